Source: an optimization exercise on an open RTL-to-GDS flow (aim: small area, a short achievable clock period and few clock cycles per item). Production flows keep margins and buffers that such runs may drop.
The RTL was checked by simulation tests, not by an equivalence proof against the original design.
The runs stand in the order in which they began. Some may have run side by side, so a run need not build on the results above it, and the first need not be the original design.
Not every run is shown, and edits may drop behaviour that the tests do not exercise.
Power figures rest on the tool's default switching activity, not on a simulated workload.

==> flow/design.v <==
package cache_bank_pkg;
    localparam int WORD_BITS      = 32;
    localparam int WORD_BYTES     = WORD_BITS / 8;
    localparam int WORDS_PER_LINE = 4;
    localparam int LINE_BITS      = WORD_BITS * WORDS_PER_LINE;
    localparam int LINE_BYTES     = WORD_BYTES * WORDS_PER_LINE;
    localparam int WSEL_BITS      = $clog2(WORDS_PER_LINE);
    localparam int NUM_SETS       = 16;
    localparam int SET_BITS       = $clog2(NUM_SETS);
    localparam int LINE_ADDR_BITS = 12;
    localparam int TAG_BITS       = LINE_ADDR_BITS - SET_BITS;
    localparam int REQ_TAG_BITS   = 4;
    typedef enum logic {
        OP_READ  = 1'b0,
        OP_WRITE = 1'b1
    } mem_op_e;
    typedef enum logic [2:0] {
        ST_INIT,
        ST_IDLE,
        ST_LOOKUP,
        ST_FILL_REQ,
        ST_FILL_WAIT,
        ST_RESPOND,
        ST_WRITE_REQ
    } bank_state_e;
    typedef struct packed {
        mem_op_e                   op;
        logic [LINE_ADDR_BITS-1:0] line_addr;
        logic [WSEL_BITS-1:0]      wsel;
        logic [WORD_BYTES-1:0]     byteen;
        logic [WORD_BITS-1:0]      data;
        logic [REQ_TAG_BITS-1:0]   tag;
    } core_req_t;
    typedef struct packed {
        logic [WORD_BITS-1:0]    data;
        logic [REQ_TAG_BITS-1:0] tag;
    } core_rsp_t;
    typedef struct packed {
        mem_op_e                   op;
        logic [LINE_ADDR_BITS-1:0] line_addr;
        logic [LINE_BYTES-1:0]     byteen;
        logic [LINE_BITS-1:0]      data;
    } mem_req_t;
endpackage
`timescale 1ns/10ps
import cache_bank_pkg::*;
module set_sweep_counter (
    input  logic                clk,
    input  logic                rst_n,
    input  logic                enable,
    output logic [SET_BITS-1:0] set_idx,
    output logic                last
);
    logic [SET_BITS-1:0] count_q;
    always_ff @(posedge clk or negedge rst_n) begin
        if (!rst_n) begin
            count_q <= '0;
        end else if (enable) begin
            count_q <= count_q + 1'b1;
        end
    end
    assign set_idx = count_q;
    assign last = enable && (count_q == SET_BITS'(NUM_SETS - 1));
endmodule
`timescale 1ns/10ps
import cache_bank_pkg::*;
module tag_store (
    input  logic                      clk,
    input  logic                      rst_n,
    input  logic                      clear,
    input  logic [SET_BITS-1:0]       clear_set,
    input  logic                      write,
    input  logic [LINE_ADDR_BITS-1:0] write_addr,
    input  logic [LINE_ADDR_BITS-1:0] lookup_addr,
    output logic                      hit
);
    logic [NUM_SETS-1:0] valid_q;
    logic [TAG_BITS-1:0] tags_q [NUM_SETS];
    logic [SET_BITS-1:0] write_set;
    logic [TAG_BITS-1:0] write_tag;
    logic [SET_BITS-1:0] lookup_set;
    logic [TAG_BITS-1:0] lookup_tag;
    assign write_set  = write_addr[SET_BITS-1:0];
    assign write_tag  = write_addr[LINE_ADDR_BITS-1:SET_BITS];
    assign lookup_set = lookup_addr[SET_BITS-1:0];
    assign lookup_tag = lookup_addr[LINE_ADDR_BITS-1:SET_BITS];
    always_ff @(posedge clk or negedge rst_n) begin
        if (!rst_n) begin
            valid_q <= '0;
        end else begin
            if (clear) begin
                valid_q[clear_set] <= 1'b0;
            end
            if (write) begin
                valid_q[write_set] <= 1'b1;
            end
        end
    end
    always_ff @(posedge clk) begin
        if (write) begin
            tags_q[write_set] <= write_tag;
        end
    end
    assign hit = valid_q[lookup_set] && (tags_q[lookup_set] == lookup_tag);
endmodule
`timescale 1ns/10ps
import cache_bank_pkg::*;
module data_store (
    input  logic                  clk,
    input  logic                  fill,
    input  logic [SET_BITS-1:0]   fill_set,
    input  logic [LINE_BITS-1:0]  fill_line,
    input  logic                  word_write,
    input  logic [SET_BITS-1:0]   write_set,
    input  logic [WSEL_BITS-1:0]  write_wsel,
    input  logic [WORD_BYTES-1:0] write_byteen,
    input  logic [WORD_BITS-1:0]  write_word,
    input  logic [SET_BITS-1:0]   read_set,
    input  logic [WSEL_BITS-1:0]  read_wsel,
    output logic [WORD_BITS-1:0]  read_word
);
    logic [WORDS_PER_LINE-1:0][WORD_BITS-1:0] lines_q [NUM_SETS];
    logic [WORD_BITS-1:0] merged_word;
    always_comb begin
        merged_word = lines_q[write_set][write_wsel];
        for (int b = 0; b < WORD_BYTES; b++) begin
            if (write_byteen[b]) begin
                merged_word[b*8 +: 8] = write_word[b*8 +: 8];
            end
        end
    end
    always_ff @(posedge clk) begin
        if (fill) begin
            lines_q[fill_set] <= fill_line;
        end else if (word_write) begin
            lines_q[write_set][write_wsel] <= merged_word;
        end
    end
    assign read_word = lines_q[read_set][read_wsel];
endmodule
`timescale 1ns/10ps
import cache_bank_pkg::*;
module bank_ctrl (
    input  logic                      clk,
    input  logic                      rst_n,
    input  logic                      core_req_valid,
    output logic                      core_req_ready,
    input  cache_bank_pkg::core_req_t                 core_req,
    output logic                      core_rsp_valid,
    input  logic                      core_rsp_ready,
    output cache_bank_pkg::core_rsp_t                 core_rsp,
    output logic                      mem_req_valid,
    input  logic                      mem_req_ready,
    output cache_bank_pkg::mem_req_t                  mem_req,
    input  logic                      mem_rsp_valid,
    output logic                      mem_rsp_ready,
    input  logic [LINE_BITS-1:0]      mem_rsp_data,
    output logic                      sweep_enable,
    input  logic                      sweep_last,
    input  logic [SET_BITS-1:0]       sweep_set,
    output logic                      tag_clear,
    output logic [SET_BITS-1:0]       tag_clear_set,
    output logic                      tag_write,
    output logic [LINE_ADDR_BITS-1:0] lookup_addr,
    input  logic                      hit,
    output logic                      data_fill,
    output logic [LINE_BITS-1:0]      fill_line,
    output logic                      word_write,
    output logic [SET_BITS-1:0]       store_set,
    output logic [WSEL_BITS-1:0]      store_wsel,
    output logic [WORD_BYTES-1:0]     store_byteen,
    output logic [WORD_BITS-1:0]      store_word,
    input  logic [WORD_BITS-1:0]      read_word
);
    cache_bank_pkg::bank_state_e state_q;
    cache_bank_pkg::bank_state_e state_d;
    cache_bank_pkg::core_req_t   req_q;
    logic        fill_fire;
    always_ff @(posedge clk or negedge rst_n) begin
        if (!rst_n) begin
            state_q <= ST_INIT;
        end else begin
            state_q <= state_d;
        end
    end
    always_comb begin
        state_d = state_q;
        case (state_q)
            ST_INIT: begin
                if (sweep_last) state_d = ST_IDLE;
            end
            ST_IDLE: begin
                if (core_req_valid) state_d = ST_LOOKUP;
            end
            ST_LOOKUP: begin
                if (req_q.op == OP_WRITE) begin
                    state_d = ST_WRITE_REQ;
                end else if (hit) begin
                    state_d = ST_RESPOND;
                end else begin
                    state_d = ST_FILL_REQ;
                end
            end
            ST_FILL_REQ: begin
                if (mem_req_ready) state_d = ST_FILL_WAIT;
            end
            ST_FILL_WAIT: begin
                if (mem_rsp_valid) state_d = ST_RESPOND;
            end
            ST_RESPOND: begin
                if (core_rsp_ready) state_d = ST_IDLE;
            end
            ST_WRITE_REQ: begin
                if (mem_req_ready) state_d = ST_IDLE;
            end
            default: state_d = ST_INIT;
        endcase
    end
    always_ff @(posedge clk) begin
        if (core_req_valid && core_req_ready) begin
            req_q <= core_req;
        end
    end
    assign core_req_ready = (state_q == ST_IDLE);
    assign core_rsp_valid = (state_q == ST_RESPOND);
    assign mem_req_valid  = (state_q == ST_FILL_REQ) || (state_q == ST_WRITE_REQ);
    assign mem_rsp_ready  = (state_q == ST_FILL_WAIT);
    assign core_rsp.data = read_word;
    assign core_rsp.tag  = req_q.tag;
    always_comb begin
        mem_req.op        = req_q.op;
        mem_req.line_addr = req_q.line_addr;
        mem_req.byteen    = '1;
        mem_req.data      = '0;
        if (req_q.op == OP_WRITE) begin
            mem_req.byteen = '0;
            mem_req.byteen[req_q.wsel*WORD_BYTES +: WORD_BYTES] = req_q.byteen;
            mem_req.data   = {WORDS_PER_LINE{req_q.data}};
        end
    end
    assign sweep_enable  = (state_q == ST_INIT);
    assign tag_clear     = (state_q == ST_INIT);
    assign tag_clear_set = sweep_set;
    assign fill_fire   = (state_q == ST_FILL_WAIT) && mem_rsp_valid;
    assign tag_write   = fill_fire;
    assign data_fill   = fill_fire;
    assign fill_line   = mem_rsp_data;
    assign lookup_addr = req_q.line_addr;
    assign word_write   = (state_q == ST_LOOKUP) && (req_q.op == OP_WRITE) && hit;
    assign store_set    = req_q.line_addr[SET_BITS-1:0];
    assign store_wsel   = req_q.wsel;
    assign store_byteen = req_q.byteen;
    assign store_word   = req_q.data;
endmodule
`timescale 1ns/10ps
import cache_bank_pkg::*;
module cache_bank (
    input  logic                      clk,
    input  logic                      rst_n,
    input  logic                      core_req_valid,
    output logic                      core_req_ready,
    input  logic                      core_req_op,
    input  logic [LINE_ADDR_BITS-1:0] core_req_line_addr,
    input  logic [WSEL_BITS-1:0]      core_req_wsel,
    input  logic [WORD_BYTES-1:0]     core_req_byteen,
    input  logic [WORD_BITS-1:0]      core_req_data,
    input  logic [REQ_TAG_BITS-1:0]   core_req_tag,
    output logic                      core_rsp_valid,
    input  logic                      core_rsp_ready,
    output logic [WORD_BITS-1:0]      core_rsp_data,
    output logic [REQ_TAG_BITS-1:0]   core_rsp_tag,
    output logic                      mem_req_valid,
    input  logic                      mem_req_ready,
    output logic                      mem_req_op,
    output logic [LINE_ADDR_BITS-1:0] mem_req_line_addr,
    output logic [LINE_BYTES-1:0]     mem_req_byteen,
    output logic [LINE_BITS-1:0]      mem_req_data,
    input  logic                      mem_rsp_valid,
    output logic                      mem_rsp_ready,
    input  logic [LINE_BITS-1:0]      mem_rsp_data
);
    cache_bank_pkg::core_req_t core_req;
    cache_bank_pkg::core_rsp_t core_rsp;
    cache_bank_pkg::mem_req_t  mem_req;
    assign core_req.op        = cache_bank_pkg::mem_op_e'(core_req_op);
    assign core_req.line_addr = core_req_line_addr;
    assign core_req.wsel      = core_req_wsel;
    assign core_req.byteen    = core_req_byteen;
    assign core_req.data      = core_req_data;
    assign core_req.tag       = core_req_tag;
    assign core_rsp_data      = core_rsp.data;
    assign core_rsp_tag       = core_rsp.tag;
    assign mem_req_op         = mem_req.op;
    assign mem_req_line_addr  = mem_req.line_addr;
    assign mem_req_byteen     = mem_req.byteen;
    assign mem_req_data       = mem_req.data;
    logic                      sweep_enable;
    logic                      sweep_last;
    logic [SET_BITS-1:0]       sweep_set;
    logic                      tag_clear;
    logic [SET_BITS-1:0]       tag_clear_set;
    logic                      tag_write;
    logic [LINE_ADDR_BITS-1:0] lookup_addr;
    logic                      hit;
    logic                      data_fill;
    logic [LINE_BITS-1:0]      fill_line;
    logic                      word_write;
    logic [SET_BITS-1:0]       store_set;
    logic [WSEL_BITS-1:0]      store_wsel;
    logic [WORD_BYTES-1:0]     store_byteen;
    logic [WORD_BITS-1:0]      store_word;
    logic [WORD_BITS-1:0]      read_word;
    bank_ctrl u_ctrl (
        .clk            (clk),
        .rst_n          (rst_n),
        .core_req_valid (core_req_valid),
        .core_req_ready (core_req_ready),
        .core_req       (core_req),
        .core_rsp_valid (core_rsp_valid),
        .core_rsp_ready (core_rsp_ready),
        .core_rsp       (core_rsp),
        .mem_req_valid  (mem_req_valid),
        .mem_req_ready  (mem_req_ready),
        .mem_req        (mem_req),
        .mem_rsp_valid  (mem_rsp_valid),
        .mem_rsp_ready  (mem_rsp_ready),
        .mem_rsp_data   (mem_rsp_data),
        .sweep_enable   (sweep_enable),
        .sweep_last     (sweep_last),
        .sweep_set      (sweep_set),
        .tag_clear      (tag_clear),
        .tag_clear_set  (tag_clear_set),
        .tag_write      (tag_write),
        .lookup_addr    (lookup_addr),
        .hit            (hit),
        .data_fill      (data_fill),
        .fill_line      (fill_line),
        .word_write     (word_write),
        .store_set      (store_set),
        .store_wsel     (store_wsel),
        .store_byteen   (store_byteen),
        .store_word     (store_word),
        .read_word      (read_word)
    );
    set_sweep_counter u_sweep (
        .clk     (clk),
        .rst_n   (rst_n),
        .enable  (sweep_enable),
        .set_idx (sweep_set),
        .last    (sweep_last)
    );
    tag_store u_tags (
        .clk         (clk),
        .rst_n       (rst_n),
        .clear       (tag_clear),
        .clear_set   (tag_clear_set),
        .write       (tag_write),
        .write_addr  (lookup_addr),
        .lookup_addr (lookup_addr),
        .hit         (hit)
    );
    data_store u_data (
        .clk          (clk),
        .fill         (data_fill),
        .fill_set     (store_set),
        .fill_line    (fill_line),
        .word_write   (word_write),
        .write_set    (store_set),
        .write_wsel   (store_wsel),
        .write_byteen (store_byteen),
        .write_word   (store_word),
        .read_set     (store_set),
        .read_wsel    (store_wsel),
        .read_word    (read_word)
    );
endmodule
==> flow/run.sh <==
#!/bin/bash
# synth_recipe.tcl (not shown) runs the flow's synth.tcl, then flattens the netlist and writes it again
# the make line also repeats each setting of config.mk as NAME=value (left out here)
make -C /OpenROAD-flow-scripts/flow DESIGN_CONFIG=/design/flow/config.mk WORK_HOME=/design/flow/orfs CLKGATE_MAP_FILE= SYNTH_SCRIPT=/design/flow/synth_recipe.tcl finish
==> flow/config.mk <==
export PLATFORM = sky130hd
export DESIGN_NAME = cache_bank
export DESIGN_NICKNAME = cache_bank
export VERILOG_FILES = /design/flow/design.v
export SDC_FILE = /design/flow/constraint.sdc
export NUM_CORES = 4
export LEC_CHECK = 0
export CAP_MARGIN = 20
export CORE_MARGIN = 2
export CORE_UTILIZATION = 40
export PLACE_DENSITY = 0.6
export SLEW_MARGIN = 20
==> flow/constraint.sdc <==
create_clock -name core_clock -period 6.0 [get_ports {clk}]
set_input_delay 1.2000 -clock core_clock [delete_from_list [all_inputs] [get_ports {clk}]]
set_output_delay 1.2000 -clock core_clock [all_outputs]
set_load 0.01 [all_outputs]
==> summary.md, run 1 <==
| Metric | Value |
|---|---|
| Via/cell ratio | `5.807` |
| FF-to-FF End | `u_data.lines_q[5][5]$_DFFE_PP_` |
| Avg Cell Area, Syn | `19.35 µm²` |
| Vert. Die Dim | `480.4 µm` |
| Dpl cells | `8049` |
| Switching share of power | `0.3041` |
| First-pass GRT wire length | `384.4 mm` |
| CP Max Fanout | `34` |
| Worst EP arrival | `4.71 ns` |
| Unrepaired setup endpoints after global routing | `false` |
| Fin crit period | `5.906 ns` |
| Share of cells above drive strength 1 | `0.2327` |
| IO Port Bufs | `just under 400` |
| Largest net degree at the start of global routing | `between 80 and 90` |
| CTS tree | `done` |
| VDD IR-drop max | `around 0.00034 V` |
| Core area | `225100 µm²` |
| P_sw | `12920 µW` |
| Net count after synthesis | `4890` |
| Post-Syn Instances | `4690` |
| Status | `no timing/DRC/antenna violations` |
| Worst-Margin Slew | `1.183 ns` |
| WL final | `279.3 mm` |
| HPWL Detailed | `~180 mm` |
| Lkg Pwr | `0.03524 µW` |
| Num CTS Buffers | `225` |
| Final hold violation count | `0` |
| Iteration-0 DRC Markers | `5923` |
| Clock Path Buffers | `3` |
| Worst-skew pair later-pin latency | `a little under 0.9 ns` |
| Synth cell types | `70` |
| Vias in the first global route | `~50000` |
| Crit path capture | `core_rsp_data[1]` |
| H-tree level count | `4` |
| Clk pin slew, worst setup/hold paths | `0.06 ns` |
| Hold WC Path Type | `in2async` |
| Final ANT Viol Nets | `0` |
| Initial core utilization | `0.4032` |
| Die X | `roughly 480 µm` |
| Root buf cell | `clkbuf_16` |
| Setup TNS | `0 ns` |
| Internal | `just under 30000 µW` |
| Flop pwr share | `0.424` |
| I/O Pins | `between 300 and 400` |
| Fin nets | `5490` |
| Tcrit/Tclk final | `0.9843` |
| Synth Flop Type | `edfxtp_1` |
| Rel. slew slack | `0.2113` |
| First drt pass iteration count | `8` |
| FP Rows | `174` |
| DRC violations left | `0` |
| Worst Skew | `roughly 0.08 ns` |
| GR Overflow Total | `0` |
| Total of max-cap violations | `0` |
| Vias | `49221` |
| Fin. max-slew vios | `0` |
| Max Freq | `0.1693 GHz` |
| Total Routing Usage GR | `0.2386` |
| Clk pwr share | `0.318` |
| CP required | `around 4.8 ns` |
| Antenna violations before repair | `7` |
| RD Place Congestion | `0.8468` |
| Post-Syn Area | `around 91000 µm²` |
| Synth warnings | `16` |
| PwrDens | `392.3 nW/µm²` |
| Final core occ | `0.4810` |
| Number of synthesized flops with an enable pin | `2231` |
| Post-synthesis sequential area ratio | `0.7453` |
| Flop2flop setup slack | `0.99 ns` |
| Worst Setup Start Kind | `flop` |
| P&R area growth vs syn | `19.30%` |
| Crit Path Category | `reg2out` |
| Endpoints failing setup | `0` |
| Post-synthesis async set-or-reset flop share | `0.01019` |
| Worst reg2reg path depth | `10` |
| Die area | `230800 µm²` |
| Comb pwr share | `0.258` |
| Wire per inst | `32.96 µm` |
| CP Capture Type | `primary output` |
| Finished Layout Cells | `approximately 8500` |
| CTS sink count | `2258` |
| Synth Register Bits | `2258` |
-- cell usage in the layout, fill, tap and decap left out, types with 25 or more instances in the layout --
cell type	Yosys	layout
a22oi_1	172	172
clkbuf_1	107	64
clkinv_1	2	61
and3_1	48	48
clkdlybuf4s50_1	0	384
nor2_1	41	37
a21oi_4	0	64
buf_4	172	268
buf_12	0	102
nand2_1	201	200
mux2i_2	0	75
o21ai_0	50	42
a21oi_1	131	67
clkinv_2	0	36
a211oi_1	25	25
nand3_1	27	27
mux4_2	401	401
clkbuf_16	0	225
mux2i_1	463	388
inv_1	133	133
a221oi_1	52	52
and2_1	61	57
edfxtp_1	2231	2231
-- repair_timing --
item	CTS	global route
hold buffers	0	0
gates cloned	0	0
setup buffers	2	0
resized for setup	3	1
setup endpoints to repair	8	1
-- per-layer routing --
layer	part of all wire	up-vias	GRT usage
met5	0	-	0
met4	0.044	0	0.1021
met3	0.087	448	0.05199
met2	0.48	2347	0.3840
met1	0.39	26267	0.3132
li1	-	20159	-
-- area by class of cell --
type | instances | area [µm²]
antenna | 5 | 12.51
clock buffer | 289 | 5871
clock inverter | 127 | 1124
fill | 18642 | 116800
inverter | 136 | 513.0
multi-input combinational | 1907 | 21390
sequential | 2258 | 67660
tap | 2992 | 3744
timing repair buffer | 762 | 7968
-- how the worst min path moves through the flow --
| stage | from | end | slack (ns) | cells past startpoint |
|---|---|---|---|---|
| floorplan | u_tags.valid_q[4]$_DFF_PN0_ | u_tags.valid_q[4]$_DFF_PN0_ | 0.44 | 2 |
| global placement | u_tags.valid_q[12]$_DFF_PN0_ | u_tags.valid_q[12]$_DFF_PN0_ | 0.47 | 2 |
| detailed placement | u_tags.valid_q[14]$_DFF_PN0_ | u_tags.valid_q[14]$_DFF_PN0_ | 0.48 | 1 |
| CTS | u_tags.valid_q[12]$_DFF_PN0_ | u_tags.valid_q[12]$_DFF_PN0_ | 0.49 | 2 |
| global route | rst_n | u_sweep.count_q[2]$_DFFE_PN0P_ | 0.33 | 1 |
| finish | rst_n | u_sweep.count_q[2]$_DFFE_PN0P_ | 0.32 | 1 |
-- power groups by stage --
stage          sequential, µW  clock (µW)  combinational, µW
2_1_floorplan           18100           0               6190
3_3_place_gp            18400           0              10800
3_5_place_dp            18400           0              10800
4_1_cts                 18000       13700              10900
5_1_grt                 18000       14300              11400
6_report                18000       13500              10900
-- sequential cells by signal, summed over array words and instances (netlist names), named ones only --
| name | cells |
|---|---|
| u_ctrl.req_q | 55 |
| u_ctrl.state_q | 3 |
| u_data.lines_q | 2048 |
| u_sweep.count_q | 4 |
| u_tags.tags_q | 128 |
| u_tags.valid_q | 16 |
-- critical path: stages, from the launching register on --
cell and delay [ns]:
dfxtp_4 0.80, buf_12 0.38, buf_12 0.27, buf_4 0.41, mux4_2 0.27, a22oi_1 0.09, and3_1 0.26, nor3_1 0.48
buf_4 0.20, clkdlybuf4s50_1 0.54
-- cells in the mapped netlist, types with 48 or more instances --
| master | number | area [µm²] |
|---|---|---|
| edfxtp_1 | 2231 | 66990 |
| mux2i_1 | 463 | 4634 |
| mux4_2 | 401 | 9031 |
| nand2_1 | 201 | 754.5 |
| a22oi_1 | 172 | 1291 |
| buf_4 | 172 | 1291 |
| inv_1 | 133 | 499.2 |
| a21oi_1 | 131 | 655.6 |
| clkbuf_1 | 107 | 401.6 |
| buf_2 | 82 | 410.4 |
| and2_1 | 61 | 381.6 |
| a221oi_1 | 52 | 455.4 |
| o21ai_0 | 50 | 250.2 |
| and3_1 | 48 | 300.3 |
-- per-stage QoR --
step | setup WS, ns | total power, µW | hold WS, ns | cell area, µm²
global placement | 0.4566 | 29170 | 0.4659 | 101000
floorplan | 1.325 | 24310 | 0.4435 | 90770
finish | 0.09396 | 42480 | 0.3183 | 108300
detailed placement | 0.6692 | 29230 | 0.4800 | 101000
CTS | 0.03827 | 42620 | 0.4907 | 108000
global route | 0.004582 | 43760 | 0.3339 | 108300
-- kinds of logic after synthesis --
family / Yosys count / share of synthesized area
DFF: 2258 / 0.7453
muxes: 885 / 0.1534
adders and majority gates: 11 / 0.001516
buffers and inverters: 525 / 0.03111
xor gates and xnor gates: 18 / 0.001737
AOI/OAI and AO/OA: 531 / 0.04133
and+or+nand+nor: 462 / 0.02565
Testbench counts, summed over its fixed seeds: cycles 95,737, requests 24,000.
==> run 2, diff against run 1 <==
==> flow/design.v (replaced) <==
package cache_bank_pkg;
    localparam int WORD_BITS      = 32;
    localparam int WORD_BYTES     = WORD_BITS / 8;
    localparam int WORDS_PER_LINE = 4;
    localparam int LINE_BITS      = WORD_BITS * WORDS_PER_LINE;
    localparam int LINE_BYTES     = WORD_BYTES * WORDS_PER_LINE;
    localparam int WSEL_BITS      = $clog2(WORDS_PER_LINE);
    localparam int NUM_SETS       = 16;
    localparam int SET_BITS       = $clog2(NUM_SETS);
    localparam int LINE_ADDR_BITS = 12;
    localparam int TAG_BITS       = LINE_ADDR_BITS - SET_BITS;
    localparam int REQ_TAG_BITS   = 4;
    localparam int QUEUE_DEPTH    = 6;
    localparam logic [1:0] K_RD_HIT  = 2'd0;
    localparam logic [1:0] K_RD_MISS = 2'd1;
    localparam logic [1:0] K_WR_HIT  = 2'd2;
endpackage
`timescale 1ns/10ps
module skid_buffer #(
    parameter int W = 8
) (
    input  logic         clk,
    input  logic         rst_n,
    input  logic         in_valid,
    output logic         in_ready,
    input  logic [W-1:0] in_data,
    output logic         out_valid,
    input  logic         out_ready,
    output logic [W-1:0] out_data
);
    logic         main_v, skid_v;
    logic [W-1:0] skid_q;
    logic         main_free;
    assign in_ready  = !skid_v;
    assign main_free = !main_v || out_ready;
    always_ff @(posedge clk or negedge rst_n) begin
        if (!rst_n) begin
            main_v <= 1'b0;
            skid_v <= 1'b0;
        end else if (main_free) begin
            main_v <= skid_v || in_valid;
            skid_v <= 1'b0;
        end else if (in_valid && !skid_v) begin
            skid_v <= 1'b1;
        end
    end
    always_ff @(posedge clk) begin
        if (main_free) begin
            out_data <= skid_v ? skid_q : in_data;
        end
        if (!main_free && !skid_v) begin
            skid_q <= in_data;
        end
    end
    assign out_valid = main_v;
endmodule
`timescale 1ns/10ps
import cache_bank_pkg::*;
module tag_store (
    input  logic                      clk,
    input  logic                      rst_n,
    input  logic                      write,
    input  logic [LINE_ADDR_BITS-1:0] addr,
    output logic                      hit
);
    logic [NUM_SETS-1:0] valid_q;
    logic [TAG_BITS-1:0] tags_q [NUM_SETS];
    logic [SET_BITS-1:0] set;
    logic [TAG_BITS-1:0] tag;
    assign set = addr[SET_BITS-1:0];
    assign tag = addr[LINE_ADDR_BITS-1:SET_BITS];
    always_ff @(posedge clk or negedge rst_n) begin
        if (!rst_n) begin
            valid_q <= '0;
        end else if (write) begin
            valid_q[set] <= 1'b1;
        end
    end
    always_ff @(posedge clk) begin
        if (write) begin
            tags_q[set] <= tag;
        end
    end
    assign hit = valid_q[set] && (tags_q[set] == tag);
endmodule
`timescale 1ns/10ps
import cache_bank_pkg::*;
module data_store (
    input  logic                  clk,
    input  logic [SET_BITS-1:0]   set,
    input  logic [WSEL_BITS-1:0]  wsel,
    input  logic                  fill,
    input  logic                  fill_sel,    
    input  logic [LINE_BITS-1:0]  fill_line,
    input  logic                  word_write,
    input  logic [WORD_BYTES-1:0] write_byteen,
    input  logic [WORD_BITS-1:0]  write_word,
    output logic [WORD_BITS-1:0]  read_word
);
    logic [LINE_BITS-1:0] lines_q [NUM_SETS];
    for (genvar s = 0; s < NUM_SETS; s++) begin : g_set
        for (genvar w = 0; w < WORDS_PER_LINE; w++) begin : g_word
            for (genvar b = 0; b < WORD_BYTES; b++) begin : g_byte
                localparam int LO = (w * WORD_BYTES + b) * 8;
                always_ff @(posedge clk) begin
                    if (set == SET_BITS'(s) &&
                        (fill || (word_write && wsel == WSEL_BITS'(w) && write_byteen[b]))) begin
                        lines_q[s][LO +: 8] <= fill_sel ? fill_line[LO +: 8] : write_word[b*8 +: 8];
                    end
                end
            end
        end
    end
    assign read_word = lines_q[set][wsel*WORD_BITS +: WORD_BITS];
endmodule
`timescale 1ns/10ps
import cache_bank_pkg::*;
module bank_ctrl (
    input  logic                      clk,
    input  logic                      rst_n,
    input  logic                      core_req_valid,
    output logic                      core_req_ready,
    input  logic                      core_req_op,
    input  logic [LINE_ADDR_BITS-1:0] core_req_line_addr,
    input  logic [WSEL_BITS-1:0]      core_req_wsel,
    input  logic [WORD_BYTES-1:0]     core_req_byteen,
    input  logic [WORD_BITS-1:0]      core_req_data,
    input  logic [REQ_TAG_BITS-1:0]   core_req_tag,
    output logic                      tag_write,
    input  logic                      hit,
    output logic                      mreq_valid,
    input  logic                      mreq_ready,
    input  logic                      mem_rsp_valid,
    output logic                      mem_rsp_ready,
    output logic [SET_BITS-1:0]       store_set,
    output logic [WSEL_BITS-1:0]      store_wsel,
    output logic                      data_fill,
    output logic                      data_fill_sel,
    output logic                      word_write,
    output logic [WORD_BYTES-1:0]     store_byteen,
    output logic [WORD_BITS-1:0]      store_word,
    input  logic [WORD_BITS-1:0]      read_word,
    input  logic [WORD_BITS-1:0]      fill_word,
    output logic                      crsp_valid,
    input  logic                      crsp_ready,
    output logic [WORD_BITS-1:0]      crsp_data,
    output logic [REQ_TAG_BITS-1:0]   crsp_tag
);
    localparam int QN = QUEUE_DEPTH;
    logic [QN-1:0]           qv_q;
    logic [1:0]              qkind_q [QN];
    logic [SET_BITS-1:0]     qset_q  [QN];
    logic [WSEL_BITS-1:0]    qwsel_q [QN];
    logic [WORD_BYTES-1:0]   qbe_q   [QN];    
    logic [WORD_BITS-1:0]    qdata_q [QN];
    logic accept, push, pop;
    logic [1:0] new_kind;
    assign core_req_ready = mreq_ready && !qv_q[QN-1];
    assign accept         = core_req_valid && core_req_ready;
    assign tag_write  = accept && !core_req_op;
    assign mreq_valid = accept && (core_req_op || !hit);
    assign push       = accept && (!core_req_op || hit);
    assign new_kind   = core_req_op ? K_WR_HIT : (hit ? K_RD_HIT : K_RD_MISS);
    logic       head_v;
    logic [1:0] head_kind;
    logic       head_rd_miss;
    logic       head_wr;
    assign head_v       = qv_q[0];
    assign head_kind    = qkind_q[0];
    assign head_rd_miss = head_v && (head_kind == K_RD_MISS);
    assign head_wr      = head_v && (head_kind == K_WR_HIT);
    assign mem_rsp_ready = head_rd_miss && crsp_ready;
    assign crsp_valid    = head_v && !head_wr && (head_kind == K_RD_HIT || mem_rsp_valid) && crsp_ready;
    assign pop           = head_wr || crsp_valid;
    assign store_set     = qset_q[0];
    assign store_wsel    = qwsel_q[0];
    assign data_fill     = head_rd_miss && crsp_ready && mem_rsp_valid;
    assign data_fill_sel = (head_kind == K_RD_MISS);
    assign word_write    = head_wr;
    assign store_byteen  = qbe_q[0];
    assign store_word    = qdata_q[0];
    assign crsp_data = (head_kind == K_RD_MISS) ? fill_word : read_word;
    assign crsp_tag  = qbe_q[0];
    logic [QN-1:0] qv_shift;
    logic [QN-1:0] put;
    assign qv_shift = pop ? (qv_q >> 1) : qv_q;
    always_comb begin
        for (int i = 0; i < QN; i++) begin
            put[i] = !qv_shift[i] && (i == 0 || qv_shift[i-1]);
        end
    end
    always_ff @(posedge clk or negedge rst_n) begin
        if (!rst_n) begin
            qv_q <= '0;
        end else begin
            qv_q <= qv_shift | (put & {QN{push}});
        end
    end
    always_ff @(posedge clk) begin
        for (int i = 0; i < QN; i++) begin
            if (accept && put[i]) begin
                qkind_q[i] <= new_kind;
                qset_q[i]  <= core_req_line_addr[SET_BITS-1:0];
                qwsel_q[i] <= core_req_wsel;
                qbe_q[i]   <= core_req_op ? core_req_byteen : core_req_tag;
                qdata_q[i] <= core_req_data;
            end else if (pop && i < QN-1) begin
                qkind_q[i] <= qkind_q[i+1];
                qset_q[i]  <= qset_q[i+1];
                qwsel_q[i] <= qwsel_q[i+1];
                qbe_q[i]   <= qbe_q[i+1];
                qdata_q[i] <= qdata_q[i+1];
            end
        end
    end
endmodule
`timescale 1ns/10ps
import cache_bank_pkg::*;
module cache_bank (
    input  logic                      clk,
    input  logic                      rst_n,
    input  logic                      core_req_valid,
    output logic                      core_req_ready,
    input  logic                      core_req_op,
    input  logic [LINE_ADDR_BITS-1:0] core_req_line_addr,
    input  logic [WSEL_BITS-1:0]      core_req_wsel,
    input  logic [WORD_BYTES-1:0]     core_req_byteen,
    input  logic [WORD_BITS-1:0]      core_req_data,
    input  logic [REQ_TAG_BITS-1:0]   core_req_tag,
    output logic                      core_rsp_valid,
    input  logic                      core_rsp_ready,
    output logic [WORD_BITS-1:0]      core_rsp_data,
    output logic [REQ_TAG_BITS-1:0]   core_rsp_tag,
    output logic                      mem_req_valid,
    input  logic                      mem_req_ready,
    output logic                      mem_req_op,
    output logic [LINE_ADDR_BITS-1:0] mem_req_line_addr,
    output logic [LINE_BYTES-1:0]     mem_req_byteen,
    output logic [LINE_BITS-1:0]      mem_req_data,
    input  logic                      mem_rsp_valid,
    output logic                      mem_rsp_ready,
    input  logic [LINE_BITS-1:0]      mem_rsp_data
);
    logic                      tag_write;
    logic                      hit;
    logic                      mreq_valid;
    logic                      mreq_ready;
    logic [SET_BITS-1:0]       store_set;
    logic [WSEL_BITS-1:0]      store_wsel;
    logic                      data_fill;
    logic                      data_fill_sel;
    logic                      word_write;
    logic [WORD_BYTES-1:0]     store_byteen;
    logic [WORD_BITS-1:0]      store_word;
    logic [WORD_BITS-1:0]      read_word;
    logic [WORD_BITS-1:0]      fill_word;
    logic                      crsp_valid;
    logic                      crsp_ready;
    logic [WORD_BITS-1:0]      crsp_data;
    logic [REQ_TAG_BITS-1:0]   crsp_tag;
    bank_ctrl u_ctrl (
        .clk                (clk),
        .rst_n              (rst_n),
        .core_req_valid     (core_req_valid),
        .core_req_ready     (core_req_ready),
        .core_req_op        (core_req_op),
        .core_req_line_addr (core_req_line_addr),
        .core_req_wsel      (core_req_wsel),
        .core_req_byteen    (core_req_byteen),
        .core_req_data      (core_req_data),
        .core_req_tag       (core_req_tag),
        .tag_write          (tag_write),
        .hit                (hit),
        .mreq_valid         (mreq_valid),
        .mreq_ready         (mreq_ready),
        .mem_rsp_valid      (mem_rsp_valid),
        .mem_rsp_ready      (mem_rsp_ready),
        .store_set          (store_set),
        .store_wsel         (store_wsel),
        .data_fill          (data_fill),
        .data_fill_sel      (data_fill_sel),
        .word_write         (word_write),
        .store_byteen       (store_byteen),
        .store_word         (store_word),
        .read_word          (read_word),
        .fill_word          (fill_word),
        .crsp_valid         (crsp_valid),
        .crsp_ready         (crsp_ready),
        .crsp_data          (crsp_data),
        .crsp_tag           (crsp_tag)
    );
    tag_store u_tags (
        .clk   (clk),
        .rst_n (rst_n),
        .write (tag_write),
        .addr  (core_req_line_addr),
        .hit   (hit)
    );
    data_store u_data (
        .clk          (clk),
        .set          (store_set),
        .wsel         (store_wsel),
        .fill         (data_fill),
        .fill_sel     (data_fill_sel),
        .fill_line    (mem_rsp_data),
        .word_write   (word_write),
        .write_byteen (store_byteen),
        .write_word   (store_word),
        .read_word    (read_word)
    );
    assign fill_word = mem_rsp_data[store_wsel*WORD_BITS +: WORD_BITS];
    logic [LINE_BYTES-1:0] req_byteen;
    always_comb begin
        req_byteen = '0;
        req_byteen[core_req_wsel*WORD_BYTES +: WORD_BYTES] = core_req_byteen;
    end
    logic [WORD_BITS-1:0] mem_req_word;
    skid_buffer #(
        .W (1 + LINE_ADDR_BITS + LINE_BYTES + WORD_BITS)
    ) u_mreq (
        .clk       (clk),
        .rst_n     (rst_n),
        .in_valid  (mreq_valid),
        .in_ready  (mreq_ready),
        .in_data   ({core_req_op, core_req_line_addr, req_byteen, core_req_data}),
        .out_valid (mem_req_valid),
        .out_ready (mem_req_ready),
        .out_data  ({mem_req_op, mem_req_line_addr, mem_req_byteen, mem_req_word})
    );
    assign mem_req_data = {WORDS_PER_LINE{mem_req_word}};
    skid_buffer #(
        .W (WORD_BITS + REQ_TAG_BITS)
    ) u_crsp (
        .clk       (clk),
        .rst_n     (rst_n),
        .in_valid  (crsp_valid),
        .in_ready  (crsp_ready),
        .in_data   ({crsp_data, crsp_tag}),
        .out_valid (core_rsp_valid),
        .out_ready (core_rsp_ready),
        .out_data  ({core_rsp_data, core_rsp_tag})
    );
endmodule
==> run 2 against run 1 <==
Clock skew increased by 0.021 ns. Still clean. Cell count is 27% higher. Global-route usage increased by 7.1 points. Count of clock-buffer cells in the layout increased by 77. Highest routed layer is now met5.
==> summary.md, run 2 <==
| Metric | Value |
|---|---|
| Status | `no timing/DRC/antenna violations` |
| Synth Register Bits | `2660 (+18%)` |
| Most frequent cells in the layout | `edfxtp_1 (2634), nand2_1 (517), a22oi_1 (447), clkdlybuf4s50_1 (383)` |
| Number of synthesized flops with an enable pin | `2634 (+18%)` |
| Final hold violation count | `0 (unchanged)` |
| Fin. max-slew vios | `0 (unchanged)` |
| Total Routing Usage GR | `0.3098 (+0.07123)` |
| Crit Path Category | `reg2reg` |
| Fin crit period | `5.034 ns (-0.8719 ns)` |
| Clock Path Buffers | `4 (+1)` |
| Via/cell ratio | `6.567 (+13%)` |
| CP Max Fanout | `21 (-38%)` |
| Most flops, register | `u_data.lines_q` |
| GR Overflow Total | `0 (unchanged)` |
| H-tree level count | `5 (+1)` |
| CP Capture Type | `flop` |
| Synth top area cells | `edfxtp_1 (75%), mux2_2 (3.9%), a22oi_1 (3.2%)` |
| Post-synthesis sequential area ratio | `0.7594 (+0.01407)` |
| CP required | `6.78 ns (+1.98 ns)` |
| Fin nets | `7205 (+31%)` |
| Wire per inst | `39.44 µm (+20%)` |
| Vias in the first global route | `65329 (+34%)` |
| Endpoints failing setup | `0 (unchanged)` |
| Post-Syn Instances | `6469 (+38%)` |
| Count leader, synth | `edfxtp_1` |
| WL final | `424.7 mm (+52%)` |
| Worst-skew pair later-pin latency | `0.98 ns (+0.09 ns)` |
| Leading area contributor after synthesis | `edfxtp_1` |
| Largest net degree at the start of global routing | `80 (-5.9%)` |
| Commonest non-fill, non-tap cell in the layout | `edfxtp_1` |
| DRC violations left | `0 (unchanged)` |
| Post-Syn Area | `105000 µm² (+16%)` |
| Hold WC Path Type | `reg2reg` |
| Vert. Die Dim | `516.4 µm (+7.5%)` |
| Share of cells above drive strength 1 | `0.1830 (-0.04973)` |
| Core area | `261800 µm² (+16%)` |
| Synth warnings | `13 (-3)` |
| Worst EP arrival | `5.82 ns (+1.11 ns)` |
| FP Rows | `188 (+8.0%)` |
| CP max stage delay | `1.21 ns (+0.41 ns)` |
| Net count after synthesis | `6664 (+36%)` |
| Num CTS Buffers | `294 (+31%)` |
| # fillers | `22090 (+18%)` |
| Die area | `266700 µm² (+16%)` |
| Dpl cell area | `114400 µm² (+13%)` |
| CTS tree | `done` |
| First drt pass iteration count | `8 (unchanged)` |
| Post-synthesis async set-or-reset flop share | `0.009774 (-0.0004116)` |
| Synth cell types | `81 (+16%)` |
| Initial core utilization | `0.4011 (-0.002096)` |
| Max Freq | `0.1986 GHz (+17%)` |
| Number of flip-flops in the largest register | `2048 (unchanged)` |
| Iteration-0 DRC Markers | `13938 (+140%)` |
| HPWL Detailed | `276.0 mm (+58%)` |
| Worst Setup Start Kind | `flop` |
| Regs by FF count | `u_data.lines_q x2048, u_ctrl.qdata_q x192, u_tags.tags_q x128` |
| Root buf cell | `clkbuf_16` |
| Clk pin slew, worst setup/hold paths | `0.06 ns (about the same)` |
| RD Place Congestion | `0.9854 (+16%)` |
| Worst-Margin Slew | `1.297 ns (+0.1143 ns)` |
| IO Port Bufs | `385 (unchanged)` |
| First-pass GRT wire length | `562.6 mm (+46%)` |
| I/O Pins | `386 (unchanged)` |
| Postcts setup bufs | `0 (-2)` |
| Crit path cell chain | `nor4bb_4, buf_4, buf_4, a22oi_1, o211ai_1, a211oi_1, o21ai_0, o21ai_0, o32ai_1, mux2_2` |
| Crit-path slowest cell | `nor4bb_4` |
| Post-synth top cells | `edfxtp_1 (2634), nand2_1 (530), a22oi_1 (447)` |
| # resized after CTS | `0 (-3)` |
| Final ANT Viol Nets | `0 (unchanged)` |
| Unrepaired setup endpoints after global routing | `false` |
| Final standard cell area without fillers | `123600 µm² (+14%)` |
| Tcrit/Tclk final | `0.8390 (-0.1453)` |
| Flop2flop setup slack | `0.97 ns (-0.02 ns)` |
| Area share of the leading cell type in the synthesized netlist | `0.7532 (+0.01510)` |
| Setup TNS | `0 ns (unchanged)` |
| Vias | `70712 (+44%)` |
| Worst Skew | `0.1002 ns (+0.02114 ns)` |
| P&R area growth vs syn | `17.72%` |
| Synth Flop Type | `edfxtp_1` |
| Avg Cell Area, Syn | `16.23 µm² (-16%)` |
| CTS sink count | `2660 (+18%)` |
| Die X | `516.4 µm (+7.5%)` |
| Antenna violations before repair | `35 (+28)` |
| Hold Buf Count CTS | `0 (unchanged)` |
| Total of max-cap violations | `0 (unchanged)` |
| Rel. slew slack | `0.1318 (-0.07943)` |
run 2: layout make-up:
type / instances / area (µm²) / area share
sequential: 2660 / 79750 / 0.6450
multi-input combinational: 3254 / 23200 / 0.1877
clock buffer: 366 / 7755 / 0.06273
timing repair buffer: 775 / 7039 / 0.05694
tap: 3515 / 4398 / 0.03557
clock inverter: 134 / 1303 / 0.01054
antenna: 38 / 95.09 / 0.0007692
inverter: 25 / 93.84 / 0.0007590
run 2: critical path, delay by kind of cell, from the launching register on:
family          cells  cell delay (ns)
compound gates      6             1.26
buf+inv             2             1.13
flops               1             1.00
mux                 1             0.28
simple gates        1             1.21
run 2: cells by family (layout without fill, tap and decap cells):
kind of cell / count (synthesis) / after routing / share of synthesized area
xor gates and xnor gates: 11 / 11 / 0.0009174
adders and majority gates: 6 / 6 / 0.0007148
DFF: 2660 / 2660 / 0.7594
and+or+nand+nor: 1161 / 1161 / 0.04828
AOI/OAI and AO/OA: 1530 / 1530 / 0.1043
muxes: 546 / 546 / 0.06167
other: 0 / 38 / 0
buffers and inverters: 555 / 1300 / 0.02473
run 2: through the flow:
stage	utilization	worst slack, ns	instances	hold slack, ns
floorplan	-	0.5663	6469	0.4226
global placement	0.4365	1.233	10215	0.4404
detailed placement	0.4369	1.180	10222	0.4468
CTS	0.4715	1.290	10722	0.4570
global route	0.4720	1.164	10744	0.4729
finish	0.4722	0.9659	10767	0.4614
run 2: worst paths after layout:
path / startpoint / endpoint / cells past startpoint
setup / recovery: u_ctrl.qset_q[0][1]$_DFFE_PP_ / u_crsp.out_data[14]$_DFFE_PN_ / 10
hold / removal: u_tags.valid_q[10]$_DFFE_PN0P_ / u_tags.valid_q[10]$_DFFE_PN0P_ / 1
setup reg to reg: u_ctrl.qset_q[0][1]$_DFFE_PP_ / u_crsp.out_data[14]$_DFFE_PN_ / 10
hold reg to reg: u_tags.valid_q[10]$_DFFE_PN0P_ / u_tags.valid_q[10]$_DFFE_PN0P_ / 1
max in group asynchronous: rst_n / u_mreq.skid_v$_DFFE_PN0P_ / 2
min in group asynchronous: rst_n / u_tags.valid_q[7]$_DFFE_PN0P_ / 2
run 2: layer usage:
layer  up-vias  track usage  wire length, µm  share of wire
li1      26894            -                -              -
met3      1376       0.1503            74630           0.18
met1     35635       0.3964           148200           0.35
met5         -     0.009553              784         0.0018
met2      6777       0.4297           173800           0.41
met4        30       0.1654            27260          0.064
Testbench counts for the RTL of run 2, summed over its fixed seeds: cycles 24,040, requests 24,000.
Power of run 2 is not shown: the default activity estimate is doubtful for this run.
==> run 3, diff against run 2 <==
--- a/flow/design.v
+++ b/flow/design.v
@@ -13,2 +13,3 @@
     localparam int QUEUE_DEPTH    = 6;
+    localparam int WDATA_DEPTH    = 4;
     localparam logic [1:0] K_RD_HIT  = 2'd0;
@@ -18,28 +19,52 @@
 `timescale 1ns/10ps
-module skid_buffer #(
-    parameter int W = 8
-) (
-    input  logic         clk,
-    input  logic         rst_n,
-    input  logic         in_valid,
-    output logic         in_ready,
-    input  logic [W-1:0] in_data,
-    output logic         out_valid,
-    input  logic         out_ready,
-    output logic [W-1:0] out_data
+import cache_bank_pkg::*;
+module mem_req_stage (
+    input  logic                      clk,
+    input  logic                      rst_n,
+    input  logic                      in_valid,
+    input  logic                      in_take,
+    input  logic                      in_op,
+    input  logic [LINE_ADDR_BITS-1:0] in_line_addr,
+    input  logic [WSEL_BITS-1:0]      in_wsel,
+    input  logic [WORD_BYTES-1:0]     in_byteen,
+    input  logic [WORD_BITS-1:0]      in_data,
+    output logic                      full_next,
+    output logic                      mem_req_valid,
+    input  logic                      mem_req_ready,
+    output logic                      mem_req_op,
+    output logic [LINE_ADDR_BITS-1:0] mem_req_line_addr,
+    output logic [LINE_BYTES-1:0]     mem_req_byteen,
+    output logic [WORD_BITS-1:0]      mem_req_word
 );
-    logic         main_v, skid_v;
-    logic [W-1:0] skid_q;
-    logic         main_free;
-    assign in_ready  = !skid_v;
-    assign main_free = !main_v || out_ready;
+    logic                      m_v, s_v;
+    logic                      m_free;
+    logic                      s_op;
+    logic [LINE_ADDR_BITS-1:0] s_line_addr;
+    logic [WSEL_BITS-1:0]      s_wsel;
+    logic [WORD_BYTES-1:0]     s_byteen;
+    logic [WORD_BITS-1:0]      s_data;
+    logic                      n_op;
+    logic [LINE_ADDR_BITS-1:0] n_line_addr;
+    logic [WSEL_BITS-1:0]      n_wsel;
+    logic [WORD_BYTES-1:0]     n_byteen;
+    logic [WORD_BITS-1:0]      n_data;
+    logic [LINE_BYTES-1:0]     n_line_byteen;
+    assign m_free = !m_v || mem_req_ready;
+    assign n_op        = s_v ? s_op        : in_op;
+    assign n_line_addr = s_v ? s_line_addr : in_line_addr;
+    assign n_wsel      = s_v ? s_wsel      : in_wsel;
+    assign n_byteen    = s_v ? s_byteen    : in_byteen;
+    assign n_data      = s_v ? s_data      : in_data;
+    always_comb begin
+        n_line_byteen = '0;
+        n_line_byteen[n_wsel*WORD_BYTES +: WORD_BYTES] = n_byteen;
+    end
+    assign full_next = m_free ? 1'b0 : (s_v || in_take);
     always_ff @(posedge clk or negedge rst_n) begin
         if (!rst_n) begin
-            main_v <= 1'b0;
-            skid_v <= 1'b0;
-        end else if (main_free) begin
-            main_v <= skid_v || in_valid;
-            skid_v <= 1'b0;
-        end else if (in_valid && !skid_v) begin
-            skid_v <= 1'b1;
+            m_v <= 1'b0;
+            s_v <= 1'b0;
+        end else begin
+            if (m_free) m_v <= s_v || in_valid;
+            s_v <= m_free ? 1'b0 : (s_v || in_valid);
         end
@@ -47,10 +72,17 @@
     always_ff @(posedge clk) begin
-        if (main_free) begin
-            out_data <= skid_v ? skid_q : in_data;
+        if (m_free) begin
+            mem_req_op        <= n_op;
+            mem_req_line_addr <= n_line_addr;
+            mem_req_byteen    <= n_line_byteen;
+            mem_req_word      <= n_data;
         end
-        if (!main_free && !skid_v) begin
-            skid_q <= in_data;
+        if (!m_free && !s_v) begin
+            s_op        <= in_op;
+            s_line_addr <= in_line_addr;
+            s_wsel      <= in_wsel;
+            s_byteen    <= in_byteen;
+            s_data      <= in_data;
         end
     end
-    assign out_valid = main_v;
+    assign mem_req_valid = m_v;
 endmodule
@@ -89,4 +121,4 @@
     input  logic                  clk,
-    input  logic [SET_BITS-1:0]   set,
-    input  logic [WSEL_BITS-1:0]  wsel,
+    input  logic [NUM_SETS-1:0]       set_oh,
+    input  logic [NUM_SETS*WORDS_PER_LINE-1:0] word_oh,    
     input  logic                  fill,
@@ -105,4 +137,3 @@
                 always_ff @(posedge clk) begin
-                    if (set == SET_BITS'(s) &&
-                        (fill || (word_write && wsel == WSEL_BITS'(w) && write_byteen[b]))) begin
+                    if ((set_oh[s] && fill) || (word_write && word_oh[s*WORDS_PER_LINE+w] && write_byteen[b])) begin
                         lines_q[s][LO +: 8] <= fill_sel ? fill_line[LO +: 8] : write_word[b*8 +: 8];
@@ -113,3 +144,10 @@
     end
-    assign read_word = lines_q[set][wsel*WORD_BITS +: WORD_BITS];
+    always_comb begin
+        read_word = '0;
+        for (int s = 0; s < NUM_SETS; s++) begin
+            for (int w = 0; w < WORDS_PER_LINE; w++) begin
+                read_word |= lines_q[s][w*WORD_BITS +: WORD_BITS] & {WORD_BITS{word_oh[s*WORDS_PER_LINE+w]}};
+            end
+        end
+    end
 endmodule
@@ -131,7 +169,8 @@
     output logic                      mreq_valid,
-    input  logic                      mreq_ready,
+    input  logic                      mreq_full_next,
     input  logic                      mem_rsp_valid,
     output logic                      mem_rsp_ready,
-    output logic [SET_BITS-1:0]       store_set,
-    output logic [WSEL_BITS-1:0]      store_wsel,
+    input  logic [LINE_BITS-1:0]      mem_rsp_data,
+    output logic [NUM_SETS-1:0]       store_set_oh,
+    output logic [NUM_SETS*WORDS_PER_LINE-1:0] store_word_oh,
     output logic                      data_fill,
@@ -142,9 +181,9 @@
     input  logic [WORD_BITS-1:0]      read_word,
-    input  logic [WORD_BITS-1:0]      fill_word,
-    output logic                      crsp_valid,
-    input  logic                      crsp_ready,
-    output logic [WORD_BITS-1:0]      crsp_data,
-    output logic [REQ_TAG_BITS-1:0]   crsp_tag
+    output logic                      core_rsp_valid,
+    input  logic                      core_rsp_ready,
+    output logic [WORD_BITS-1:0]      core_rsp_data,
+    output logic [REQ_TAG_BITS-1:0]   core_rsp_tag
 );
     localparam int QN = QUEUE_DEPTH;
+    localparam int DN = WDATA_DEPTH;
     logic [QN-1:0]           qv_q;
@@ -154,7 +193,19 @@
     logic [WORD_BYTES-1:0]   qbe_q   [QN];    
-    logic [WORD_BITS-1:0]    qdata_q [QN];
-    logic accept, push, pop;
+    logic [NUM_SETS-1:0]       hset_oh_q;
+    logic [WORDS_PER_LINE-1:0] hwsel_oh_q;
+    logic [NUM_SETS*WORDS_PER_LINE-1:0] hword_oh_q;    
+    logic                      hmiss_q;       
+    logic                      hwr_q;         
+    logic [DN-1:0]           dv_q;
+    logic [WORD_BITS-1:0]    wdata_q [DN];
+    logic                    xv_q, rv_q;
+    logic                    x_free, r_free;
+    logic [WORD_BITS-1:0]    xdata_q;
+    logic [REQ_TAG_BITS-1:0] xtag_q;
+    logic                    ready_q;
+    logic accept, push, pop, convert, dpush, dpop, rsp_push;
     logic [1:0] new_kind;
-    assign core_req_ready = mreq_ready && !qv_q[QN-1];
-    assign accept         = core_req_valid && core_req_ready;
+    logic [WORD_BYTES-1:0] new_be;
+    assign core_req_ready = ready_q;
+    assign accept         = core_req_valid && ready_q;
     assign tag_write  = accept && !core_req_op;
@@ -162,25 +213,51 @@
     assign push       = accept && (!core_req_op || hit);
+    assign dpush      = accept && core_req_op && hit;
     assign new_kind   = core_req_op ? K_WR_HIT : (hit ? K_RD_HIT : K_RD_MISS);
-    logic       head_v;
-    logic [1:0] head_kind;
-    logic       head_rd_miss;
-    logic       head_wr;
-    assign head_v       = qv_q[0];
-    assign head_kind    = qkind_q[0];
-    assign head_rd_miss = head_v && (head_kind == K_RD_MISS);
-    assign head_wr      = head_v && (head_kind == K_WR_HIT);
-    assign mem_rsp_ready = head_rd_miss && crsp_ready;
-    assign crsp_valid    = head_v && !head_wr && (head_kind == K_RD_HIT || mem_rsp_valid) && crsp_ready;
-    assign pop           = head_wr || crsp_valid;
-    assign store_set     = qset_q[0];
-    assign store_wsel    = qwsel_q[0];
-    assign data_fill     = head_rd_miss && crsp_ready && mem_rsp_valid;
-    assign data_fill_sel = (head_kind == K_RD_MISS);
-    assign word_write    = head_wr;
+    assign new_be     = core_req_op ? core_req_byteen : core_req_tag;
+    logic head_rd_hit;
+    assign head_rd_hit = qv_q[0] && (qkind_q[0] == K_RD_HIT);
+    assign r_free      = !rv_q || core_rsp_ready;
+    assign x_free      = !xv_q || r_free;
+    assign mem_rsp_ready = hmiss_q;
+    assign rsp_push      = x_free && (head_rd_hit || (hmiss_q && mem_rsp_valid));
+    assign convert       = hmiss_q && mem_rsp_valid && !x_free;
+    assign pop           = hwr_q || rsp_push;
+    assign dpop          = hwr_q;
+    assign store_set_oh  = hset_oh_q;
+    assign store_word_oh = hword_oh_q;
+    assign data_fill     = hmiss_q && mem_rsp_valid;
+    assign data_fill_sel = hmiss_q;
+    assign word_write    = hwr_q;
     assign store_byteen  = qbe_q[0];
-    assign store_word    = qdata_q[0];
-    assign crsp_data = (head_kind == K_RD_MISS) ? fill_word : read_word;
-    assign crsp_tag  = qbe_q[0];
-    logic [QN-1:0] qv_shift;
+    assign store_word    = wdata_q[0];
+    logic [WORD_BITS-1:0] fill_word;
+    always_comb begin
+        fill_word = '0;
+        for (int w = 0; w < WORDS_PER_LINE; w++) begin
+            fill_word |= mem_rsp_data[w*WORD_BITS +: WORD_BITS] & {WORD_BITS{hwsel_oh_q[w]}};
+        end
+    end
+    always_ff @(posedge clk or negedge rst_n) begin
+        if (!rst_n) begin
+            xv_q <= 1'b0;
+            rv_q <= 1'b0;
+        end else begin
+            if (x_free) xv_q <= rsp_push;
+            if (r_free) rv_q <= xv_q;
+        end
+    end
+    always_ff @(posedge clk) begin
+        if (x_free) begin
+            xdata_q <= hmiss_q ? fill_word : read_word;
+            xtag_q  <= qbe_q[0];
+        end
+        if (r_free) begin
+            core_rsp_data <= xdata_q;
+            core_rsp_tag  <= xtag_q;
+        end
+    end
+    assign core_rsp_valid = rv_q;
+    logic [QN-1:0] qv_shift, qv_next;
     logic [QN-1:0] put;
+    logic [1:0]    kind0_next;
     assign qv_shift = pop ? (qv_q >> 1) : qv_q;
@@ -191,7 +268,18 @@
     end
+    assign qv_next = qv_shift | (put & {QN{push}});
+    always_comb begin
+        if (accept && put[0]) kind0_next = new_kind;
+        else if (pop)         kind0_next = qkind_q[1];
+        else if (convert)     kind0_next = K_RD_HIT;
+        else                  kind0_next = qkind_q[0];
+    end
     always_ff @(posedge clk or negedge rst_n) begin
         if (!rst_n) begin
-            qv_q <= '0;
+            qv_q    <= '0;
+            hmiss_q <= 1'b0;
+            hwr_q   <= 1'b0;
         end else begin
-            qv_q <= qv_shift | (put & {QN{push}});
+            qv_q    <= qv_next;
+            hmiss_q <= qv_next[0] && (kind0_next == K_RD_MISS);
+            hwr_q   <= qv_next[0] && (kind0_next == K_WR_HIT);
         end
@@ -199,11 +287,11 @@
     always_ff @(posedge clk) begin
+        qkind_q[0] <= kind0_next;
         for (int i = 0; i < QN; i++) begin
             if (accept && put[i]) begin
-                qkind_q[i] <= new_kind;
+                if (i > 0) qkind_q[i] <= new_kind;
                 qset_q[i]  <= core_req_line_addr[SET_BITS-1:0];
                 qwsel_q[i] <= core_req_wsel;
-                qbe_q[i]   <= core_req_op ? core_req_byteen : core_req_tag;
-                qdata_q[i] <= core_req_data;
+                qbe_q[i]   <= new_be;
             end else if (pop && i < QN-1) begin
-                qkind_q[i] <= qkind_q[i+1];
+                if (i > 0) qkind_q[i] <= qkind_q[i+1];
                 qset_q[i]  <= qset_q[i+1];
@@ -211,3 +299,36 @@
                 qbe_q[i]   <= qbe_q[i+1];
-                qdata_q[i] <= qdata_q[i+1];
+            end
+        end
+        if (accept && put[0]) begin
+            hset_oh_q  <= NUM_SETS'(1) << core_req_line_addr[SET_BITS-1:0];
+            hwsel_oh_q <= WORDS_PER_LINE'(1) << core_req_wsel;
+            hword_oh_q <= (NUM_SETS*WORDS_PER_LINE)'(1) << {core_req_line_addr[SET_BITS-1:0], core_req_wsel};
+        end else if (pop) begin
+            hset_oh_q  <= NUM_SETS'(1) << qset_q[1];
+            hwsel_oh_q <= WORDS_PER_LINE'(1) << qwsel_q[1];
+            hword_oh_q <= (NUM_SETS*WORDS_PER_LINE)'(1) << {qset_q[1], qwsel_q[1]};
+        end
+    end
+    logic [DN-1:0] dv_shift, dv_next;
+    logic [DN-1:0] dput;
+    assign dv_shift = dpop ? (dv_q >> 1) : dv_q;
+    always_comb begin
+        for (int i = 0; i < DN; i++) begin
+            dput[i] = !dv_shift[i] && (i == 0 || dv_shift[i-1]);
+        end
+    end
+    assign dv_next = dv_shift | (dput & {DN{dpush}});
+    always_ff @(posedge clk or negedge rst_n) begin
+        if (!rst_n) begin
+            dv_q <= '0;
+        end else begin
+            dv_q <= dv_next;
+        end
+    end
+    always_ff @(posedge clk) begin
+        for (int i = 0; i < DN; i++) begin
+            if (accept && core_req_op && dput[i]) begin
+                wdata_q[i] <= core_req_data;
+            end else if (dpop && i < DN-1) begin
+                wdata_q[i] <= wdata_q[i+1];
             end
@@ -215,2 +336,13 @@
     end
+    logic [QN-1:0] qv_room;
+    logic [DN-1:0] dv_room;
+    assign qv_room = qv_shift | (put & {QN{accept}});
+    assign dv_room = dv_shift | (dput & {DN{accept && core_req_op}});
+    always_ff @(posedge clk or negedge rst_n) begin
+        if (!rst_n) begin
+            ready_q <= 1'b1;
+        end else begin
+            ready_q <= !mreq_full_next && !qv_room[QN-1] && !dv_room[DN-1];
+        end
+    end
 endmodule
@@ -246,5 +378,5 @@
     logic                      mreq_valid;
-    logic                      mreq_ready;
-    logic [SET_BITS-1:0]       store_set;
-    logic [WSEL_BITS-1:0]      store_wsel;
+    logic                      mreq_full_next;
+    logic [NUM_SETS-1:0]       store_set_oh;
+    logic [NUM_SETS*WORDS_PER_LINE-1:0] store_word_oh;
     logic                      data_fill;
@@ -255,7 +387,3 @@
     logic [WORD_BITS-1:0]      read_word;
-    logic [WORD_BITS-1:0]      fill_word;
-    logic                      crsp_valid;
-    logic                      crsp_ready;
-    logic [WORD_BITS-1:0]      crsp_data;
-    logic [REQ_TAG_BITS-1:0]   crsp_tag;
+    logic [WORD_BITS-1:0]      mem_req_word;
     bank_ctrl u_ctrl (
@@ -274,7 +402,8 @@
         .mreq_valid         (mreq_valid),
-        .mreq_ready         (mreq_ready),
+        .mreq_full_next     (mreq_full_next),
         .mem_rsp_valid      (mem_rsp_valid),
         .mem_rsp_ready      (mem_rsp_ready),
-        .store_set          (store_set),
-        .store_wsel         (store_wsel),
+        .mem_rsp_data       (mem_rsp_data),
+        .store_set_oh       (store_set_oh),
+        .store_word_oh      (store_word_oh),
         .data_fill          (data_fill),
@@ -285,7 +414,6 @@
         .read_word          (read_word),
-        .fill_word          (fill_word),
-        .crsp_valid         (crsp_valid),
-        .crsp_ready         (crsp_ready),
-        .crsp_data          (crsp_data),
-        .crsp_tag           (crsp_tag)
+        .core_rsp_valid     (core_rsp_valid),
+        .core_rsp_ready     (core_rsp_ready),
+        .core_rsp_data      (core_rsp_data),
+        .core_rsp_tag       (core_rsp_tag)
     );
@@ -300,4 +428,4 @@
         .clk          (clk),
-        .set          (store_set),
-        .wsel         (store_wsel),
+        .set_oh       (store_set_oh),
+        .word_oh      (store_word_oh),
         .fill         (data_fill),
@@ -310,34 +438,21 @@
     );
-    assign fill_word = mem_rsp_data[store_wsel*WORD_BITS +: WORD_BITS];
-    logic [LINE_BYTES-1:0] req_byteen;
-    always_comb begin
-        req_byteen = '0;
-        req_byteen[core_req_wsel*WORD_BYTES +: WORD_BYTES] = core_req_byteen;
-    end
-    logic [WORD_BITS-1:0] mem_req_word;
-    skid_buffer #(
-        .W (1 + LINE_ADDR_BITS + LINE_BYTES + WORD_BITS)
-    ) u_mreq (
-        .clk       (clk),
-        .rst_n     (rst_n),
-        .in_valid  (mreq_valid),
-        .in_ready  (mreq_ready),
-        .in_data   ({core_req_op, core_req_line_addr, req_byteen, core_req_data}),
-        .out_valid (mem_req_valid),
-        .out_ready (mem_req_ready),
-        .out_data  ({mem_req_op, mem_req_line_addr, mem_req_byteen, mem_req_word})
+    mem_req_stage u_mreq (
+        .clk               (clk),
+        .rst_n             (rst_n),
+        .in_valid          (mreq_valid),
+        .in_take           (core_req_valid && core_req_ready),
+        .in_op             (core_req_op),
+        .in_line_addr      (core_req_line_addr),
+        .in_wsel           (core_req_wsel),
+        .in_byteen         (core_req_byteen),
+        .in_data           (core_req_data),
+        .full_next         (mreq_full_next),
+        .mem_req_valid     (mem_req_valid),
+        .mem_req_ready     (mem_req_ready),
+        .mem_req_op        (mem_req_op),
+        .mem_req_line_addr (mem_req_line_addr),
+        .mem_req_byteen    (mem_req_byteen),
+        .mem_req_word      (mem_req_word)
     );
     assign mem_req_data = {WORDS_PER_LINE{mem_req_word}};
-    skid_buffer #(
-        .W (WORD_BITS + REQ_TAG_BITS)
-    ) u_crsp (
-        .clk       (clk),
-        .rst_n     (rst_n),
-        .in_valid  (crsp_valid),
-        .in_ready  (crsp_ready),
-        .in_data   ({crsp_data, crsp_tag}),
-        .out_valid (core_rsp_valid),
-        .out_ready (core_rsp_ready),
-        .out_data  ({core_rsp_data, core_rsp_tag})
-    );
 endmodule
--- a/flow/config.mk
+++ b/flow/config.mk
@@ -8,5 +8,9 @@
 export CAP_MARGIN = 20
-export CORE_MARGIN = 2
+export CELL_PAD_IN_SITES_DETAIL_PLACEMENT = 1
+export CELL_PAD_IN_SITES_GLOBAL_PLACEMENT = 1
+export CORE_MARGIN = 5
 export CORE_UTILIZATION = 40
 export PLACE_DENSITY = 0.6
+export SETUP_SLACK_MARGIN = 3.3
 export SLEW_MARGIN = 20
+export TNS_END_PERCENT = 10
==> run 3 against run 2 <==
Sequential cell count grew 11. Die area shrank 0.75%. Area after synthesis shrank 3.1%. Setup slack gained 1.9 ns. Critical path depth shrank 3. Register-to-register slack gained 1.9 ns. Synthesized cell count shrank 5.8%. Global-route usage grew 3.1 points. First-iteration DRC count shrank 2.4%. Non-clock buffer count grew 9. Count of clock-buffer cells in the layout grew 5.
==> summary.md, run 3 <==
| Metric | Value |
|---|---|
| Status | `no timing/DRC/antenna violations` |
| Regs by FF count | `u_data.lines_q x2048, u_ctrl.wdata_q x128, u_tags.tags_q x128` |
| CP Max Fanout | `16 (-24%)` |
| Vias | `70784 (+0.10%)` |
| Post-synth top cells | `edfxtp_1 (2636), nand2_1 (609), a22oi_1 (518)` |
| Most frequent cells in the layout | `edfxtp_1 (2636), nand2_1 (539), a22oi_1 (488), clkbuf_16 (325), nand3_1 (324)` |
| Net count after synthesis | `6292 (-5.6%)` |
| Clk pin slew, worst setup/hold paths | `0.06 ns (about the same)` |
| Synth top area cells | `edfxtp_1 (78%), a22oi_1 (3.8%), nand2_1 (2.2%)` |
| Clock Path Buffers | `4 (unchanged)` |
| FP Rows | `185 (-1.6%)` |
| Largest net degree at the start of global routing | `166 (+110%)` |
| Synth Flop Type | `edfxtp_1` |
| Avg Cell Area, Syn | `16.70 µm² (+2.9%)` |
| Die X | `514.5 µm (-0.37%)` |
| Root buf cell | `clkbuf_16` |
| Total Routing Usage GR | `0.3412 (+0.03132)` |
| Vias in the first global route | `68161 (+4.3%)` |
| IO Port Bufs | `385 (unchanged)` |
| Reg-to-Reg Start | `u_ctrl.hmiss_q$_DFF_PN0_` |
| DRC violations left | `0 (unchanged)` |
| Commonest non-fill, non-tap cell in the layout | `edfxtp_1` |
| PwrDens | `between 500 and 600 nW/µm²` |
| Fin nets | `6854 (-4.9%)` |
| Die area | `264700 µm² (-0.75%)` |
| Unrepaired setup endpoints after global routing | `true` |
| Fin. max-slew vios | `0 (unchanged)` |
| RD Place Congestion | `0.9178 (-6.9%)` |
| Num CTS Buffers | `302 (+2.7%)` |
| Tcrit/Tclk final | `0.5200 (-0.3190)` |
| Dpl cell area | `109300 µm² (-4.4%)` |
| First drt pass iteration count | `9 (+1)` |
| Synth warnings | `12 (-1)` |
| VDD IR-drop max | `0.0004228 V` |
| Post-synthesis async set-or-reset flop share | `0.01235 (+0.002580)` |
| Endpoints failing setup | `0 (unchanged)` |
| Leading area contributor after synthesis | `edfxtp_1` |
| CP required | `6.42 ns (-0.36 ns)` |
| CTS tree | `done` |
| I/O Pins | `386 (unchanged)` |
| Rel. slew slack | `0.1107 (-0.02109)` |
| Count leader, synth | `edfxtp_1` |
| Post-Syn Instances | `6094 (-5.8%)` |
| Crit Path Category | `reg2reg` |
| Post-Syn Area | `101800 µm² (-3.1%)` |
| Worst Hold Margin | `0.3688 ns (-0.09254 ns)` |
| Final hold violation count | `0 (unchanged)` |
| Synth cell types | `63 (-22%)` |
| Hold WC Path Type | `in2async` |
| H-tree level count | `5 (unchanged)` |
| Initial core utilization | `0.4012 (about the same)` |
| Iteration-0 DRC Markers | `13597 (-2.4%)` |
| FF-to-FF End | `u_data.lines_q[3][49]$_DFFE_PP_` |
| Vert. Die Dim | `514.5 µm (-0.37%)` |
| Fin crit period | `3.120 ns (-1.914 ns)` |
| Final ANT Viol Nets | `0 (unchanged)` |
| Worst Setup Start Kind | `flop` |
| Setup TNS | `0 ns (unchanged)` |
| Share of cells above drive strength 1 | `0.1873 (+0.004349)` |
| Final core occ | `0.4842 (+0.01197)` |
| CP Capture Type | `flop` |
| Antenna violations before repair | `41 (+17%)` |
| Area share of the leading cell type in the synthesized netlist | `0.7776 (+0.02445)` |
| Core area | `253700 µm² (-3.1%)` |
| Total of max-cap violations | `0 (unchanged)` |
| Lkg Pwr | `0.04147 µW` |
| Wire per inst | `46.18 µm (+17%)` |
| Final standard cell area without fillers | `122800 µm² (-0.64%)` |
| Via/cell ratio | `6.907 (+5.2%)` |
| Most flops, register | `u_data.lines_q` |
| GR Overflow Total | `0 (unchanged)` |
| Worst reg2reg path depth | `7 (-3)` |
| Number of synthesized flops with an enable pin | `2636 (+0.076%)` |
| Worst EP arrival | `3.54 ns (-2.28 ns)` |
| First-pass GRT wire length | `613.5 mm (+9.0%)` |
| Max Freq | `0.3205 GHz (+61%)` |
| Worst-Margin Slew | `1.334 ns (+0.03642 ns)` |
| Synth Register Bits | `2671 (+0.41%)` |
| Worst-skew pair later-pin latency | `0.99 ns (about the same)` |
| Number of flip-flops in the largest register | `2048 (unchanged)` |
| Flop2flop setup slack | `2.88 ns (+1.91 ns)` |
| CTS sink count | `2671 (+0.41%)` |
| Tot Pwr | `71370 µW` |
| Post-synthesis sequential area ratio | `0.7861 (+0.02677)` |
| HPWL Detailed | `276.7 mm (+0.28%)` |
| P&R area growth vs syn | `20.67%` |
| WL final | `473.2 mm (+11%)` |
| Worst Skew | `0.08703 ns (-0.01318 ns)` |
[run 3: cell count changes after synthesis, moves of 58 or more]
| cell | previous run | this run |
|---|---|---|
| nand3_1 | 39 | 325 |
| nor2_1 | 372 | 81 |
| a22oi_1 | 447 | 518 |
| o22ai_1 | 80 | 6 |
| a221oi_1 | 95 | 229 |
| nor3_1 | 45 | 103 |
| nand2_1 | 530 | 609 |
| a22o_1 | 96 | 225 |
| nand4_1 | 10 | 160 |
| buf_2 | 84 | 20 |
| o21ai_0 | 272 | 22 |
| mux2_2 | 368 | 187 |
| mux2i_1 | 134 | 40 |
| a21oi_1 | 164 | 56 |
[run 3: power by group]
part | switching [µW] | internal [µW] | leakage, µW
combinational | 19400 | 5940 | 0.0124
sequential | 1590 | 26500 | 0.0246
clock | 7660 | 10300 | 0.00448
[run 3: per-stage QoR]
stage | setup WS [ns] | std cells
floorplan | 1.966 | 6094
global placement | 1.073 | 9494
detailed placement | 1.089 | 9496
CTS | 2.982 | 10139
global route | 2.963 | 10233
finish | 2.880 | 10248
[run 3: worst max path at each step]
stage,start,end
3_5_place_dp,mem_rsp_valid,u_ctrl.hword_oh_q[11]$_SDFFCE_PP0P_
6_report,u_ctrl.hmiss_q$_DFF_PN0_,u_data.lines_q[3][49]$_DFFE_PP_
2_1_floorplan,core_rsp_ready,u_ctrl.hset_oh_q[0]$_SDFFCE_PP0P_
5_1_grt,u_mreq.mem_req_word[22]$_DFFE_PP_,mem_req_data[22]
4_1_cts,u_ctrl.hmiss_q$_DFF_PN0_,mem_rsp_ready
3_3_place_gp,core_req_line_addr[1],u_mreq.m_v$_DFFE_PN0P_
[run 3: metal layers]
layer | vias up | share of wire | track usage | wire [µm]
met1 | 36603 | 0.36 | 0.4484 | 170900
met4 | 36 | 0.064 | 0.1715 | 30180
met2 | 6882 | 0.42 | 0.4892 | 198100
met5 | - | 0.00057 | 0.001461 | 268
met3 | 1523 | 0.16 | 0.1377 | 73800
li1 | 25740 | - | - | -
[run 3: kinds of logic (layout without fill, tap and decap cells)]
group                    after synthesis  in the layout  synth area share
AO/OA/AOI/OAI                       1210           1213           0.09473
XOR/XNOR                              14             14          0.001205
adder cells (fa/ha/maj)                9              9          0.001106
buffers and inverters                559           1321           0.02496
flip-flops                          2671           2671            0.7861
multiplexers                         246            246           0.02889
other                                  0             17                 0
AND/OR/NAND/NOR                     1385           1391           0.06297
[run 3: worst max-delay path: stages, from the launching register on]
cell and delay, ns:
dfrtp_4 0.55, buf_6 0.15, and2_4 0.16, clkbuf_16 0.17
buf_4 0.16, nand2_1 0.07, buf_4 0.41, nand2_1 0.85
[run 3: cell type report]
| type | count | area (µm²) |
|---|---|---|
| inverters | 24 | 97.59 |
| clock inverters | 142 | 1166 |
| well taps | 3366 | 4212 |
| flip-flops and latches | 2671 | 80030 |
| clock buffers | 371 | 8016 |
| diodes | 17 | 42.54 |
| repair buffers | 784 | 8432 |
| fillers | 23879 | 130900 |
| multi-input cells | 2873 | 20840 |
[run 3: repair_timing]
action | 4_1_cts | 5_1_grt
resized for setup | 522 | 267
hold buffers | 0 | 0
cloned | 27 | 16
setup buffers | 103 | 76
pin swaps | 40 | 54
endpoints found under the setup margin | 3713 | 3347
Testbench counts for the RTL of run 3, summed over its fixed seeds: cycles 24,106, requests 24,000.
==> run 4, diff against run 3 <==
--- a/flow/config.mk
+++ b/flow/config.mk
@@ -12,2 +12,4 @@
 export CORE_UTILIZATION = 40
+export CTS_CLUSTER_DIAMETER = 80
+export CTS_CLUSTER_SIZE = 20
 export PLACE_DENSITY = 0.6
==> run 4 against run 3 <==
Still clean. Maximum frequency fell by 1.2%. Area after synthesis did not move. Cell count fell by 2.5%. Largest power group unchanged.
==> summary.md, run 4 <==
| Metric | Value |
|---|---|
| Status | `no timing/DRC/antenna violations` |
| WL final | `467.8 mm (-1.1%)` |
| I/O Pins | `386 (unchanged)` |
| Flop pwr share | `0.430 (+0.036)` |
| GR Overflow Total | `0 (unchanged)` |
| Comb pwr share | `0.393 (+0.038)` |
| H-tree level count | `4 (-1)` |
| Unrepaired setup endpoints after global routing | `true` |
| Wire per inst | `46.80 µm (+1.4%)` |
| Hold Buf Count CTS | `0 (unchanged)` |
| CP Max Fanout | `14 (-2)` |
| Worst EP arrival | `3.51 ns (-0.03 ns)` |
| Crit-path slowest cell | `nand2_1` |
| # fillers | `24050 (+0.72%)` |
| Fin. max-slew vios | `0 (unchanged)` |
| Num CTS Buffers | `158 (-48%)` |
| Die area | `264700 µm² (unchanged)` |
| Post-Syn Area | `101800 µm² (unchanged)` |
| Total Routing Usage GR | `0.3382 (-0.003012)` |
| Synth warnings | `12 (unchanged)` |
| Endpoints failing setup | `0 (unchanged)` |
| First drt pass iteration count | `9 (unchanged)` |
| P&R area growth vs syn | `16.85%` |
| CP required | `6.35 ns (-0.07 ns)` |
| Post-synthesis async set-or-reset flop share | `0.01235 (unchanged)` |
| Vert. Die Dim | `514.5 µm (unchanged)` |
| Synth top area cells | `edfxtp_1 (78%), a22oi_1 (3.8%), nand2_1 (2.2%)` |
| Post-synth top cells | `edfxtp_1 (2636), nand2_1 (609), a22oi_1 (518)` |
| Number of synthesized flops with an enable pin | `2636 (unchanged)` |
| Vias | `69405 (-1.9%)` |
| Area share of the leading cell type in the synthesized netlist | `0.7776 (unchanged)` |
| Worst Setup Start Kind | `flop` |
| Hold WC Path Type | `reg2reg` |
| Synth Flop Type | `edfxtp_1` |
| Total of max-cap violations | `0 (unchanged)` |
| CP Buf/Inv Count | `2 (-2)` |
| Iteration-0 DRC Markers | `13692 (+0.70%)` |
| Commonest non-fill, non-tap cell in the layout | `edfxtp_1` |
| Most frequent cells in the layout | `edfxtp_1 (2636), nand2_1 (560), a22oi_1 (490), nand3_1 (323), buf_4 (256)` |
| Internal | `37720 µW (-12%)` |
| Count leader, synth | `edfxtp_1` |
| Via/cell ratio | `6.943 (+0.52%)` |
| Net count after synthesis | `6292 (unchanged)` |
| Max Freq | `0.3166 GHz (-1.2%)` |
| Die X | `514.5 µm (unchanged)` |
| Area used by multi-input combinational logic | `20950 µm² (+0.55%)` |
| Clock Path Buffers | `3 (-1)` |
| Share of cells above drive strength 1 | `0.1764 (-0.01091)` |
| Worst Skew | `0.04460 ns (-0.04243 ns)` |
| Final hold violation count | `0 (unchanged)` |
| Most flops, register | `u_data.lines_q` |
| Post-Syn Instances | `6094 (unchanged)` |
| Fin nets | `6756 (-1.4%)` |
| IO Port Bufs | `385 (unchanged)` |
| Lkg Pwr | `0.03983 µW (-3.9%)` |
| Tcrit/Tclk final | `0.5264 (+0.006332)` |
| First-pass GRT wire length | `607.8 mm (-0.92%)` |
| CP delay by family, top | `simple AND/OR/NAND/NOR gates` |
| Number of flip-flops in the largest register | `2048 (unchanged)` |
| Crit Path Category | `reg2reg` |
| Vias in the first global route | `66682 (-2.2%)` |
| Setup TNS | `0 ns (unchanged)` |
| PwrDens | `548.6 nW/µm² (-5.6%)` |
| Leading area contributor after synthesis | `edfxtp_1` |
| Avg Cell Area, Syn | `16.70 µm² (unchanged)` |
| CP max stage delay | `0.86 ns (about the same)` |
| Synth Register Bits | `2671 (unchanged)` |
| DRC violations left | `0 (unchanged)` |
| Post-synthesis sequential area ratio | `0.7861 (unchanged)` |
| Clk pin slew, worst setup/hold paths | `0.09 ns (+0.03 ns)` |
| RD Place Congestion | `0.9178 (unchanged)` |
| Worst-Margin Slew | `1.177 ns (-0.1572 ns)` |
| Switching share of power | `0.4219 (+0.02004)` |
| HPWL Detailed | `276.7 mm (unchanged)` |
| FP Rows | `185 (unchanged)` |
| Core area | `253700 µm² (unchanged)` |
| FF+latch area | `80030 µm² (unchanged)` |
| Tot Pwr | `65260 µW (-8.6%)` |
| VDD IR-drop max | `0.0004043 V (-4.4%)` |
| Initial core utilization | `0.4012 (unchanged)` |
| Clk pwr share | `0.177 (-0.074)` |
| P_sw | `27530 µW (-4.0%)` |
| Synth cell types | `63 (unchanged)` |
| CTS sink count | `2671 (unchanged)` |
| CTS tree | `done` |
| Worst-skew pair later-pin latency | `0.88 ns (-0.11 ns)` |
| Fin crit period | `3.158 ns (+0.03799 ns)` |
| Root buf cell | `clkbuf_16` |
| Crit path cell chain | `buf_6, and2_4, bufbuf_16, nand2_2, nand2_1` |
| Antenna violations before repair | `41 (unchanged)` |
| Final ANT Viol Nets | `0 (unchanged)` |
| CP Capture Type | `flop` |
| Regs by FF count | `u_data.lines_q x2048, u_ctrl.wdata_q x128, u_tags.tags_q x128` |
| Rel. slew slack | `0.2136 (+0.1029)` |
| Largest net degree at the start of global routing | `166 (unchanged)` |
==> run 4: repair_timing <==
action                                  in CTS  in global routing
setup buffers                              121                105
endpoints found under the setup margin    3846               2835
pin swaps                                   45                 79
cloned                                      29                 13
gates resized for setup                    419                436
==> run 4: power groups by stage <==
| stage | clock network, µW | registers (µW) | logic (µW) |
|---|---|---|---|
| 2_1_floorplan | 0 | 27400 | 9350 |
| 3_3_place_gp | 0 | 28700 | 20500 |
| 3_5_place_dp | 0 | 28700 | 20800 |
| 4_1_cts | 11500 | 28000 | 22800 |
| 5_1_grt | 12300 | 28200 | 25200 |
| 6_report | 11600 | 28100 | 25600 |
==> run 4: path summary, 6_finish.rpt <==
path	from	end	slack, ns	depth (start not counted)
setup / recovery	u_ctrl.hmiss_q$_DFF_PN0_	u_data.lines_q[15][18]$_DFFE_PP_	2.84	5
hold / removal	u_ctrl.xdata_q[10]$_DFFE_PP_	u_ctrl.core_rsp_data[10]$_DFFE_PP_	0.42	0
setup reg to reg	u_ctrl.hmiss_q$_DFF_PN0_	u_data.lines_q[15][18]$_DFFE_PP_	2.84	5
hold reg to reg	u_ctrl.xdata_q[10]$_DFFE_PP_	u_ctrl.core_rsp_data[10]$_DFFE_PP_	0.42	0
max in group asynchronous	rst_n	u_ctrl.hmiss_q$_DFF_PN0_	4.92	1
min in group asynchronous	rst_n	u_tags.valid_q[3]$_DFFE_PN0P_	0.43	1
==> run 4: final cells by class <==
| type | instances | area share |
|---|---|---|
| Clock buffer | 177 | 0.03402 |
| Clock inverter | 40 | 0.004618 |
| Inverter | 24 | 0.0008205 |
| Tap cell | 3366 | 0.03541 |
| Sequential cell | 2671 | 0.6728 |
| Antenna cell | 15 | 0.0003156 |
| Multi-Input combinational cell | 2875 | 0.1762 |
| Timing Repair Buffer | 828 | 0.07582 |
==> run 4: layer usage <==
layer,global-route usage,share of wire,up-vias
li1,-,-,25334
met4,0.1607,0.061,38
met2,0.4886,0.42,6489
met3,0.1319,0.15,1317
met5,0.01114,0.0015,-
met1,0.4472,0.36,36227
==> run 4: kinds of logic (layout without fill, tap and decap cells) <==
group,after synthesis,after routing,share of synthesized area
and+or+nand+nor,1385,1390,0.06297
muxes,246,246,0.02889
buffers and inverters,559,1069,0.02496
xor gates and xnor gates,14,14,0.001205
AOI/OAI and AO/OA,1210,1216,0.09473
DFF,2671,2671,0.7861
adders and majority gates,9,9,0.001106
other,0,15,0
==> run 4: per-stage QoR <==
step	std cells	hold WS (ns)	util	area [µm²]	setup slack (ns)
floorplan	6094	0.4003	-	101900	1.966
global placement	9494	0.4039	0.4308	109300	1.073
detailed placement	9496	0.4056	0.4310	109300	1.089
CTS	9863	0.4114	0.4600	116700	2.932
global route	9985	0.4281	0.4688	118900	2.965
finish	9996	0.4249	0.4689	118900	2.842
==> run 5, diff against run 4 <==
--- a/flow/design.v
+++ b/flow/design.v
@@ -200,6 +200,4 @@
     logic [WORD_BITS-1:0]    wdata_q [DN];
-    logic                    xv_q, rv_q;
-    logic                    x_free, r_free;
-    logic [WORD_BITS-1:0]    xdata_q;
-    logic [REQ_TAG_BITS-1:0] xtag_q;
+    logic                    rv_q;
+    logic                    r_free;
     logic                    ready_q;
@@ -219,6 +217,5 @@
     assign r_free      = !rv_q || core_rsp_ready;
-    assign x_free      = !xv_q || r_free;
     assign mem_rsp_ready = hmiss_q;
-    assign rsp_push      = x_free && (head_rd_hit || (hmiss_q && mem_rsp_valid));
-    assign convert       = hmiss_q && mem_rsp_valid && !x_free;
+    assign rsp_push      = r_free && (head_rd_hit || (hmiss_q && mem_rsp_valid));
+    assign convert       = hmiss_q && mem_rsp_valid && !r_free;
     assign pop           = hwr_q || rsp_push;
@@ -241,7 +238,5 @@
         if (!rst_n) begin
-            xv_q <= 1'b0;
             rv_q <= 1'b0;
-        end else begin
-            if (x_free) xv_q <= rsp_push;
-            if (r_free) rv_q <= xv_q;
+        end else if (r_free) begin
+            rv_q <= rsp_push;
         end
@@ -249,9 +244,5 @@
     always_ff @(posedge clk) begin
-        if (x_free) begin
-            xdata_q <= hmiss_q ? fill_word : read_word;
-            xtag_q  <= qbe_q[0];
-        end
         if (r_free) begin
-            core_rsp_data <= xdata_q;
-            core_rsp_tag  <= xtag_q;
+            core_rsp_data <= hmiss_q ? fill_word : read_word;
+            core_rsp_tag  <= qbe_q[0];
         end
==> run 5 against run 4 <==
Area after synthesis decreased by 1.2%. Design area decreased by 1.9%. Hold slack got worse by 0.026 ns. Count of clock-buffer cells in the layout decreased by 2.
==> summary.md, run 5 <==
| Metric | Value |
|---|---|
| First-pass GRT wire length | `602.9 mm (-0.81%)` |
| CP max stage delay | `0.54 ns (-0.32 ns)` |
| CTS tree | `done` |
| Worst Slack Setup Final | `2.899 ns (+0.05716 ns)` |
| Final standard cell area without fillers | `116600 µm² (-1.9%)` |
| VDD IR-drop max | `0.0004835 V (+20%)` |
| Iteration-0 DRC Markers | `13489 (-1.5%)` |
| Simple-gate share of the synthesized area | `0.06427 (+0.001298)` |
| Synth cell types | `61 (-3.2%)` |
| Finished Layout Cells | `9886 (-1.1%)` |
| Vert. Die Dim | `511.3 µm (-0.61%)` |
| Worst slack at placement | `0.9040 ns (-0.1848 ns)` |
| Crit-path slowest cell | `nor3_2` |
| Largest family of logic cells by synthesized area | `compound AO/OA/AOI/OAI gates` |
| Die X | `511.3 µm (-0.61%)` |
| H-tree level count | `4 (unchanged)` |
| Post-synthesis async set-or-reset flop share | `0.01215 (-0.0002061)` |
| Area used by multi-input combinational logic | `20880 µm² (-0.34%)` |
| Vias | `68716 (-0.99%)` |
| CP Capture Type | `flop` |
| Mux contribution to synthesized area | `0.02935 (+0.0004609)` |
| Status | `no timing/DRC/antenna violations` |
| Synth top area cells | `edfxtp_1 (78%), a22oi_1 (3.8%), nand2_1 (2.2%)` |
| Dpl cells | `9456 (-0.42%)` |
| DRC violations left | `0 (unchanged)` |
| Total Routing Usage GR | `0.3376 (-0.0005220)` |
| FF+latch area | `78930 µm² (-1.4%)` |
| Clk pin slew, worst setup/hold paths | `0.08 ns (about the same)` |
| Lkg Pwr | `0.03873 µW (-2.8%)` |
| Tcrit/Tclk final | `0.5168 (-0.009527)` |
| Leading area contributor after synthesis | `edfxtp_1` |
| Rel. slew slack | `0.1965 (-0.01714)` |
| Crit path cell chain | `buf_4, buf_4, a22oi_1, nand4_1, nor4_1, nand4_1, nor3_2, a31oi_1` |
| Post-Syn Area | `100500 µm² (-1.2%)` |
| Initial core utilization | `0.4010 (about the same)` |
| Fin crit period | `3.101 ns (-0.05716 ns)` |
| Worst-skew pair later-pin latency | `0.89 ns (about the same)` |
| Count leader, synth | `edfxtp_1` |
| CP delay by family, top | `simple AND/OR/NAND/NOR gates` |
| FF-to-FF End | `u_ctrl.core_rsp_data[4]$_DFFE_PN_` |
| # fillers | `23786 (-1.1%)` |
| Worst Skew | `0.05216 ns (+0.007562 ns)` |
| Clock Path Buffers | `3 (unchanged)` |
| Comb pwr share | `0.390 (-0.003)` |
| IO Port Bufs | `385 (unchanged)` |
| Commonest non-fill, non-tap cell in the layout | `edfxtp_1` |
| GRT busiest layer | `met2` |
| Met1 Usage GRT | `0.4475 (about the same)` |
| Flop2flop setup slack | `2.90 ns (+0.06 ns)` |
| Hold WC Path Type | `in2async` |
| Core area | `250700 µm² (-1.2%)` |
| Most flops, register | `u_data.lines_q` |
| Switching share of power | `0.4249 (+0.003001)` |
| Met2 GRT Util | `0.4955 (+0.006859)` |
| CP Buf/Inv Count | `2 (unchanged)` |
| First drt pass iteration count | `7 (-2)` |
| Worst reg2reg path depth | `8 (+3)` |
| Worst Setup Start Kind | `flop` |
| Fin nets | `6654 (-1.5%)` |
| Final ANT Viol Nets | `0 (unchanged)` |
| Compound-cell area share of the yosys netlist | `0.09450 (-0.0002339)` |
| Via/cell ratio | `6.951 (+0.11%)` |
| Endpoints failing setup | `0 (unchanged)` |
| Wire per inst | `46.40 µm (-0.86%)` |
| Reg-to-Reg Start | `u_ctrl.hword_oh_q[36]$_SDFFCE_PN0P_` |
| Crit Path Category | `reg2reg` |
| Synth warnings | `12 (unchanged)` |
| Net count after synthesis | `6243 (-0.78%)` |
| Met3 Use GR | `0.1273 (-0.004566)` |
| Post-synth top cells | `edfxtp_1 (2600), nand2_1 (601), a22oi_1 (514)` |
| Synth Register Bits | `2634 (-1.4%)` |
| Vias in the first global route | `66264 (-0.63%)` |
| Num CTS Buffers | `159 (+0.63%)` |
| Flop pwr share | `0.431 (about the same)` |
| Antenna violations before repair | `39 (-4.9%)` |
| P&R area growth vs syn | `16.02%` |
| Worst EP arrival | `3.69 ns (+0.18 ns)` |
| Post-synthesis sequential area ratio | `0.7850 (-0.001169)` |
| CTS sink count | `2634 (-1.4%)` |
| Number of synthesized flops with an enable pin | `2600 (-1.4%)` |
| Hold Buf Count CTS | `0 (unchanged)` |
| XOR/XNOR Fraction of Synth Area | `0.001207 (+0.000002621)` |
| Final hold violation count | `0 (unchanged)` |
| Fin. max-slew vios | `0 (unchanged)` |
| Adder-cell share of the synthesized area | `0.001120 (+0.00001384)` |
| Setup TNS | `0 ns (unchanged)` |
| Avg Cell Area, Syn | `16.63 µm² (-0.43%)` |
| Die area | `261500 µm² (-1.2%)` |
| Number of flip-flops in the largest register | `2048 (unchanged)` |
| Worst Hold Margin | `0.3986 ns (-0.02636 ns)` |
| Most frequent cells in the layout | `edfxtp_1 (2600), a22oi_1 (500), nand2_1 (494), nand3_1 (323), buf_4 (255)` |
| CP required | `6.59 ns (+0.24 ns)` |
| FP Rows | `184 (-0.54%)` |
| Total of max-cap violations | `0 (unchanged)` |
| CP Max Fanout | `15 (+1)` |
| PwrDens | `551.4 nW/µm² (+0.51%)` |
| Crit. path cell count | `8 (+3)` |
| I/O Pins | `386 (unchanged)` |
| Crit path capture | `u_ctrl.core_rsp_data[4]$_DFFE_PN_` |
| Dpl cell area | `108300 µm² (-0.97%)` |
| Root buf cell | `clkbuf_16` |
| WL final | `458.7 mm (-1.9%)` |
| Max Freq | `0.3225 GHz (+1.8%)` |
| HPWL Detailed | `279.9 mm (+1.1%)` |
| Area share of the leading cell type in the synthesized netlist | `0.7766 (-0.001027)` |
| GR Overflow Total | `0 (unchanged)` |
| Post-Syn Instances | `6045 (-0.80%)` |
| Worst-Margin Slew | `1.202 ns (+0.02565 ns)` |
| Unrepaired setup endpoints after global routing | `true` |
| P_sw | `27330 µW (-0.74%)` |
| Share of cells above drive strength 1 | `0.1736 (-0.002818)` |
| RD Place Congestion | `0.9263 (+0.93%)` |
| Clk pwr share | `0.180 (+0.003)` |
| Setup crit start | `u_ctrl.hword_oh_q[36]$_SDFFCE_PN0P_` |
| Synth Flop Type | `edfxtp_1` |
| Largest net degree at the start of global routing | `160 (-3.6%)` |
| Internal | `36980 µW (-2.0%)` |
| Regs by FF count | `u_data.lines_q x2048, u_ctrl.wdata_q x128, u_tags.tags_q x128` |
[run 5: area by class of cell]
type,instances,share of cell area
Multi-Input combinational cell,2863,0.1790
Timing Repair Buffer,773,0.06726
Sequential cell,2634,0.6767
Clock inverter,45,0.004699
Tap cell,3348,0.03591
Antenna cell,23,0.0004935
Clock buffer,175,0.03507
Inverter,25,0.0008582
[run 5: per-stage QoR]
stage | total power, µW | util
4_1_cts | 62540 | 0.4622
2_1_floorplan | 36420 | -
5_1_grt | 64680 | 0.4650
6_report | 64310 | 0.4652
3_5_place_dp | 49620 | 0.4319
3_3_place_gp | 49180 | 0.4317
[run 5: how the worst min path moves through the flow]
stage / from / endpoint / slack, ns / cells past startpoint
3_5_place_dp: u_tags.valid_q[14]$_DFFE_PN0P_ / u_tags.valid_q[14]$_DFFE_PN0P_ / 0.44 / 1
3_3_place_gp: u_tags.valid_q[13]$_DFFE_PN0P_ / u_tags.valid_q[13]$_DFFE_PN0P_ / 0.44 / 1
2_1_floorplan: u_tags.valid_q[10]$_DFFE_PN0P_ / u_tags.valid_q[10]$_DFFE_PN0P_ / 0.42 / 1
5_1_grt: rst_n / u_tags.valid_q[3]$_DFFE_PN0P_ / 0.43 / 1
6_report: rst_n / u_tags.valid_q[14]$_DFFE_PN0P_ / 0.40 / 1
4_1_cts: rst_n / u_tags.valid_q[14]$_DFFE_PN0P_ / 0.36 / 1
[run 5: power by group through the flow]
stage / clock network [µW] / logic [µW] / registers (µW)
after detailed placement: 0 / 21200 / 28500
after floorplan: 0 / 9320 / 27100
after CTS: 11500 / 23300 / 27700
after global routing: 12200 / 24600 / 27900
after global placement: 0 / 20800 / 28400
final: 11600 / 25100 / 27700
[run 5: metal layers]
| metal | vias to the layer above | wire [µm] |
|---|---|---|
| met5 | - | 232 |
| met2 | 6494 | 196200 |
| met1 | 35859 | 166300 |
| met3 | 1271 | 69970 |
| li1 | 25074 | - |
| met4 | 18 | 26000 |
[run 5: kinds of logic (layout without fill, tap and decap cells)]
kind of cell               Yosys count  count (layout)
DFF                               2634            2634
and+or+nand+nor                   1391            1396
AOI/OAI and AO/OA                 1199            1202
buffers and inverters              556            1018
muxes                              243             243
xor gates and xnor gates            13              13
adders and majority gates            9               9
other                                0              23
[run 5: repair_timing]
item,in CTS,in global routing
pin swaps,48,35
cloned,29,3
setup buffers,113,40
resized for setup,442,217
endpoints found under the setup margin,4247,2743
hold endpoints to repair,0,0
[run 5: worst register-to-register path, delay by kind of cell (launching register included)]
family                 cells  cell delay [ns]
DFF                        1             0.46
AOI/OAI and AO/OA          2             0.46
buffers and inverters      2             0.49
and+or+nand+nor            4             1.43
Testbench counts for the RTL of run 5, summed over its fixed seeds: cycles 24,098, requests 24,000.
==> run 6, diff against run 5 <==
--- a/flow/config.mk
+++ b/flow/config.mk
@@ -7,3 +7,3 @@
 export LEC_CHECK = 0
-export CAP_MARGIN = 20
+export CAP_MARGIN = 10
 export CELL_PAD_IN_SITES_DETAIL_PLACEMENT = 1
@@ -16,3 +16,3 @@
 export SETUP_SLACK_MARGIN = 3.3
-export SLEW_MARGIN = 20
-export TNS_END_PERCENT = 10
+export SLEW_MARGIN = 10
+export TNS_END_PERCENT = 0
==> run 6 against run 5 <==
Setup slack worse by 0.30 ns. Highest routed layer unchanged. Cell count is 0.83% lower. Maximum frequency is 8.9% lower. Hold slack better by 0.0050 ns.
==> summary.md, run 6 <==
| Metric | Value |
|---|---|
| Wire per inst | `46.30 µm (-0.21%)` |
| Die X | `511.3 µm (unchanged)` |
| Setup TNS | `0 ns (unchanged)` |
| H-tree level count | `4 (unchanged)` |
| # fillers | `23850 (+0.27%)` |
| Largest net degree at the start of global routing | `117 (-27%)` |
| Area share of the leading cell type in the synthesized netlist | `0.7766 (unchanged)` |
| GR Overflow Total | `0 (unchanged)` |
| Via/cell ratio | `6.957 (about the same)` |
| Die area | `261500 µm² (unchanged)` |
| IO Port Bufs | `385 (unchanged)` |
| HPWL Detailed | `280.8 mm (+0.34%)` |
| Crit Path Category | `reg2reg` |
| Worst-skew pair later-pin latency | `0.87 ns (-0.02 ns)` |
| Count leader, synth | `edfxtp_1` |
| Synth Flop Type | `edfxtp_1` |
| CP Capture Type | `flop` |
| Net count after synthesis | `6243 (unchanged)` |
| Endpoints failing setup | `0 (unchanged)` |
| Post-synthesis async set-or-reset flop share | `0.01215 (unchanged)` |
| Final hold violation count | `0 (unchanged)` |
| Num CTS Buffers | `157 (-1.3%)` |
| Vias | `68211 (-0.73%)` |
| Most frequent cells in the layout | `edfxtp_1 (2600), nand2_1 (551), a22oi_1 (511), nand3_1 (326), buf_4 (253)` |
| Share of cells above drive strength 1 | `0.1372 (-0.03640)` |
| DRC violations left | `0 (unchanged)` |
| Total of max-cap violations | `0 (unchanged)` |
| Most flops, register | `u_data.lines_q` |
| Synth top area cells | `edfxtp_1 (78%), a22oi_1 (3.8%), nand2_1 (2.2%)` |
| Worst Hold Margin | `0.4035 ns (+0.004970 ns)` |
| PwrDens | `550.4 nW/µm² (-0.18%)` |
| Number of flip-flops in the largest register | `2048 (unchanged)` |
| Iteration-0 DRC Markers | `13167 (-2.4%)` |
| Vert. Die Dim | `511.3 µm (unchanged)` |
| CP Max Fanout | `23 (+8)` |
| RD Place Congestion | `0.9419 (+1.7%)` |
| Synth warnings | `12 (unchanged)` |
| Worst Setup Start Kind | `flop` |
| Unrepaired setup endpoints after global routing | `true` |
| Fin nets | `6571 (-1.2%)` |
| Flop2flop setup slack | `2.60 ns (-0.30 ns)` |
| Post-Syn Area | `100500 µm² (unchanged)` |
| Synth Register Bits | `2634 (unchanged)` |
| Final ANT Viol Nets | `0 (unchanged)` |
| Tcrit/Tclk final | `0.5671 (+0.05023)` |
| Commonest non-fill, non-tap cell in the layout | `edfxtp_1` |
| Tot Pwr | `63030 µW (-2.0%)` |
| First-pass GRT wire length | `598.2 mm (-0.77%)` |
| Initial core utilization | `0.4010 (unchanged)` |
| Post-synthesis sequential area ratio | `0.7850 (unchanged)` |
| Lkg Pwr | `0.03773 µW (-2.6%)` |
| Synth cell types | `61 (unchanged)` |
| Regs by FF count | `u_data.lines_q x2048, u_ctrl.wdata_q x128, u_tags.tags_q x128` |
| First drt pass iteration count | `8 (+1)` |
| Post-Syn Instances | `6045 (unchanged)` |
| Hold WC Path Type | `in2async` |
| Fin crit period | `3.402 ns (+0.3014 ns)` |
| Leading area contributor after synthesis | `edfxtp_1` |
| P&R area growth vs syn | `13.92%` |
| Clock Path Buffers | `3 (unchanged)` |
| Max Freq | `0.2939 GHz (-8.9%)` |
| Worst Skew | `0.04489 ns (-0.007273 ns)` |
| VDD IR-drop max | `0.0004226 V (-13%)` |
| Rel. slew slack | `0.1050 (-0.09154)` |
| Number of synthesized flops with an enable pin | `2600 (unchanged)` |
| Post-synth top cells | `edfxtp_1 (2600), nand2_1 (601), a22oi_1 (514)` |
| Vias in the first global route | `65578 (-1.0%)` |
| CP required | `6.57 ns (-0.02 ns)` |
| I/O Pins | `386 (unchanged)` |
| Core area | `250700 µm² (unchanged)` |
| CTS tree | `done` |
| Worst-Margin Slew | `1.339 ns (+0.1370 ns)` |
| Antenna violations before repair | `34 (-13%)` |
| Avg Cell Area, Syn | `16.63 µm² (unchanged)` |
| FP Rows | `184 (unchanged)` |
| Worst EP arrival | `3.98 ns (+0.29 ns)` |
| Fin. max-slew vios | `0 (unchanged)` |
| Worst reg2reg path depth | `8 (unchanged)` |
| Root buf cell | `clkbuf_16` |
| Status | `no timing/DRC/antenna violations` |
| Clk pin slew, worst setup/hold paths | `0.09 ns (about the same)` |
| Total Routing Usage GR | `0.3350 (-0.002666)` |
| WL final | `454.0 mm (-1.0%)` |
| CTS sink count | `2634 (unchanged)` |
==> run 6: cell counts after synthesis <==
No cell type changed its count.
==> run 6: stage by stage <==
step | std cells | setup slack, ns | area (µm²) | util
floorplan | 6045 | 2.284 | 100600 | -
global placement | 9457 | 1.035 | 108200 | 0.4317
detailed placement | 9457 | 0.9182 | 108200 | 0.4317
CTS | 9776 | 2.943 | 114200 | 0.4557
global route | 9786 | 2.827 | 114500 | 0.4566
finish | 9804 | 2.598 | 114500 | 0.4568
==> run 6: cell type report <==
type,count,area (µm²),area share
antenna,20,50.05,0.0004370
clock buffer,175,4060,0.03545
clock inverter,47,565.5,0.004938
inverter,25,100.1,0.0008740
multi-input combinational,2861,20000,0.1746
sequential,2634,78930,0.6891
tap,3348,4189,0.03658
timing repair buffer,694,6638,0.05796
==> run 6: kinds of logic (layout without fill, tap and decap cells) <==
logic type | after synthesis | count (layout) | synth area share
DFF | 2634 | 2634 | 0.7850
adders and majority gates | 9 | 9 | 0.001120
AOI/OAI and AO/OA | 1199 | 1203 | 0.09450
other | 0 | 20 | 0
and+or+nand+nor | 1391 | 1393 | 0.06427
xor gates and xnor gates | 13 | 13 | 0.001207
buffers and inverters | 556 | 941 | 0.02459
muxes | 243 | 243 | 0.02935
==> run 6: path summary, 6_finish.rpt <==
check                                                          end                                 from
worst max-delay path            u_ctrl.core_rsp_data[23]$_DFFE_PN_  u_ctrl.hword_oh_q[35]$_SDFFCE_PN0P_
worst min-delay path                u_tags.valid_q[11]$_DFFE_PN0P_                                rst_n
worst max register to register  u_ctrl.core_rsp_data[23]$_DFFE_PN_  u_ctrl.hword_oh_q[35]$_SDFFCE_PN0P_
worst min register to register       u_tags.valid_q[4]$_DFFE_PN0P_        u_tags.valid_q[4]$_DFFE_PN0P_
max in group asynchronous                 u_ctrl.hmiss_q$_DFF_PN0_                                rst_n
min in group core_clock              u_tags.valid_q[4]$_DFFE_PN0P_        u_tags.valid_q[4]$_DFFE_PN0P_
==> run 6: layer usage <==
metal,track usage,routed length (µm),vias to the layer above
met3,0.1270,69050,1272
met4,0.1554,26060,32
li1,-,-,24900
met1,0.4444,165200,35590
met5,0,225,-
met2,0.4884,193400,6417
==> run 6: timing repair <==
action,CTS,global route
endpoints found under the hold margin,0,0
pin swaps,8,6
hold buffers,0,0
setup buffers,89,8
resized for setup,282,36
endpoints found under the setup margin,4466,3488
gates cloned,8,0
==> run 6: where the power goes <==
group | internal [µW] | leakage, µW | switching (µW) | total [µW]
Combinational | 4910 | 0.0112 | 18700 | 23600
Sequential | 26200 | 0.0243 | 1580 | 27800
Clock | 5210 | 0.00225 | 6400 | 11600
Total | 36300 | 0.0377 | 26700 | 63000
==> run 6: critical path, cell delays in order (launching register included) <==
cell,delay [ns]
edfxtp_1,0.37
buf_4,0.30
buf_4,0.39
a22oi_1,0.36
nand4_1,0.35
nor4_1,0.51
nand4_1,0.26
nor3_2,0.41
a31oi_1,0.07
==> run 7, diff against run 6 <==
--- a/flow/config.mk
+++ b/flow/config.mk
@@ -7,3 +7,3 @@
 export LEC_CHECK = 0
-export CAP_MARGIN = 10
+export CAP_MARGIN = 20
 export CELL_PAD_IN_SITES_DETAIL_PLACEMENT = 1
@@ -16,3 +16,3 @@
 export SETUP_SLACK_MARGIN = 3.3
-export SLEW_MARGIN = 10
-export TNS_END_PERCENT = 0
+export SLEW_MARGIN = 20
+export TNS_END_PERCENT = 40
==> run 7 against run 6 <==
Critical path type is now in2reg. Die area did not move. Highest routed layer unchanged. Routed wire length rose by 2.7%. Non-clock buffer count is 151 higher. Design area increased by 3.6%. Combinational power rose by about 10%. Maximum frequency up 12%. Setup slack gained 0.35 ns. Largest cell class unchanged.
==> summary.md, run 7 <==
| Metric | Value |
|---|---|
| Fin crit period | `3.049 ns (-0.3537 ns)` |
| Worst Skew | `0.05806 ns (+0.01318 ns)` |
| Area share of the leading cell type in the synthesized netlist | `0.7766 (unchanged)` |
| Reg-to-Reg Start | `u_ctrl.hword_oh_q[60]$_SDFFCE_PN0P_` |
| Vias | `69353 (+1.7%)` |
| Synth top area cells | `edfxtp_1 (78%), a22oi_1 (3.8%), nand2_1 (2.2%)` |
| DRC violations left | `0 (unchanged)` |
| Die X | `511.3 µm (unchanged)` |
| GR Overflow Total | `0 (unchanged)` |
| Root buf cell | `clkbuf_16` |
| I/O Pins | `386 (unchanged)` |
| Worst-Margin Slew | `1.207 ns (-0.1321 ns)` |
| Core area | `250700 µm² (unchanged)` |
| Die area | `261500 µm² (unchanged)` |
| Commonest non-fill, non-tap cell in the layout | `edfxtp_1` |
| Post-synthesis async set-or-reset flop share | `0.01215 (unchanged)` |
| Total Routing Usage GR | `0.3429 (+0.007928)` |
| Max Freq | `0.3280 GHz (+12%)` |
| Leading area contributor after synthesis | `edfxtp_1` |
| Post-synth top cells | `edfxtp_1 (2600), nand2_1 (601), a22oi_1 (514)` |
| Flop2flop setup slack | `3.03 ns (+0.43 ns)` |
| Total of max-cap violations | `0 (unchanged)` |
| First drt pass iteration count | `6 (-2)` |
| Status | `no timing/DRC/antenna violations` |
| FP Rows | `184 (unchanged)` |
| IO Port Bufs | `385 (unchanged)` |
| Post-Syn Area | `100500 µm² (unchanged)` |
| Worst EP arrival | `3.66 ns (-0.32 ns)` |
| Share of cells above drive strength 1 | `0.2224 (+0.08524)` |
| Largest net degree at the start of global routing | `95 (-19%)` |
| Net count after synthesis | `6243 (unchanged)` |
| Tcrit/Tclk final | `0.5081 (-0.05895)` |
| Final ANT Viol Nets | `0 (unchanged)` |
| CP Capture Type | `flop` |
| Crit Path Category | `in2reg` |
| Most frequent cells in the layout | `edfxtp_1 (2600), a22oi_1 (493), nand2_1 (406), nand3_1 (319), buf_4 (310)` |
| Avg Cell Area, Syn | `16.63 µm² (unchanged)` |
| Post-Syn Instances | `6045 (unchanged)` |
| Initial core utilization | `0.4010 (unchanged)` |
| Vert. Die Dim | `511.3 µm (unchanged)` |
| Fin. max-slew vios | `0 (unchanged)` |
| Final hold violation count | `0 (unchanged)` |
| Number of flip-flops in the largest register | `2048 (unchanged)` |
| CP max stage delay | `0.55 ns (+0.04 ns)` |
| Hold Buf Count CTS | `0 (unchanged)` |
| Clk pin slew, worst setup/hold paths | `0.08 ns (about the same)` |
| Vias in the first global route | `66656 (+1.6%)` |
| H-tree level count | `4 (unchanged)` |
| Regs by FF count | `u_data.lines_q x2048, u_ctrl.wdata_q x128, u_tags.tags_q x128` |
| # fillers | `23573 (-1.2%)` |
| Unrepaired setup endpoints after global routing | `true` |
| CP required | `6.61 ns (+0.04 ns)` |
| P&R area growth vs syn | `18.04%` |
| CP Buf/Inv Count | `3 (+1)` |
| Num CTS Buffers | `157 (unchanged)` |
| FF-to-FF End | `u_ctrl.core_rsp_data[26]$_DFFE_PN_` |
| Synth warnings | `12 (unchanged)` |
| Lkg Pwr | `0.03973 µW (+5.3%)` |
| CP delay by family, top | `multiplexers` |
| CTS tree | `done` |
| Wire per inst | `46.78 µm (+1.0%)` |
| Most flops, register | `u_data.lines_q` |
| Worst Hold Margin | `0.4190 ns (+0.01552 ns)` |
| RD Place Congestion | `0.9431 (+0.13%)` |
| Crit path cell chain | `buf_16, buf_16, mux4_2, mux4_2, xnor2_4, o2111ai_4, a211oi_4, buf_6, nor2_4, mux2_4` |
| Iteration-0 DRC Markers | `12740 (-3.2%)` |
| Fin nets | `6734 (+2.5%)` |
| First-pass GRT wire length | `611.9 mm (+2.3%)` |
| Count leader, synth | `edfxtp_1` |
| Area used by multi-input combinational logic | `22090 µm² (+10%)` |
| PwrDens | `552.2 nW/µm² (+0.33%)` |
| Via/cell ratio | `6.961 (about the same)` |
| Endpoints failing setup | `0 (unchanged)` |
| Setup TNS | `0 ns (unchanged)` |
| WL final | `466.1 mm (+2.7%)` |
| Rel. slew slack | `0.1933 (+0.08831)` |
| Worst Setup Start Kind | `primary input` |
| CP Max Fanout | `7 (-70%)` |
| Synth Flop Type | `edfxtp_1` |
| Number of synthesized flops with an enable pin | `2600 (unchanged)` |
| Worst reg2reg path depth | `8 (unchanged)` |
| Clock Path Buffers | `3 (unchanged)` |
| Crit-path slowest cell | `mux4_2` |
| CTS sink count | `2634 (unchanged)` |
| VDD IR-drop max | `0.0004714 V (+12%)` |
| Antenna violations before repair | `36 (+5.9%)` |
| Worst-skew pair later-pin latency | `0.87 ns (about the same)` |
| Synth cell types | `61 (unchanged)` |
| Hold WC Path Type | `in2async` |
| FF+latch area | `78930 µm² (unchanged)` |
| Synth Register Bits | `2634 (unchanged)` |
| HPWL Detailed | `287.7 mm (+2.5%)` |
| Post-synthesis sequential area ratio | `0.7850 (unchanged)` |
-- run 7: cell counts after synthesis --
Identical to the previous run, type by type.
-- run 7: through the flow --
step                setup WS [ns]  utilization  total power, µW  area [µm²]  instances
finish                      2.951       0.4734            65530      118700       9963
global placement           0.8666       0.4340            49710      108800       9452
floorplan                   2.284            -            37040      101700       6045
detailed placement         0.8010       0.4344            50080      108900       9458
global route                2.920       0.4732            65860      118600       9945
CTS                         2.939       0.4680            63410      117300       9884
-- run 7: area by class of cell --
type | instances | area share
Sequential cell | 2634 | 0.6651
Timing Repair Buffer | 845 | 0.07255
Clock buffer | 174 | 0.03417
Antenna cell | 20 | 0.0004217
Tap cell | 3348 | 0.03530
Clock inverter | 44 | 0.005514
Inverter | 25 | 0.0008645
Multi-Input combinational cell | 2873 | 0.1861
-- run 7: per-layer routing --
layer / global-route usage / vias to the layer above / share of wire
met1: 0.4510 / 36066 / 0.36
met2: 0.4987 / 6652 / 0.42
li1: - / 25266 / -
met3: 0.1373 / 1335 / 0.16
met5: 0 / - / 0.00040
met4: 0.1596 / 34 / 0.059
-- run 7: repair_timing --
action | in CTS | in global routing
resized for setup | 591 | 477
pin swaps | 90 | 30
setup endpoints to repair | 4965 | 1634
gates cloned | 21 | 6
setup buffers | 187 | 51
-- run 7: power breakdown --
| part | leakage [µW] | total, µW | switching (µW) | internal (µW) |
|---|---|---|---|---|
| combinational | 0.0132 | 26000 | 19800 | 6150 |
| clock | 0.00228 | 11700 | 6470 | 5240 |
| sequential | 0.0243 | 27800 | 1660 | 26200 |
-- run 7: worst max-delay path by stage --
stage                                       startpoint                        endpoint  depth (start not counted)
global placement                 core_req_line_addr[1]        u_ctrl.qv_q[4]$_DFF_PN0_                         10
global route                     core_req_line_addr[0]  u_ctrl.qkind_q[4][0]$_DFFE_PP_                         10
detailed placement               core_req_line_addr[1]        u_ctrl.qv_q[3]$_DFF_PN0_                         10
floorplan                        core_req_line_addr[0]  u_ctrl.qkind_q[1][0]$_DFFE_PP_                          9
CTS                 u_ctrl.core_rsp_data[29]$_DFFE_PN_               core_rsp_data[29]                          1
finish                           core_req_line_addr[0]  u_ctrl.qkind_q[3][0]$_DFFE_PP_                         10
-- run 7: kinds of logic (layout without fill, tap and decap cells) --
family / after synthesis / in the layout / synth area share
adder cells (fa/ha/maj): 9 / 9 / 0.001120
other: 0 / 20 / 0
flip-flops: 2634 / 2634 / 0.7850
AND/OR/NAND/NOR: 1391 / 1400 / 0.06427
XOR/XNOR: 13 / 13 / 0.001207
multiplexers: 243 / 243 / 0.02935
AO/OA/AOI/OAI: 1199 / 1208 / 0.09450
buffers and inverters: 556 / 1088 / 0.02459
==> run 8, diff against run 7 <==
--- a/flow/config.mk
+++ b/flow/config.mk
@@ -17,2 +17,2 @@
 export SLEW_MARGIN = 20
-export TNS_END_PERCENT = 40
+export TNS_END_PERCENT = 100
==> run 8 against run 7 <==
Still clean. Hold slack got worse by 0.040 ns. Register-to-register slack improved by 0.02 ns. Design area increased by 2.1%. Critical path type unchanged.
==> summary.md, run 8 <==
| Metric | Value |
|---|---|
| Status | `no timing/DRC/antenna violations` |
| Leading area contributor after synthesis | `edfxtp_1` |
| Area share of the leading cell type in the synthesized netlist | `0.7766 (unchanged)` |
| P&R area growth vs syn | `20.52%` |
| FF+latch area | `78930 µm² (unchanged)` |
| VDD IR-drop max | `0.0004076 V (-14%)` |
| FP Rows | `184 (unchanged)` |
| I/O Pins | `386 (unchanged)` |
| Switching share of power | `0.4292 (+0.002307)` |
| Via/cell ratio | `6.978 (+0.24%)` |
| CP Max Fanout | `8 (+1)` |
| Fin crit period | `2.972 ns (-0.07642 ns)` |
| Post-Syn Area | `100500 µm² (unchanged)` |
| Most frequent cells in the layout | `edfxtp_1 (2600), a22oi_1 (462), nand2_1 (405), buf_4 (336), nand3_1 (319)` |
| Post-synthesis sequential area ratio | `0.7850 (unchanged)` |
| Synth Flop Type | `edfxtp_1` |
| Dpl cell area | `109200 µm² (+0.30%)` |
| Root buf cell | `clkbuf_16` |
| Internal | `38700 µW (+3.0%)` |
| Synth warnings | `12 (unchanged)` |
| Unrepaired setup endpoints after global routing | `true` |
| Area used by multi-input combinational logic | `22830 µm² (+3.4%)` |
| Worst EP arrival | `3.75 ns (+0.09 ns)` |
| Largest net degree at the start of global routing | `79 (-17%)` |
| Antenna violations before repair | `34 (-5.6%)` |
| Die area | `261500 µm² (unchanged)` |
| Fin. max-slew vios | `0 (unchanged)` |
| Die X | `511.3 µm (unchanged)` |
| First-pass GRT wire length | `613.0 mm (+0.17%)` |
| Worst Skew | `0.06121 ns (+0.003146 ns)` |
| Number of flip-flops in the largest register | `2048 (unchanged)` |
| Max Freq | `0.3364 GHz (+2.6%)` |
| # fillers | `23500 (-0.31%)` |
| PwrDens | `559.5 nW/µm² (+1.3%)` |
| Post-synth top cells | `edfxtp_1 (2600), nand2_1 (601), a22oi_1 (514)` |
| Number of synthesized flops with an enable pin | `2600 (unchanged)` |
| Post-synthesis async set-or-reset flop share | `0.01215 (unchanged)` |
| HPWL Detailed | `284.3 mm (-1.2%)` |
| Count leader, synth | `edfxtp_1` |
| Reg-to-Reg Start | `u_ctrl.hmiss_q$_DFF_PN0_` |
| Iteration-0 DRC Markers | `13803 (+8.3%)` |
| Total Routing Usage GR | `0.3439 (+0.001023)` |
| GR Overflow Total | `0 (unchanged)` |
| Clk pwr share | `0.173 (-0.006)` |
| CTS sink count | `2634 (unchanged)` |
| Hold WC Path Type | `in2async` |
| Tcrit/Tclk final | `0.4954 (-0.01274)` |
| RD Place Congestion | `0.9347 (-0.89%)` |
| Core area | `250700 µm² (unchanged)` |
| Fin nets | `6884 (+2.2%)` |
| FF-to-FF End | `u_data.lines_q[15][76]$_DFFE_PP_` |
| Worst reg2reg path depth | `6 (-2)` |
| Worst-Margin Slew | `1.186 ns (-0.02157 ns)` |
| Vert. Die Dim | `511.3 µm (unchanged)` |
| Hold Buf Count CTS | `0 (unchanged)` |
| H-tree level count | `4 (unchanged)` |
| Comb pwr share | `0.418 (+0.021)` |
| Wire per inst | `47.59 µm (+1.7%)` |
| Final hold violation count | `0 (unchanged)` |
| Share of cells above drive strength 1 | `0.2629 (+0.04049)` |
| Flop pwr share | `0.409 (-0.016)` |
| CP Capture Type | `flop` |
| Crit Path Category | `in2reg` |
| P_sw | `29100 µW (+4.0%)` |
| Synth top area cells | `edfxtp_1 (78%), a22oi_1 (3.8%), nand2_1 (2.2%)` |
| Lkg Pwr | `0.04062 µW (+2.2%)` |
| IO Port Bufs | `385 (unchanged)` |
| Synth cell types | `61 (unchanged)` |
| Endpoints failing setup | `0 (unchanged)` |
| Worst Setup Start Kind | `primary input` |
| Final standard cell area without fillers | `121200 µm² (+2.1%)` |
| DRC violations left | `0 (unchanged)` |
| Clock Path Buffers | `3 (unchanged)` |
| CP required | `6.77 ns (+0.16 ns)` |
| Post-Syn Instances | `6045 (unchanged)` |
| CTS tree | `done` |
| Num CTS Buffers | `159 (+1.3%)` |
| Most flops, register | `u_data.lines_q` |
| Vias | `70534 (+1.7%)` |
| Net count after synthesis | `6243 (unchanged)` |
| Clk pin slew, worst setup/hold paths | `0.09 ns (about the same)` |
| Regs by FF count | `u_data.lines_q x2048, u_ctrl.wdata_q x128, u_tags.tags_q x128` |
| Final ANT Viol Nets | `0 (unchanged)` |
| Synth Register Bits | `2634 (unchanged)` |
| Worst-skew pair later-pin latency | `0.92 ns (+0.05 ns)` |
| Vias in the first global route | `66709 (+0.080%)` |
| Total of max-cap violations | `0 (unchanged)` |
| Rel. slew slack | `0.2077 (+0.01442)` |
| First drt pass iteration count | `12 (+6)` |
| Initial core utilization | `0.4010 (unchanged)` |
| Avg Cell Area, Syn | `16.63 µm² (unchanged)` |
| Flop2flop setup slack | `3.05 ns (+0.02 ns)` |
| Commonest non-fill, non-tap cell in the layout | `edfxtp_1` |
| WL final | `481.1 mm (+3.2%)` |
| Setup TNS | `0 ns (unchanged)` |
-- run 8: power by group through the flow --
| stage | Combinational [µW] | Clock (µW) | Sequential, µW |
|---|---|---|---|
| CTS | 24600 | 11600 | 27600 |
| global placement | 21300 | 0 | 28500 |
| global route | 27700 | 12300 | 27900 |
| floorplan | 9970 | 0 | 27100 |
| finish | 28400 | 11700 | 27700 |
| detailed placement | 21600 | 0 | 28600 |
-- run 8: how the worst max path moves through the flow --
| stage | start | to | slack, ns |
|---|---|---|---|
| 2_1_floorplan | core_req_line_addr[0] | u_ctrl.qkind_q[1][0]$_DFFE_PP_ | 2.28 |
| 3_3_place_gp | core_req_line_addr[0] | u_ctrl.qkind_q[1][0]$_DFFE_PP_ | 1.24 |
| 3_5_place_dp | core_req_line_addr[0] | u_ctrl.qkind_q[2][0]$_DFFE_PP_ | 1.16 |
| 4_1_cts | u_ctrl.hmiss_q$_DFF_PN0_ | u_data.lines_q[2][116]$_DFFE_PP_ | 2.96 |
| 5_1_grt | core_req_line_addr[0] | u_mreq.m_v$_DFFE_PN0P_ | 2.97 |
| 6_report | core_req_line_addr[0] | u_mreq.m_v$_DFFE_PN0P_ | 3.03 |
-- run 8: cell families (layout without fill, tap and decap cells) --
| logic type | Yosys count | in the layout | synth area share |
|---|---|---|---|
| multiplexers | 243 | 243 | 0.02935 |
| adder cells (fa/ha/maj) | 9 | 9 | 0.001120 |
| XOR/XNOR | 13 | 13 | 0.001207 |
| buffers and inverters | 556 | 1225 | 0.02459 |
| other | 0 | 13 | 0 |
| flip-flops | 2634 | 2634 | 0.7850 |
| AO/OA/AOI/OAI | 1199 | 1210 | 0.09450 |
| AND/OR/NAND/NOR | 1391 | 1413 | 0.06427 |
-- run 8: cell type report --
cell class              instances  share of cell area
diodes                         13           0.0002685
clock buffers                 180             0.03437
clock inverters                42            0.004492
inverters                      25           0.0008674
multi-input cells            2888              0.1884
flip-flops and latches       2634              0.6514
well taps                    3348             0.03457
repair buffers                978             0.08567
-- run 8: what timing repair did --
| item | CTS | global route |
|---|---|---|
| setup endpoints to repair | 3670 | 1591 |
| setup buffers | 220 | 134 |
| pin swaps | 91 | 106 |
| resized for setup | 1272 | 343 |
| endpoints found under the hold margin | 0 | 0 |
| gates cloned | 28 | 31 |
-- run 8: routing by layer --
metal,vias up,global-route usage,share of wire
met3,1472,0.1279,0.16
met4,34,0.1728,0.065
met1,36507,0.4516,0.35
li1,25597,-,-
met2,6924,0.5023,0.42
met5,-,0,0.00043
-- run 8: critical path: stages --
cell and delay [ns]:
buf_16 0.11, buf_16 0.14, mux4_2 0.51, mux4_2 0.54
xnor2_4 0.20, o2111ai_4 0.18, a211oi_4 0.20, buf_6 0.15
buf_6 0.12, a21oi_1 0.06, or3_1 0.31
-- run 8: per-stage QoR --
stage	power, µW	util	cells	hold slack [ns]	setup slack (ns)
after CTS	63740	0.4703	9930	0.3560	2.963
after detailed placement	50230	0.4357	9460	0.4461	1.160
after global placement	49810	0.4355	9456	0.4370	1.242
after global routing	67960	0.4832	10096	0.4092	2.965
final	67800	0.4833	10108	0.3789	3.028
after floorplan	37100	-	6045	0.4226	2.285

-- what the ideal ports hide --
In the flow no input, the clock included, has a driving cell. The finished layouts below were timed again as built, in two steps.
Step 1: set_driving_cell puts a clkbuf_16 on clk and a buf_2 on each other input, an assumption about the parent block.
Step 2, shift: input delay + t, output delay - t, t = (earliest + latest rising clock arrival at the registers) / 2. This alone moves slack from input paths to output paths.
Three values: ideal, step 1, step 2; two values: the first two.
run	t, ns	slack for setup (ns)	slew at the worst register clock pin (ns)	worst data-port slew with drivers (ns)
run 1	0.937	0.094 / 0.003 / 0.940	0.07 / 0.07	0.07
run 2	1.038	0.966 / 0.966 / 0.966	0.07 / 0.07	0.11
run 3	1.052	2.880 / 2.880 / 1.921	0.07 / 0.07	0.23
run 4	0.968	2.842 / 2.842 / 1.992	0.10 / 0.10	0.23
run 5	0.978	2.899 / 2.858 / 1.958	0.09 / 0.09	0.16
run 6	0.961	2.598 / 2.598 / 1.843	0.09 / 0.09	0.18
run 7	0.939	2.951 / 2.890 / 1.951	0.10 / 0.10	0.16
run 8	0.975	3.028 / 2.956 / 1.980	0.09 / 0.09	0.19
After both steps setup and hold are still met in every run listed. For run 8, which loses most, drivers alone change the setup slack by -0.072 ns; drivers and shift together by -1.048 ns.
